Source: an optimization exercise on an open RTL-to-GDS flow (aim: small area). Production flows keep margins and buffers that such runs may drop. RTL that was checked went through simulation tests only; none was proved equivalent to the original. Runs are listed by start time; runs that overlapped did not see each other's results, and the first one shown may already differ from the original design. Some runs may be left out. An edit can pass the tests and still lose a function that they never use. Only the layout flow was run in run 3; the RTL was not checked for function there. Power figures rest on the tool's default switching activity, not on a simulated workload.

===== flow/run.sh =====
#!/bin/bash
# synth_recipe.tcl (not shown) runs the flow's synth.tcl, then flattens the netlist and writes it again
# the make line also repeats each setting of config.mk as NAME=value (left out here)
make -C /OpenROAD-flow-scripts/flow DESIGN_CONFIG=/design/flow/config.mk WORK_HOME=/design/flow/orfs CLKGATE_MAP_FILE= SYNTH_SCRIPT=/design/flow/synth_recipe.tcl finish

===== flow/config.mk =====
export PLATFORM = sky130hd
export DESIGN_NAME = vector_cpu
export DESIGN_NICKNAME = vector_cpu
export VERILOG_FILES = /design/flow/design.v
export SDC_FILE = /design/flow/constraint.sdc
export NUM_CORES = 4
export LEC_CHECK = 0
export CAP_MARGIN = 20
export CORE_MARGIN = 2
export CORE_UTILIZATION = 40
export SLEW_MARGIN = 20

===== flow/constraint.sdc =====
create_clock -name core_clock -period 6.0 [get_ports {clk_i}]
set_input_delay 1.2000 -clock core_clock [delete_from_list [all_inputs] [get_ports {clk_i}]]
set_output_delay 1.2000 -clock core_clock [all_outputs]
set_load 0.01 [all_outputs]

===== flow/design.v =====
package cpu_isa_pkg;
  localparam int data_width_lp = 32;
  localparam int lane_width_lp = 8;
  localparam int lane_count_lp = 4;
  localparam int reg_count_lp  = 16;
  localparam int opcode_msb_lp = 31;
  localparam int opcode_lsb_lp = 28;
  localparam int rd_msb_lp     = 27;
  localparam int rd_lsb_lp     = 24;
  localparam int rs1_msb_lp    = 23;
  localparam int rs1_lsb_lp    = 20;
  localparam int rs2_msb_lp    = 19;
  localparam int rs2_lsb_lp    = 16;
  localparam int imm_width_lp  = 16;
  localparam int imm_lsb_lp    = 0;
  localparam int imm_msb_lp    = imm_lsb_lp + imm_width_lp - 1;
  typedef logic [$clog2(reg_count_lp)-1:0] reg_addr_t;
  typedef logic [lane_count_lp-1:0][lane_width_lp-1:0] lane_vec_t;
  typedef enum logic [3:0] {
    op_nop, op_add, op_sub, op_and, op_or, op_addi,
    op_vadd, op_vsub, op_vand, op_vor, op_vadds,
    op_lw, op_sw, op_vlw, op_vsw
  } opcode_e;
  typedef enum logic [1:0] {alu_add, alu_sub, alu_and, alu_or} alu_op_e;
  typedef struct packed {
    logic                 reg_we;
    logic                 is_vector;
    logic                 use_imm;
    logic                 broadcast;
    logic                 mem_read;
    logic                 mem_write;
    alu_op_e alu_op;
  } ctrl_t;
  typedef struct packed {
    ctrl_t                                 ctrl;
    reg_addr_t                rd;
    logic [data_width_lp-1:0] rs1_s;
    logic [data_width_lp-1:0] rs2_s;
    lane_vec_t                rs1_v;
    lane_vec_t                rs2_v;
    logic [data_width_lp-1:0] imm;
  } id_ex_t;
  typedef struct packed {
    ctrl_t                                 ctrl;
    reg_addr_t                rd;
    logic [data_width_lp-1:0] result_s;
    lane_vec_t                result_v;
    logic [data_width_lp-1:0] store_data;
  } ex_mem_t;
endpackage
`timescale 1ns/1ns
module fetch_stage (
  input  logic                                  clk_i,
  input  logic                                  arst_n_i,
  input  logic [cpu_isa_pkg::data_width_lp-1:0] inst_i,
  output logic [cpu_isa_pkg::data_width_lp-1:0] pc_o,
  output logic [cpu_isa_pkg::data_width_lp-1:0] inst_o
);
  logic [cpu_isa_pkg::data_width_lp-1:0] pc_q;
  logic [cpu_isa_pkg::data_width_lp-1:0] inst_q;
  always_ff @(posedge clk_i or negedge arst_n_i) begin
    if (!arst_n_i) begin
      pc_q   <= '0;
      inst_q <= '0;
    end else begin
      pc_q   <= pc_q + 1'b1;
      inst_q <= inst_i;
    end
  end
  assign pc_o   = pc_q;
  assign inst_o = inst_q;
endmodule
`timescale 1ns/1ns
module register_file (
  input  logic                                  clk_i,
  input  logic                                  arst_n_i,
  input  cpu_isa_pkg::reg_addr_t                rs1_addr_i,
  input  cpu_isa_pkg::reg_addr_t                rs2_addr_i,
  output logic [cpu_isa_pkg::data_width_lp-1:0] rs1_s_o,
  output logic [cpu_isa_pkg::data_width_lp-1:0] rs2_s_o,
  output cpu_isa_pkg::lane_vec_t                rs1_v_o,
  output cpu_isa_pkg::lane_vec_t                rs2_v_o,
  input  logic                                  wr_we_i,
  input  cpu_isa_pkg::reg_addr_t                wr_addr_i,
  input  logic                                  wr_is_vector_i,
  input  logic [cpu_isa_pkg::data_width_lp-1:0] wr_sdata_i,
  input  cpu_isa_pkg::lane_vec_t                wr_vdata_i
);
  logic [cpu_isa_pkg::data_width_lp-1:0] scalar_q [cpu_isa_pkg::reg_count_lp];
  cpu_isa_pkg::lane_vec_t                vector_q [cpu_isa_pkg::reg_count_lp];
  always_ff @(posedge clk_i or negedge arst_n_i) begin
    if (!arst_n_i) begin
      for (int i = 0; i < cpu_isa_pkg::reg_count_lp; i++) begin
        scalar_q[i] <= '0;
        vector_q[i] <= '0;
      end
    end else if (wr_we_i) begin
      if (wr_is_vector_i) begin
        vector_q[wr_addr_i] <= wr_vdata_i;
      end else begin
        scalar_q[wr_addr_i] <= wr_sdata_i;
      end
    end
  end
  assign rs1_s_o = scalar_q[rs1_addr_i];
  assign rs2_s_o = scalar_q[rs2_addr_i];
  assign rs1_v_o = vector_q[rs1_addr_i];
  assign rs2_v_o = vector_q[rs2_addr_i];
endmodule
`timescale 1ns/1ns
module decode_stage (
  input  logic                                  clk_i,
  input  logic                                  arst_n_i,
  input  logic [cpu_isa_pkg::data_width_lp-1:0] inst_i,
  output cpu_isa_pkg::reg_addr_t                rs1_addr_o,
  output cpu_isa_pkg::reg_addr_t                rs2_addr_o,
  input  logic [cpu_isa_pkg::data_width_lp-1:0] rs1_s_i,
  input  logic [cpu_isa_pkg::data_width_lp-1:0] rs2_s_i,
  input  cpu_isa_pkg::lane_vec_t                rs1_v_i,
  input  cpu_isa_pkg::lane_vec_t                rs2_v_i,
  output cpu_isa_pkg::id_ex_t                  id_ex_o
);
  cpu_isa_pkg::opcode_e                  opcode;
  cpu_isa_pkg::ctrl_t                   ctrl;
  logic [cpu_isa_pkg::data_width_lp-1:0] imm_ext;
  cpu_isa_pkg::id_ex_t                  id_ex_q;
  assign opcode = cpu_isa_pkg::opcode_e'(
    inst_i[cpu_isa_pkg::opcode_msb_lp:cpu_isa_pkg::opcode_lsb_lp]);
  assign rs1_addr_o = inst_i[cpu_isa_pkg::rs1_msb_lp:cpu_isa_pkg::rs1_lsb_lp];
  assign rs2_addr_o = inst_i[cpu_isa_pkg::rs2_msb_lp:cpu_isa_pkg::rs2_lsb_lp];
  assign imm_ext = {
    {(cpu_isa_pkg::data_width_lp - cpu_isa_pkg::imm_width_lp){
      inst_i[cpu_isa_pkg::imm_msb_lp]}},
    inst_i[cpu_isa_pkg::imm_msb_lp:cpu_isa_pkg::imm_lsb_lp]
  };
  always_comb begin
    ctrl = '0;
    case (opcode)
      cpu_isa_pkg::op_add:   {ctrl.reg_we, ctrl.alu_op} = {1'b1, cpu_isa_pkg::alu_add};
      cpu_isa_pkg::op_sub:   {ctrl.reg_we, ctrl.alu_op} = {1'b1, cpu_isa_pkg::alu_sub};
      cpu_isa_pkg::op_and:   {ctrl.reg_we, ctrl.alu_op} = {1'b1, cpu_isa_pkg::alu_and};
      cpu_isa_pkg::op_or:    {ctrl.reg_we, ctrl.alu_op} = {1'b1, cpu_isa_pkg::alu_or};
      cpu_isa_pkg::op_addi:  {ctrl.reg_we, ctrl.use_imm} = 2'b11;
      cpu_isa_pkg::op_vadd:  {ctrl.reg_we, ctrl.is_vector} = 2'b11;
      cpu_isa_pkg::op_vsub:  {ctrl.reg_we, ctrl.is_vector, ctrl.alu_op} =
                             {2'b11, cpu_isa_pkg::alu_sub};
      cpu_isa_pkg::op_vand:  {ctrl.reg_we, ctrl.is_vector, ctrl.alu_op} =
                             {2'b11, cpu_isa_pkg::alu_and};
      cpu_isa_pkg::op_vor:   {ctrl.reg_we, ctrl.is_vector, ctrl.alu_op} =
                             {2'b11, cpu_isa_pkg::alu_or};
      cpu_isa_pkg::op_vadds: {ctrl.reg_we, ctrl.is_vector, ctrl.broadcast} = 3'b111;
      cpu_isa_pkg::op_lw:    {ctrl.reg_we, ctrl.use_imm, ctrl.mem_read} = 3'b111;
      cpu_isa_pkg::op_sw:    {ctrl.use_imm, ctrl.mem_write} = 2'b11;
      cpu_isa_pkg::op_vlw:   {ctrl.reg_we, ctrl.is_vector, ctrl.use_imm, ctrl.mem_read} = 4'hf;
      cpu_isa_pkg::op_vsw:   {ctrl.is_vector, ctrl.use_imm, ctrl.mem_write} = 3'b111;
      default:               ctrl = '0;
    endcase
  end
  always_ff @(posedge clk_i or negedge arst_n_i) begin
    if (!arst_n_i) begin
      id_ex_q <= '0;
    end else begin
      id_ex_q.ctrl  <= ctrl;
      id_ex_q.rd    <= inst_i[cpu_isa_pkg::rd_msb_lp:cpu_isa_pkg::rd_lsb_lp];
      id_ex_q.rs1_s <= rs1_s_i;
      id_ex_q.rs2_s <= rs2_s_i;
      id_ex_q.rs1_v <= rs1_v_i;
      id_ex_q.rs2_v <= rs2_v_i;
      id_ex_q.imm   <= imm_ext;
    end
  end
  assign id_ex_o = id_ex_q;
endmodule
`timescale 1ns/1ns
module execute_stage (
  input  logic                  clk_i,
  input  logic                  arst_n_i,
  input  cpu_isa_pkg::id_ex_t  id_ex_i,
  output cpu_isa_pkg::ex_mem_t ex_mem_o
);
  logic [cpu_isa_pkg::data_width_lp-1:0] op_b_s;
  logic [cpu_isa_pkg::data_width_lp-1:0] result_s;
  logic [cpu_isa_pkg::data_width_lp-1:0] rs1_v_flat;
  logic [cpu_isa_pkg::data_width_lp-1:0] rs2_v_flat;
  logic [cpu_isa_pkg::data_width_lp-1:0] op_b_v;
  logic [cpu_isa_pkg::data_width_lp-1:0] result_v;
  logic [cpu_isa_pkg::data_width_lp-1:0] lane_full [cpu_isa_pkg::lane_count_lp];
  cpu_isa_pkg::ex_mem_t                 ex_mem_q;
  function automatic logic [cpu_isa_pkg::data_width_lp-1:0] alu_f(
    input cpu_isa_pkg::alu_op_e                op,
    input logic [cpu_isa_pkg::data_width_lp-1:0] a,
    input logic [cpu_isa_pkg::data_width_lp-1:0] b
  );
    case (op)
      cpu_isa_pkg::alu_add: alu_f = a + b;
      cpu_isa_pkg::alu_sub: alu_f = a - b;
      cpu_isa_pkg::alu_and: alu_f = a & b;
      default:              alu_f = a | b;
    endcase
  endfunction
  assign op_b_s   = id_ex_i.ctrl.use_imm ? id_ex_i.imm : id_ex_i.rs2_s;
  assign result_s = alu_f(id_ex_i.ctrl.alu_op, id_ex_i.rs1_s, op_b_s);
  assign rs1_v_flat = id_ex_i.rs1_v;
  assign rs2_v_flat = id_ex_i.rs2_v;
  always_comb begin
    for (int lane = 0; lane < cpu_isa_pkg::lane_count_lp; lane++) begin
      op_b_v[lane*cpu_isa_pkg::lane_width_lp +: cpu_isa_pkg::lane_width_lp] =
        id_ex_i.ctrl.broadcast ?
        id_ex_i.rs2_s[cpu_isa_pkg::lane_width_lp-1:0] :
        rs2_v_flat[lane*cpu_isa_pkg::lane_width_lp +: cpu_isa_pkg::lane_width_lp];
      lane_full[lane] = alu_f(
        id_ex_i.ctrl.alu_op,
        {{(cpu_isa_pkg::data_width_lp - cpu_isa_pkg::lane_width_lp){1'b0}},
         rs1_v_flat[lane*cpu_isa_pkg::lane_width_lp +: cpu_isa_pkg::lane_width_lp]},
        {{(cpu_isa_pkg::data_width_lp - cpu_isa_pkg::lane_width_lp){1'b0}},
         op_b_v[lane*cpu_isa_pkg::lane_width_lp +: cpu_isa_pkg::lane_width_lp]}
      );
      result_v[lane*cpu_isa_pkg::lane_width_lp +: cpu_isa_pkg::lane_width_lp] =
        lane_full[lane][cpu_isa_pkg::lane_width_lp-1:0];
    end
  end
  always_ff @(posedge clk_i or negedge arst_n_i) begin
    if (!arst_n_i) begin
      ex_mem_q <= '0;
    end else begin
      ex_mem_q.ctrl       <= id_ex_i.ctrl;
      ex_mem_q.rd         <= id_ex_i.rd;
      ex_mem_q.result_s   <= result_s;
      ex_mem_q.result_v   <= result_v;
      ex_mem_q.store_data <= id_ex_i.ctrl.is_vector ? id_ex_i.rs2_v : id_ex_i.rs2_s;
    end
  end
  assign ex_mem_o = ex_mem_q;
endmodule
`timescale 1ns/1ns
module memory_stage (
  input  logic                                  clk_i,
  input  logic                                  arst_n_i,
  input  cpu_isa_pkg::ex_mem_t                 ex_mem_i,
  input  logic [cpu_isa_pkg::data_width_lp-1:0] data_mem_out_data_i,
  output logic [cpu_isa_pkg::data_width_lp-1:0] data_mem_address_o,
  output logic [cpu_isa_pkg::data_width_lp-1:0] data_mem_in_data_o,
  output logic                                  data_mem_we_o,
  output logic                                  wr_we_o,
  output cpu_isa_pkg::reg_addr_t                wr_addr_o,
  output logic                                  wr_is_vector_o,
  output logic [cpu_isa_pkg::data_width_lp-1:0] wr_sdata_o,
  output cpu_isa_pkg::lane_vec_t                wr_vdata_o
);
  cpu_isa_pkg::ctrl_t                   wb_ctrl_q;
  cpu_isa_pkg::reg_addr_t                wb_rd_q;
  logic [cpu_isa_pkg::data_width_lp-1:0] load_q;
  logic [cpu_isa_pkg::data_width_lp-1:0] result_s_q;
  cpu_isa_pkg::lane_vec_t                result_v_q;
  assign data_mem_address_o = ex_mem_i.result_s;
  assign data_mem_in_data_o = ex_mem_i.store_data;
  assign data_mem_we_o      = ex_mem_i.ctrl.mem_write;
  always_ff @(posedge clk_i or negedge arst_n_i) begin
    if (!arst_n_i) begin
      wb_ctrl_q  <= '0;
      wb_rd_q    <= '0;
      load_q     <= '0;
      result_s_q <= '0;
      result_v_q <= '0;
    end else begin
      wb_ctrl_q  <= ex_mem_i.ctrl;
      wb_rd_q    <= ex_mem_i.rd;
      load_q     <= data_mem_out_data_i;
      result_s_q <= ex_mem_i.result_s;
      result_v_q <= ex_mem_i.result_v;
    end
  end
  assign wr_we_o       = wb_ctrl_q.reg_we;
  assign wr_addr_o     = wb_rd_q;
  assign wr_is_vector_o = wb_ctrl_q.is_vector;
  assign wr_sdata_o     = wb_ctrl_q.mem_read ? load_q : result_s_q;
  assign wr_vdata_o     = wb_ctrl_q.mem_read ? cpu_isa_pkg::lane_vec_t'(load_q) : result_v_q;
endmodule
`timescale 1ns/1ns
module vector_cpu (
  input  logic                                  clk_i,
  input  logic                                  arst_n_i,
  input  logic [cpu_isa_pkg::data_width_lp-1:0] inst_mem_data_i,
  output logic [cpu_isa_pkg::data_width_lp-1:0] inst_mem_address_o,
  input  logic [cpu_isa_pkg::data_width_lp-1:0] data_mem_out_data_i,
  output logic [cpu_isa_pkg::data_width_lp-1:0] data_mem_address_o,
  output logic [cpu_isa_pkg::data_width_lp-1:0] data_mem_in_data_o,
  output logic                                  data_mem_we_o
);
  logic [cpu_isa_pkg::data_width_lp-1:0] inst_id;
  cpu_isa_pkg::reg_addr_t                rs1_addr;
  cpu_isa_pkg::reg_addr_t                rs2_addr;
  logic [cpu_isa_pkg::data_width_lp-1:0] rs1_s;
  logic [cpu_isa_pkg::data_width_lp-1:0] rs2_s;
  cpu_isa_pkg::lane_vec_t                rs1_v;
  cpu_isa_pkg::lane_vec_t                rs2_v;
  cpu_isa_pkg::id_ex_t                  id_ex;
  cpu_isa_pkg::ex_mem_t                 ex_mem;
  logic                                  wr_we;
  cpu_isa_pkg::reg_addr_t                wr_addr;
  logic                                  wr_is_vector;
  logic [cpu_isa_pkg::data_width_lp-1:0] wr_sdata;
  cpu_isa_pkg::lane_vec_t                wr_vdata;
  fetch_stage u_fetch (
    .clk_i   (clk_i),
    .arst_n_i(arst_n_i),
    .inst_i  (inst_mem_data_i),
    .pc_o    (inst_mem_address_o),
    .inst_o  (inst_id)
  );
  decode_stage u_decode (
    .clk_i     (clk_i),
    .arst_n_i  (arst_n_i),
    .inst_i    (inst_id),
    .rs1_addr_o(rs1_addr),
    .rs2_addr_o(rs2_addr),
    .rs1_s_i   (rs1_s),
    .rs2_s_i   (rs2_s),
    .rs1_v_i   (rs1_v),
    .rs2_v_i   (rs2_v),
    .id_ex_o   (id_ex)
  );
  register_file u_regfile (
    .clk_i     (clk_i),
    .arst_n_i  (arst_n_i),
    .rs1_addr_i(rs1_addr),
    .rs2_addr_i(rs2_addr),
    .rs1_s_o   (rs1_s),
    .rs2_s_o   (rs2_s),
    .rs1_v_o   (rs1_v),
    .rs2_v_o   (rs2_v),
    .wr_we_i       (wr_we),
    .wr_addr_i     (wr_addr),
    .wr_is_vector_i(wr_is_vector),
    .wr_sdata_i    (wr_sdata),
    .wr_vdata_i    (wr_vdata)
  );
  execute_stage u_execute (
    .clk_i   (clk_i),
    .arst_n_i(arst_n_i),
    .id_ex_i (id_ex),
    .ex_mem_o(ex_mem)
  );
  memory_stage u_memory (
    .clk_i              (clk_i),
    .arst_n_i           (arst_n_i),
    .ex_mem_i           (ex_mem),
    .data_mem_out_data_i(data_mem_out_data_i),
    .data_mem_address_o (data_mem_address_o),
    .data_mem_in_data_o (data_mem_in_data_o),
    .data_mem_we_o      (data_mem_we_o),
    .wr_we_o            (wr_we),
    .wr_addr_o          (wr_addr),
    .wr_is_vector_o     (wr_is_vector),
    .wr_sdata_o         (wr_sdata),
    .wr_vdata_o         (wr_vdata)
  );
endmodule

==> results by group, run 1 <==
Detailed routing
  – Final wirelength: 314000 um
  – DRC Markers: 0
  – Vias/cell: 6.50
  – Via count: 61300
  – Iter 0 DRT Violations: 11000
  – Routed length per instance: 33.3 um
  – Final ANT Viol Nets: 0
  – Drt pass-1 iters: 7

Logic synthesis
  – YS warnings: 8
  – Net Count, Synth: 7274
  – Adder-cell share of the synthesized area: 2.12%
  – Post-synthesis async set-or-reset flop share: 100%
  – Xor/xnor share of the synthesized area: 1.47%
  – Cell area after synthesis: 68000 sq um
  – Yosys top cell by area: dfrtp_1
  – Main combinational cell family by area after synthesis: compound AO/OA/AOI/OAI gates
  – EDFF count, synth: 0
  – Complex-gate fraction of the synthesized area: 23.0%
  – Simple-Gate Fraction of Synth Area: 12.6%
  – Post-synth top area share: 53.4%
  – Prevailing post-synth register cell: dfrtp_1
  – Post-Synthesis Cells: 7122
  – Sequential element share of the synthesized area: 53.4%
  – Multiplexer share of the synthesized area: 2.99%
  – Area contributors post-synth: dfrtp_1 53%, a21oi_1 5.5%, a22oi_1 5.4%, o21ai_0 5.0%, nor2_1 4.6%
  – Synth Area per Inst: 9.54 sq um
  – Seq cells post-synth: 1451
  – Unique cell type count in the Yosys netlist: 72

Timing
  – Max-slew headroom: 16.6%
  – Setup violators final: 0
  – Setup tns final: 0 ps
  – Final WS setup: 346 ps
  – RSZ-0062 raised after global routing: false
  – Final Hold Fails: 0
  – Fmax achieved: 0.177 GHz
  – Worst slew pin tran: 1250 ps
  – Crit share post-route: 94.2%
  – Final Max Slew Viols: 0
  – Layout Skew: 31.7 ps
  – Minimum clock period: 5650 ps

Pwr
  – Static Leak: 33.1 nW
  – PD cells: 485 nW/um^2
  – Peak VDD IR: 255 uV
  – Overall Power: 37.9 mW

Status
  – Status: timing/DRC/antenna clean

Job
  – Max-cap viol count: 0

Critical path
  – Worst setup SP type: flip-flop
  – R2R depth: 17
  – Max stage delay on crit path: 540 ps
  – Element type at the critical path end: flip-flop
  – Crit path kind: reg2reg
  – R2r setup slk: 350 ps
  – Crit path required time: 6700 ps
  – R2R Path End: u_execute.ex_mem_q[95]$_DFF_PN0_
  – CP Max Fanout: 35
  – Critical Path AT: 6360 ps
  – CP Cell Sequence: buf_4, or3b_1, a222oi_1, and3_2, and3_1, a21boi_1, nor4b_1, o32ai_1, a21oi_1, ha_1, nand3_1, nor3_1, o21ai_0, and4_4, or3_4, xor2_1, o311ai_1
  – CP max stage cell: a222oi_1
  – R2R Path Start: u_decode.id_ex_q[169]$_DFF_PN0_

Clock tree
  – H-tree lvl count: 4
  – Clock slew at reported path FFs: 70 ps
  – TritonCTS Buffers: 160
  – CTS hold repair buffers: 0
  – Clock sink total: 1451
  – Post-CTS Setup Bufs: 0
  – Max clock buf depth: 3
  – Clock Latency Late Sink: 830 ps
  – CTS root buf: clkbuf_16
  – PostCTS Resize Cnt: 0
  – CTS tree: done

Placement
  – HPWL Detailed: 199000 um
  – Dpl ws: 509 ps
  – Port-buffer cells: 162
  – GP Congestion: 0.972

Die
  – Die width: 416 um
  – Io pins: 163
  – Core area: 169000 sq um
  – Die ar.: 173000 sq um
  – Die height: 416 um
  – Initial core utilization: 40.2%
  – Row count: 151

Hold path
  – Hold path depth: 0
  – Worst hold path type: reg2reg
  – Worst Hold Path EP: u_decode.id_ex_q[161]$_DFF_PN0_
  – Worst hold path startpoint: u_fetch.inst_q[25]$_DFF_PN0_

Final layout
  – Leading cell type in the layout, fill and taps excluded: dfrtp_1
  – Nets: 7223
  – Commonest non-fill, non-tap cells in the layout: 1437 x dfrtp_1, 799 x nor2_1, 742 x a21oi_1
  – Area growth from synthesis to final layout: 14.8%
  – Layout cell share with drive strength beyond 1: 9.41%

Global route
  – First-pass GRT wire length: 439000 um
  – Largest net degree at the start of global routing: 160
  – Vias in the first global route: 58000
  – Initial antenna violation count: 30
  – Gr usage total: 35.5%
  – GRT Residual Overflow: 0
## worst max-delay path: cells and delay by family, from the launching register on
family	cells	cell delay, ps
compound gates	6	1670
fa+ha+maj	1	310
xor+xnor	1	170
flops	1	490
buf+inv	1	370
simple gates	8	2490
## power breakdown
group          internal (mW)  switching [mW]  leakage (nW)  total, mW
logic                   4.02            6.73          12.6       10.8
registers               13.4            3.41          17.9       16.8
clock network           6.05            4.28          2.65       10.3
total                   23.4            14.4          33.1       37.9
## cell type report
| class | instances | area [sq um] |
|---|---|---|
| tap | 2218 | 2780 |
| antenna | 16 | 40.0 |
| sequential | 1451 | 36300 |
| clock buffer | 238 | 4920 |
| fill | 15900 | 91100 |
| multi-input combinational | 4934 | 29100 |
| clock inverter | 48 | 533 |
| timing repair buffer | 427 | 3960 |
| inverter | 97 | 364 |
## cell usage after synthesis, drive strengths merged (96+ instances only)
| library cell | count |
|---|---|
| nor2 | 837 |
| o21ai | 684 |
| nand3 | 164 |
| inv | 96 |
| nand2 | 736 |
| a22oi | 489 |
| buf | 114 |
| a221oi | 120 |
| dfrtp | 1451 |
| a22o | 99 |
| a21oi | 742 |
| clkbuf | 526 |
| mux2i | 142 |
## metrics by stage
stage	instances	instance area [sq um]	hold WS (ps)	util, %
after floorplan	7122	68000	331	-
after global placement	9126	72500	332	42.9
after detailed placement	9126	72500	335	42.9
after CTS	9412	77900	349	46.1
after global routing	9414	78000	350	46.1
final	9429	78000	343	46.1
## worst max-delay path by stage
stage,from,to,slack (ps),cells after the start
floorplan,u_decode.id_ex_q[169]$_DFF_PN0_,u_execute.ex_mem_q[95]$_DFF_PN0_,60,26
global placement,u_decode.id_ex_q[169]$_DFF_PN0_,u_execute.ex_mem_q[95]$_DFF_PN0_,380,22
detailed placement,u_decode.id_ex_q[169]$_DFF_PN0_,u_execute.ex_mem_q[95]$_DFF_PN0_,510,17
CTS,u_decode.id_ex_q[169]$_DFF_PN0_,u_execute.ex_mem_q[95]$_DFF_PN0_,460,22
global route,u_decode.id_ex_q[169]$_DFF_PN0_,u_execute.ex_mem_q[95]$_DFF_PN0_,80,22
finish,u_decode.id_ex_q[169]$_DFF_PN0_,u_execute.ex_mem_q[95]$_DFF_PN0_,350,17
## sequential cells by signal, summed over array words and instances (netlist names)
signal,cells
u_decode.id_ex_q,156
u_execute.ex_mem_q,104
u_fetch.inst_q,32
u_fetch.pc_q,32
u_memory.load_q,32
u_memory.result_s_q,32
u_memory.result_v_q,32
u_memory.wb_ctrl_q,3
u_memory.wb_rd_q,4
u_regfile.scalar_q,512
u_regfile.vector_q,512
## per-layer routing
metal	vias up	part of all wire (%)	global-route usage (%)
li1	25500	-	-
met1	29800	37	44.6
met2	4696	42	51.1
met3	1299	14	12.9
met4	20	8.0	23.8
met5	-	0.049	0
## cells by family (layout without fill, tap and decap cells)
kind of cell             count (synthesis)  after routing
adder cells (fa/ha/maj)                119            119
XOR/XNOR                               114            114
buffers and inverters                  737            810
AO/OA/AOI/OAI                         2472           2472
flip-flops                            1451           1451
other                                    0             16
multiplexers                           195            195
AND/OR/NAND/NOR                       2034           2034
==> inputs of run 2 (changes only) <==
==> flow/design.v (replaced) <==
package cpu_isa_pkg;
  localparam int data_width_lp = 32;
  localparam int lane_width_lp = 8;
  localparam int lane_count_lp = 4;
  localparam int reg_count_lp  = 16;
  localparam int opcode_msb_lp = 31;
  localparam int opcode_lsb_lp = 28;
  localparam int rd_msb_lp     = 27;
  localparam int rd_lsb_lp     = 24;
  localparam int rs1_msb_lp    = 23;
  localparam int rs1_lsb_lp    = 20;
  localparam int rs2_msb_lp    = 19;
  localparam int rs2_lsb_lp    = 16;
  localparam int imm_width_lp  = 16;
  localparam int imm_lsb_lp    = 0;
  localparam int imm_msb_lp    = imm_lsb_lp + imm_width_lp - 1;
  typedef logic [$clog2(reg_count_lp)-1:0] reg_addr_t;
  typedef logic [lane_count_lp-1:0][lane_width_lp-1:0] lane_vec_t;
  typedef enum logic [3:0] {
    op_nop, op_add, op_sub, op_and, op_or, op_addi,
    op_vadd, op_vsub, op_vand, op_vor, op_vadds,
    op_lw, op_sw, op_vlw, op_vsw
  } opcode_e;
  typedef enum logic [1:0] {alu_add, alu_sub, alu_and, alu_or} alu_op_e;
  typedef struct packed {
    logic                 reg_we;
    logic                 is_vector;
    logic                 use_imm;
    logic                 broadcast;
    logic                 mem_read;
    logic                 mem_write;
    alu_op_e alu_op;
  } ctrl_t;
  typedef struct packed {
    ctrl_t                                 ctrl;
    reg_addr_t                rd;
    logic [data_width_lp-1:0] rs1_s;
    logic [data_width_lp-1:0] rs2_s;
    lane_vec_t                rs1_v;
    lane_vec_t                rs2_v;
    logic [data_width_lp-1:0] imm;
  } id_ex_t;
  typedef struct packed {
    ctrl_t                                 ctrl;
    reg_addr_t                rd;
    logic [data_width_lp-1:0] result_s;
    lane_vec_t                result_v;
    logic [data_width_lp-1:0] store_data;
  } ex_mem_t;
endpackage
`timescale 1ns/1ns
module fetch_stage (
  input  logic        clk_i,
  input  logic        arst_n_i,
  input  logic [31:0] inst_i,
  output logic [31:0] pc_o,
  output logic [31:0] inst_o
);
  logic [31:0] pc_q;
  logic [3:0]  op_q;
  logic [27:0] fields_q;
  always_ff @(posedge clk_i or negedge arst_n_i) begin
    if (!arst_n_i) begin
      pc_q <= '0;
      op_q <= '0;
    end else begin
      pc_q <= pc_q + 1'b1;
      op_q <= inst_i[31:28];
    end
  end
  always_ff @(posedge clk_i) begin
    fields_q <= inst_i[27:0];
  end
  assign pc_o   = pc_q;
  assign inst_o = {op_q, fields_q};
endmodule
`timescale 1ns/1ns
module register_file (
  input  logic        clk_i,
  input  logic        arst_n_i,
  input  logic [4:0]  ra_addr_i,
  input  logic [4:0]  rb_addr_i,
  output logic [31:0] ra_data_o,
  output logic [31:0] rb_data_o,
  input  logic        wr_we_i,
  input  logic [4:0]  wr_addr_i,
  input  logic [31:0] wr_data_i
);
  logic [31:0] data_q [32];
  logic [31:0] valid_q;
  always_ff @(posedge clk_i) begin
    for (int i = 0; i < 32; i++) begin
      if (wr_we_i && wr_addr_i == 5'(i)) data_q[i] <= wr_data_i;
    end
  end
  always_ff @(posedge clk_i or negedge arst_n_i) begin
    if (!arst_n_i) begin
      valid_q <= '0;
    end else begin
      for (int i = 0; i < 32; i++) begin
        if (wr_we_i && wr_addr_i == 5'(i)) valid_q[i] <= 1'b1;
      end
    end
  end
  always_comb begin
    ra_data_o = '0;
    rb_data_o = '0;
    for (int i = 0; i < 32; i++) begin
      ra_data_o = ra_data_o | ({32{valid_q[i] && ra_addr_i == 5'(i)}} & data_q[i]);
      rb_data_o = rb_data_o | ({32{valid_q[i] && rb_addr_i == 5'(i)}} & data_q[i]);
    end
  end
endmodule
`timescale 1ns/1ns
module decode_stage (
  input  logic        clk_i,
  input  logic        arst_n_i,
  input  logic [31:0] inst_i,
  output logic [4:0]  ra_addr_o,
  output logic [4:0]  rb_addr_o,
  input  logic [31:0] ra_data_i,
  input  logic [31:0] rb_data_i,
  output logic        ex_we_o,
  output logic        ex_vec_o,
  output logic        ex_rd_mem_o,
  output logic        ex_wr_mem_o,
  output logic [3:0]  ex_rd_o,
  output logic [31:0] ex_res_o,
  output logic [31:0] ex_sd_o
);
  logic [3:0]  op;
  logic        a_vec, b_vec, lanes, use_imm, sub, is_and, is_or, bcast;
  logic        we, vec, rd_mem, wr_mem;
  logic [31:0] imm, b_op, b_add, sum, res;
  assign op = inst_i[31:28];
  always_comb begin
    a_vec   = (op >= 4'd6) && (op <= 4'd10);
    b_vec   = ((op >= 4'd6) && (op <= 4'd9)) || (op == 4'd14);
    lanes   = a_vec;
    bcast   = (op == 4'd10);
    use_imm = (op == 4'd5) || ((op >= 4'd11) && (op <= 4'd14));
    sub     = (op == 4'd2) || (op == 4'd7);
    is_and  = (op == 4'd3) || (op == 4'd8);
    is_or   = (op == 4'd4) || (op == 4'd9);
    we      = ((op >= 4'd1) && (op <= 4'd11)) || (op == 4'd13);
    vec     = a_vec || (op == 4'd13);
    rd_mem  = (op == 4'd11) || (op == 4'd13);
    wr_mem  = (op == 4'd12) || (op == 4'd14);
  end
  assign ra_addr_o = {a_vec, inst_i[23:20]};
  assign rb_addr_o = {b_vec, inst_i[19:16]};
  assign imm   = {{16{inst_i[15]}}, inst_i[15:0]};
  assign b_op  = use_imm ? imm : (bcast ? {4{rb_data_i[7:0]}} : rb_data_i);
  assign b_add = sub ? ~b_op : b_op;
  logic        gap_a, gap_b;
  logic [35:0] add_a, add_b, add_s;
  assign gap_a = !lanes || sub;
  assign gap_b = lanes && sub;
  assign add_a = {ra_data_i[31:24], gap_a, ra_data_i[23:16], gap_a,
                  ra_data_i[15:8], gap_a, ra_data_i[7:0], 1'b1};
  assign add_b = {b_add[31:24], gap_b, b_add[23:16], gap_b,
                  b_add[15:8], gap_b, b_add[7:0], sub};
  assign add_s = add_a + add_b;
  assign sum   = {add_s[35:28], add_s[26:19], add_s[17:10], add_s[8:1]};
  assign res = is_and ? (ra_data_i & rb_data_i) :
               is_or  ? (ra_data_i | rb_data_i) : sum;
  always_ff @(posedge clk_i or negedge arst_n_i) begin
    if (!arst_n_i) begin
      ex_we_o     <= 1'b0;
      ex_wr_mem_o <= 1'b0;
    end else begin
      ex_we_o     <= we;
      ex_wr_mem_o <= wr_mem;
    end
  end
  always_ff @(posedge clk_i) begin
    ex_vec_o    <= vec;
    ex_rd_mem_o <= rd_mem;
    ex_rd_o     <= inst_i[27:24];
    ex_res_o    <= res;
    ex_sd_o     <= rb_data_i;
  end
endmodule
`timescale 1ns/1ns
module execute_stage (
  input  logic        clk_i,
  input  logic        arst_n_i,
  input  logic        we_i,
  input  logic        vec_i,
  input  logic        rd_mem_i,
  input  logic        wr_mem_i,
  input  logic [3:0]  rd_i,
  input  logic [31:0] res_i,
  input  logic [31:0] sd_i,
  output logic        we_o,
  output logic        vec_o,
  output logic        rd_mem_o,
  output logic        wr_mem_o,
  output logic [3:0]  rd_o,
  output logic [31:0] res_o,
  output logic [31:0] sd_o
);
  always_ff @(posedge clk_i or negedge arst_n_i) begin
    if (!arst_n_i) begin
      we_o     <= 1'b0;
      wr_mem_o <= 1'b0;
    end else begin
      we_o     <= we_i;
      wr_mem_o <= wr_mem_i;
    end
  end
  always_ff @(posedge clk_i) begin
    vec_o    <= vec_i;
    rd_mem_o <= rd_mem_i;
    rd_o     <= rd_i;
    res_o    <= res_i;
    sd_o     <= sd_i;
  end
endmodule
`timescale 1ns/1ns
module memory_stage (
  input  logic        clk_i,
  input  logic        arst_n_i,
  input  logic        we_i,
  input  logic        vec_i,
  input  logic        rd_mem_i,
  input  logic        wr_mem_i,
  input  logic [3:0]  rd_i,
  input  logic [31:0] res_i,
  input  logic [31:0] sd_i,
  input  logic [31:0] data_mem_out_data_i,
  output logic [31:0] data_mem_address_o,
  output logic [31:0] data_mem_in_data_o,
  output logic        data_mem_we_o,
  output logic        wr_we_o,
  output logic [4:0]  wr_addr_o,
  output logic [31:0] wr_data_o
);
  assign data_mem_address_o = res_i;
  assign data_mem_in_data_o = sd_i;
  assign data_mem_we_o      = wr_mem_i;
  always_ff @(posedge clk_i or negedge arst_n_i) begin
    if (!arst_n_i) begin
      wr_we_o <= 1'b0;
    end else begin
      wr_we_o <= we_i;
    end
  end
  always_ff @(posedge clk_i) begin
    wr_addr_o <= {vec_i, rd_i};
    wr_data_o <= rd_mem_i ? data_mem_out_data_i : res_i;
  end
endmodule
`timescale 1ns/1ns
module vector_cpu (
  input  logic                                  clk_i,
  input  logic                                  arst_n_i,
  input  logic [cpu_isa_pkg::data_width_lp-1:0] inst_mem_data_i,
  output logic [cpu_isa_pkg::data_width_lp-1:0] inst_mem_address_o,
  input  logic [cpu_isa_pkg::data_width_lp-1:0] data_mem_out_data_i,
  output logic [cpu_isa_pkg::data_width_lp-1:0] data_mem_address_o,
  output logic [cpu_isa_pkg::data_width_lp-1:0] data_mem_in_data_o,
  output logic                                  data_mem_we_o
);
  logic [31:0] inst_id;
  logic [4:0]  ra_addr, rb_addr;
  logic [31:0] ra_data, rb_data;
  logic        ex_we, ex_vec, ex_rd_mem, ex_wr_mem;
  logic [3:0]  ex_rd;
  logic [31:0] ex_res, ex_sd;
  logic        mem_we, mem_vec, mem_rd_mem, mem_wr_mem;
  logic [3:0]  mem_rd;
  logic [31:0] mem_res, mem_sd;
  logic        wr_we;
  logic [4:0]  wr_addr;
  logic [31:0] wr_data;
  fetch_stage u_fetch (
    .clk_i   (clk_i),
    .arst_n_i(arst_n_i),
    .inst_i  (inst_mem_data_i),
    .pc_o    (inst_mem_address_o),
    .inst_o  (inst_id)
  );
  register_file u_regfile (
    .clk_i    (clk_i),
    .arst_n_i (arst_n_i),
    .ra_addr_i(ra_addr),
    .rb_addr_i(rb_addr),
    .ra_data_o(ra_data),
    .rb_data_o(rb_data),
    .wr_we_i  (wr_we),
    .wr_addr_i(wr_addr),
    .wr_data_i(wr_data)
  );
  decode_stage u_decode (
    .clk_i      (clk_i),
    .arst_n_i   (arst_n_i),
    .inst_i     (inst_id),
    .ra_addr_o  (ra_addr),
    .rb_addr_o  (rb_addr),
    .ra_data_i  (ra_data),
    .rb_data_i  (rb_data),
    .ex_we_o    (ex_we),
    .ex_vec_o   (ex_vec),
    .ex_rd_mem_o(ex_rd_mem),
    .ex_wr_mem_o(ex_wr_mem),
    .ex_rd_o    (ex_rd),
    .ex_res_o   (ex_res),
    .ex_sd_o    (ex_sd)
  );
  execute_stage u_execute (
    .clk_i   (clk_i),
    .arst_n_i(arst_n_i),
    .we_i    (ex_we),
    .vec_i   (ex_vec),
    .rd_mem_i(ex_rd_mem),
    .wr_mem_i(ex_wr_mem),
    .rd_i    (ex_rd),
    .res_i   (ex_res),
    .sd_i    (ex_sd),
    .we_o    (mem_we),
    .vec_o   (mem_vec),
    .rd_mem_o(mem_rd_mem),
    .wr_mem_o(mem_wr_mem),
    .rd_o    (mem_rd),
    .res_o   (mem_res),
    .sd_o    (mem_sd)
  );
  memory_stage u_memory (
    .clk_i              (clk_i),
    .arst_n_i           (arst_n_i),
    .we_i               (mem_we),
    .vec_i              (mem_vec),
    .rd_mem_i           (mem_rd_mem),
    .wr_mem_i           (mem_wr_mem),
    .rd_i               (mem_rd),
    .res_i              (mem_res),
    .sd_i               (mem_sd),
    .data_mem_out_data_i(data_mem_out_data_i),
    .data_mem_address_o (data_mem_address_o),
    .data_mem_in_data_o (data_mem_in_data_o),
    .data_mem_we_o      (data_mem_we_o),
    .wr_we_o            (wr_we),
    .wr_addr_o          (wr_addr),
    .wr_data_o          (wr_data)
  );
endmodule
==> results by group, run 2 <==
Placement
  – Placed Area: 60400 sq um
  – Dpl ws: -166 ps
  – GP Congestion: 0.999
  – HPWL Detailed: 168000 um
  – Port-buffer cells: 162
  – Placed insts: 5900

Critical path
  – R2R Path Start: u_fetch.op_q[2]$_DFF_PN0_
  – Element type at the critical path end: flip-flop
  – R2R Path End: u_decode.ex_res_o[31]$_DFF_P_
  – Most frequent CP cell: buf_4
  – Critical Path AT: 6540 ps
  – R2r setup slk: 160 ps
  – Crit path kind: reg2reg
  – CP Max Fanout: 11
  – Max stage delay on crit path: 820 ps
  – Crit path required time: 6700 ps
  – Worst setup SP type: flip-flop
  – CP max stage cell: nor3_2
  – Buf/Inv on CP: 6
  – CP delay by family, top: compound AO/OA/AOI/OAI gates
  – R2R depth: 25

Final layout
  – Area growth from synthesis to final layout: 22.4%
  – Max reg flops: 1024
  – Leading cell type in the layout, fill and taps excluded: edfxtp_1
  – Nets: 4384
  – Final Non-Filler Cells: 6177
  – Layout cell share with drive strength beyond 1: 18.9%
  – Commonest non-fill, non-tap cells in the layout: 1024 x edfxtp_1, 590 x a22oi_1, 343 x buf_4
  – Final Cell Area: 65300 sq um
  – Biggest register: u_regfile.data_q

Timing
  – Crit share post-route: 97.3%
  – Layout Skew: 38.6 ps
  – Final Max Slew Viols: 0
  – RSZ-0062 raised after global routing: false
  – Final WS setup: 163 ps
  – Minimum clock period: 5840 ps
  – Setup tns final: 0 ps
  – Max-slew headroom: 14.3%
  – Fmax achieved: 0.171 GHz
  – Final Hold Fails: 0
  – Worst slew pin tran: 1290 ps
  – Setup violators final: 0

Clock tree
  – H-tree lvl count: 4
  – TritonCTS Buffers: 139
  – Clock sink total: 1302
  – Clock slew at reported path FFs: 60 ps
  – Max clock buf depth: 3
  – Clock Latency Late Sink: 810 ps
  – CTS root buf: clkbuf_16
  – CTS tree: done

Status
  – Status: timing/DRC/antenna clean

Logic synthesis
  – Unique cell type count in the Yosys netlist: 78
  – Seq cells post-synth: 1302
  – Main combinational cell family by area after synthesis: compound AO/OA/AOI/OAI gates
  – Adder-cell share of the synthesized area: 0.750%
  – Prevailing post-synth register cell: edfxtp_1
  – Sequential element share of the synthesized area: 68.7%
  – EDFF count, synth: 1024
  – Multiplexer share of the synthesized area: 1.02%
  – Area contributors post-synth: edfxtp_1 58%, a22oi_1 8.3%, dfxtp_1 7.7%, dfrtp_1 3.4%, nand4_1 2.1%
  – Cell area after synthesis: 53400 sq um
  – Net Count, Synth: 3943
  – Xor/xnor share of the synthesized area: 1.44%
  – Top post-synthesis cells by count: 1024 x edfxtp_1, 590 x a22oi_1, 205 x dfxtp_1
  – Yosys top cell by area: edfxtp_1
  – Post-Synthesis Cells: 3845
  – Simple-Gate Fraction of Synth Area: 8.54%
  – Post-synthesis async set-or-reset flop share: 5.61%
  – YS warnings: 6
  – Synth Area per Inst: 13.9 sq um
  – Post-synth top area share: 57.6%
  – Count leader, synth: edfxtp_1
  – Complex-gate fraction of the synthesized area: 17.4%

Detailed routing
  – Final ANT Viol Nets: 0
  – Via count: 44600
  – Vias/cell: 7.22
  – Met3 WL: 45200 um
  – Final wirelength: 277000 um
  – DRC Markers: 0
  – Drt pass-1 iters: 12
  – Metal2 WL: 115000 um
  – Iter 0 DRT Violations: 10700
  – Routed length per instance: 44.8 um
  – M1 wire length: 96700 um
  – Max layer used: met5

Die
  – Core area: 133000 sq um
  – Initial core utilization: 40.1%
  – Io pins: 163
  – Die ar.: 136000 sq um
  – Row count: 134
  – Die height: 369 um
  – Die width: 369 um

Global route
  – Gr usage total: 39.5%
  – First-pass GRT wire length: 363000 um
  – Initial antenna violation count: 19
  – Largest net degree at the start of global routing: 74
  – Vias in the first global route: 42100
  – GRT Residual Overflow: 0

Pwr
  – Static Leak: 22.1 nW
  – Peak VDD IR: 199 uV
  – PD cells: 379 nW/um^2
  – Overall Power: 24.8 mW

Hold path
  – Worst Hold Path EP: u_decode.ex_rd_o[2]$_DFF_P_
  – Hold path depth: 0
  – Worst hold path type: reg2reg
  – Worst hold path startpoint: u_fetch.fields_q[26]$_DFF_P_

Job
  – Max-cap viol count: 0
-- run 2: cell types whose count changed after synthesis, sizes merged, moves of 330 or more --
cell,delta
a21oi,-661
clkbuf,-330
dfrtp,-1378
nand2,-536
edfxtp,+1024
o21ai,-616
nor2,-705
-- run 2: worst max-delay path by stage --
| stage | start | endpoint | slack (ps) | cells after the start |
|---|---|---|---|---|
| floorplan | u_fetch.op_q[1]$_DFF_PN0_ | u_decode.ex_res_o[31]$_DFF_P_ | 880 | 26 |
| detailed placement | u_fetch.op_q[2]$_DFF_PN0_ | u_decode.ex_res_o[31]$_DFF_P_ | -170 | 24 |
| CTS | u_fetch.op_q[2]$_DFF_PN0_ | u_decode.ex_res_o[31]$_DFF_P_ | 6 | 24 |
| finish | u_fetch.op_q[2]$_DFF_PN0_ | u_decode.ex_res_o[31]$_DFF_P_ | 160 | 25 |
| global route | u_fetch.op_q[2]$_DFF_PN0_ | u_decode.ex_res_o[31]$_DFF_P_ | 20 | 28 |
| global placement | u_fetch.op_q[2]$_DFF_PN0_ | u_decode.ex_res_o[31]$_DFF_P_ | -230 | 24 |
-- run 2: logic make-up (layout without fill, tap and decap cells) --
kind of cell	Yosys count	count (layout)
buffers and inverters	285	842
DFF	1302	1302
adders and majority gates	32	32
other	0	6
xor gates and xnor gates	88	88
and+or+nand+nor	876	876
AOI/OAI and AO/OA	1212	1213
muxes	50	50
-- run 2: stage by stage --
step	util [%]	hold WS (ps)
after CTS	49.0	321
after global placement	45.4	310
after floorplan	-	310
after global routing	49.1	329
after detailed placement	45.4	312
final	49.2	321
-- run 2: layout make-up --
class / instances / area, sq um
fill: 11500 / 67600
sequential: 1302 / 36700
multi-input combinational: 2259 / 16300
timing repair buffer: 562 / 5350
clock buffer: 186 / 3890
tap: 1768 / 2210
clock inverter: 72 / 769
inverter: 22 / 82.6
antenna: 6 / 15.0
-- run 2: power breakdown --
group | internal [mW] | total, mW | switching, mW | leakage [nW]
sequential | 11.3 | 12.5 | 1.17 | 11.9
combinational | 1.31 | 3.45 | 2.15 | 7.96
clock | 5.08 | 8.85 | 3.77 | 2.29
total | 17.7 | 24.8 | 7.09 | 22.1
-- run 2: what timing repair did --
item	CTS	global route
pin swaps	1	9
setup buffers	2	9
cloned	0	1
resized for setup	5	32
endpoints found under the hold margin	0	0
endpoints found under the setup margin	2	15
hold buffers	0	0
-- run 2: layer usage --
layer	GRT usage (%)	vias up
li1	-	16800
met1	49.7	21900
met3	16.1	1215
met2	56.4	4672
met4	24.2	22
met5	0	-
==> inputs of run 3 (changes only) <==
--- a/flow/design.v
+++ b/flow/design.v
@@ -54,11 +54,16 @@
   input  logic        arst_n_i,
   input  logic [31:0] inst_i,
   output logic [31:0] pc_o,
-  output logic [31:0] inst_o
+  output logic [31:0] inst_o,
+  output logic        a_vec_o,
+  output logic        b_vec_o
 );
   logic [31:0] pc_q;
   logic [3:0]  op_q;
   logic [27:0] fields_q;
+  logic [3:0]  op_in;
+  logic        a_vec_q, b_vec_q;
+  assign op_in = inst_i[31:28];
   always_ff @(posedge clk_i or negedge arst_n_i) begin
     if (!arst_n_i) begin
       pc_q <= '0;
@@ -70,9 +75,13 @@
   end
   always_ff @(posedge clk_i) begin
     fields_q <= inst_i[27:0];
+    a_vec_q  <= (op_in >= 4'd6) && (op_in <= 4'd10);
+    b_vec_q  <= ((op_in >= 4'd6) && (op_in <= 4'd9)) || (op_in == 4'd14);
   end
   assign pc_o   = pc_q;
-  assign inst_o = {op_q, fields_q};
+  assign inst_o  = {op_q, fields_q};
+  assign a_vec_o = a_vec_q;
+  assign b_vec_o = b_vec_q;
 endmodule
 `timescale 1ns/1ns
 module register_file (
@@ -116,6 +125,8 @@
   input  logic        clk_i,
   input  logic        arst_n_i,
   input  logic [31:0] inst_i,
+  input  logic        a_vec_i,
+  input  logic        b_vec_i,
   output logic [4:0]  ra_addr_o,
   output logic [4:0]  rb_addr_o,
   input  logic [31:0] ra_data_i,
@@ -129,13 +140,12 @@
   output logic [31:0] ex_sd_o
 );
   logic [3:0]  op;
-  logic        a_vec, b_vec, lanes, use_imm, sub, is_and, is_or, bcast;
+  logic        a_vec, lanes, use_imm, sub, is_and, is_or, bcast;
   logic        we, vec, rd_mem, wr_mem;
   logic [31:0] imm, b_op, b_add, sum, res;
   assign op = inst_i[31:28];
   always_comb begin
     a_vec   = (op >= 4'd6) && (op <= 4'd10);
-    b_vec   = ((op >= 4'd6) && (op <= 4'd9)) || (op == 4'd14);
     lanes   = a_vec;
     bcast   = (op == 4'd10);
     use_imm = (op == 4'd5) || ((op >= 4'd11) && (op <= 4'd14));
@@ -147,8 +157,8 @@
     rd_mem  = (op == 4'd11) || (op == 4'd13);
     wr_mem  = (op == 4'd12) || (op == 4'd14);
   end
-  assign ra_addr_o = {a_vec, inst_i[23:20]};
-  assign rb_addr_o = {b_vec, inst_i[19:16]};
+  assign ra_addr_o = {a_vec_i, inst_i[23:20]};
+  assign rb_addr_o = {b_vec_i, inst_i[19:16]};
   assign imm   = {{16{inst_i[15]}}, inst_i[15:0]};
   assign b_op  = use_imm ? imm : (bcast ? {4{rb_data_i[7:0]}} : rb_data_i);
   assign b_add = sub ? ~b_op : b_op;
@@ -263,6 +273,7 @@
   output logic                                  data_mem_we_o
 );
   logic [31:0] inst_id;
+  logic        a_vec, b_vec;
   logic [4:0]  ra_addr, rb_addr;
   logic [31:0] ra_data, rb_data;
   logic        ex_we, ex_vec, ex_rd_mem, ex_wr_mem;
@@ -279,7 +290,9 @@
     .arst_n_i(arst_n_i),
     .inst_i  (inst_mem_data_i),
     .pc_o    (inst_mem_address_o),
-    .inst_o  (inst_id)
+    .inst_o  (inst_id),
+    .a_vec_o (a_vec),
+    .b_vec_o (b_vec)
   );
   register_file u_regfile (
     .clk_i    (clk_i),
@@ -296,6 +309,8 @@
     .clk_i      (clk_i),
     .arst_n_i   (arst_n_i),
     .inst_i     (inst_id),
+    .a_vec_i    (a_vec),
+    .b_vec_i    (b_vec),
     .ra_addr_o  (ra_addr),
     .rb_addr_o  (rb_addr),
     .ra_data_i  (ra_data),
==> flow/flow/run.sh (new file) <==
#!/bin/bash
# Layout flow: the standard ORFS flow (standard.sh make call) with
#  - an area-oriented ABC script for the combinational logic when
#    flow/abc_area.script is present (registers are mapped exactly as in the
#    standard synthesis, before ABC runs; the standard flow's synthesis wrapper is kept),
#  - small buffers on the ports,
#  - its own clock tree settings, placement density and timing margin.
# Each tool's full output is in its ORFS log under orfs/logs; make's own
# output goes to make.log and the DEF export's to write_def.log.
set -euo pipefail
W=$PWD
SYN=$W/synth_recipe.tcl
if [ -f "$W/flow/abc_area.script" ]; then
  {
    head -n 1 synth_recipe.tcl
    echo "proc abc {args} { set i [lsearch \$args -script]; lset args [expr {\$i+1}] $W/flow/abc_area.script; yosys abc {*}\$args -dont_use sky130_fd_sc_hd__a222oi_1 }"
    tail -n +2 synth_recipe.tcl
  } > synth_area.tcl
  SYN=$W/synth_area.tcl
fi

make -C "$FLOW_HOME" DESIGN_CONFIG="$FLOW_CONFIG" WORK_HOME="$W/orfs" CLKGATE_MAP_FILE= \
  SYNTH_SCRIPT="$SYN" CAP_MARGIN=20 CORE_MARGIN=2 CORE_UTILIZATION=45 PLACE_DENSITY=0.6 SLEW_MARGIN=20 \
  BUFFER_PORTS_ARGS="-buffer_cell sky130_fd_sc_hd__buf_1" \
  CTS_ARGS="-sink_clustering_enable -repair_clock_nets -dont_use_dummy_load -root_buf sky130_fd_sc_hd__clkbuf_16 -buf_list {sky130_fd_sc_hd__clkbuf_4 sky130_fd_sc_hd__clkbuf_8} -sink_clustering_buffer sky130_fd_sc_hd__clkbuf_4" SETUP_SLACK_MARGIN=0.2 \
  finish > "$W/make.log" 2>&1

R=$W/orfs/results/$FLOW_PLATFORM/vector_cpu/base
: # left out here: write the final layout as DEF
==> flow/flow/abc_area.script (new file) <==
&get -n
&st
&syn2
&dch -f
&nf -p -R 1000
&st
&syn2
&dch -f
&nf -p -R 1000
&put
topo
stime -c
==> flow/standard.sh (new file) <==
#!/bin/bash
# synth_recipe.tcl (not shown) runs the flow's synth.tcl, then flattens the netlist and writes it again
# the make line also repeats each setting of config.mk as NAME=value (left out here)
make -C /OpenROAD-flow-scripts/flow DESIGN_CONFIG=/design/flow/config.mk WORK_HOME=/design/flow/orfs CLKGATE_MAP_FILE= SYNTH_SCRIPT=/design/flow/synth_recipe.tcl "${@:-finish}"
removed: flow/run.sh
==> results by group, run 3 <==
Placement
  – Port-buffer cells: 162
  – GP Congestion: 1.04
  – Dpl ws: 24.4 ps
  – HPWL Detailed: 148000 um

Detailed routing
  – Iter 0 DRT Violations: 10600
  – Final ANT Viol Nets: 0
  – DRC Markers: 0
  – Final wirelength: 255000 um
  – Vias/cell: 7.81
  – Routed length per instance: 45.2 um
  – Via count: 44100
  – Drt pass-1 iters: 17

Logic synthesis
  – EDFF count, synth: 1024
  – Seq cells post-synth: 1304
  – Post-synthesis async set-or-reset flop share: 5.60%
  – Top post-synthesis cells by count: 1024 x edfxtp_1, 673 x a22oi_1, 207 x dfxtp_1
  – Post-synth top area share: 59.8%
  – Net Count, Synth: 3480
  – Yosys top cell by area: edfxtp_1
  – Area contributors post-synth: edfxtp_1 60%, a22oi_1 9.8%, dfxtp_1 8.1%, dfrtp_1 3.6%, a221oi_1 3.1%
  – YS warnings: 6
  – Post-Synthesis Cells: 3382
  – Prevailing post-synth register cell: edfxtp_1
  – Count leader, synth: edfxtp_1
  – Synth Area per Inst: 15.2 sq um
  – Unique cell type count in the Yosys netlist: 45
  – Cell area after synthesis: 51400 sq um
  – Sequential element share of the synthesized area: 71.5%

Pwr
  – Part of the power in registers: 57.0%
  – Int Pwr: 15.8 mW
  – PD cells: 371 nW/um^2
  – Peak VDD IR: 264 uV
  – Net switching power: 6.41 mW
  – Net Sw Frac: 28.9%
  – Static Leak: 20.5 nW
  – Comb pwr share: 12.1%
  – Clock Power Share: 30.9%

Hold path
  – Worst hold path startpoint: u_decode.ex_vec_o$_DFF_P_
  – Worst Hold Path EP: u_execute.vec_o$_DFF_P_
  – Hold path depth: 0
  – Worst hold path type: reg2reg

Timing
  – Crit share post-route: 95.1%
  – Final Max Slew Viols: 0
  – Fmax achieved: 0.175 GHz
  – Setup violators final: 0
  – Layout Skew: 84.8 ps
  – Final WS setup: 293 ps
  – Max-slew headroom: 14.5%
  – Worst slew pin tran: 1280 ps
  – RSZ-0062 raised after global routing: true
  – Setup tns final: 0 ps
  – Minimum clock period: 5710 ps
  – Final Hold Fails: 0

Critical path
  – Element type at the critical path end: flip-flop
  – Crit path required time: 6680 ps
  – R2R Path End: u_decode.ex_res_o[20]$_DFF_P_
  – CP Max Fanout: 5
  – Most frequent CP cell: o21a_1
  – Worst setup SP type: flip-flop
  – CP max stage cell: or4_4
  – Max stage delay on crit path: 570 ps
  – Critical Path AT: 6390 ps
  – R2R Path Start: u_fetch.fields_q[16]$_DFF_P_
  – R2R depth: 30
  – Crit path kind: reg2reg
  – R2r setup slk: 290 ps

Final layout
  – Leading cell type in the layout, fill and taps excluded: edfxtp_1
  – Max reg flops: 1024
  – Layout cell share with drive strength beyond 1: 18.1%
  – Filler cells: 9449
  – Commonest non-fill, non-tap cells in the layout: 1024 x edfxtp_1, 666 x a22oi_1, 295 x clkbuf_4
  – Fin util: 53.1%
  – Area growth from synthesis to final layout: 16.5%
  – Biggest register: u_regfile.data_q
  – Nets: 4233

Clock tree
  – CTS hold repair buffers: 0
  – H-tree lvl count: 5
  – Clock Latency Late Sink: 820 ps
  – CTS tree: done
  – Max clock buf depth: 4
  – TritonCTS Buffers: 344
  – Clock slew at reported path FFs: 60 ps
  – Clock sink total: 1304
  – CTS root buf: clkbuf_16

Die
  – Die ar.: 117000 sq um
  – Io pins: 163
  – Core area: 113000 sq um
  – Die width: 342 um
  – Die height: 342 um
  – Initial core utilization: 45.6%
  – Row count: 123

Global route
  – Gr usage total: 42.8%
  – Initial antenna violation count: 15
  – GRT Residual Overflow: 0
  – First-pass GRT wire length: 340000 um
  – Vias in the first global route: 41500
  – Largest net degree at the start of global routing: 74

Status
  – Status: timing/DRC/antenna clean

Job
  – Max-cap viol count: 0
-- run 3: worst max-delay path by stage --
stage	startpoint	to	slack (ps)	depth (start not counted)
finish	u_fetch.fields_q[16]$_DFF_P_	u_decode.ex_res_o[20]$_DFF_P_	290	30
global placement	u_fetch.b_vec_q$_DFF_P_	u_decode.ex_res_o[25]$_DFF_P_	80	30
global route	u_fetch.fields_q[20]$_DFF_P_	u_decode.ex_res_o[29]$_DFF_P_	130	26
floorplan	u_fetch.op_q[2]$_DFF_PN0_	u_decode.ex_res_o[29]$_DFF_P_	210	23
CTS	u_fetch.fields_q[19]$_DFF_P_	u_decode.ex_res_o[25]$_DFF_P_	200	29
detailed placement	u_fetch.b_vec_q$_DFF_P_	u_decode.ex_res_o[29]$_DFF_P_	20	30
-- run 3: per-layer routing --
metal / routed length [um] / track usage, % / vias to the layer above / share of wire [%]
li1: - / - / 16000 / -
met1: 86800 / 54.5 / 21200 / 34
met2: 98300 / 56.6 / 5415 / 39
met3: 48600 / 23.0 / 1500 / 19
met4: 21300 / 26.7 / 10 / 8.3
met5: 76 / 0.0408 / - / 0.030
-- run 3: cells by family (layout without fill, tap and decap cells) --
| family | count (synthesis) | count (layout) | synth area share (%) |
|---|---|---|---|
| DFF | 1304 | 1304 | 71.5 |
| AOI/OAI and AO/OA | 1203 | 1203 | 18.0 |
| and+or+nand+nor | 714 | 714 | 7.41 |
| xor gates and xnor gates | 93 | 93 | 1.59 |
| muxes | 33 | 33 | 0.723 |
| adders and majority gates | 32 | 32 | 0.779 |
| buffers and inverters | 3 | 754 | 0.0219 |
| other | 0 | 10 | 0 |
-- run 3: timing repair --
action | CTS | global route
endpoints found under the setup margin | 5 | 15
setup buffers | 5 | 11
pin swaps | 10 | 27
resized for setup | 23 | 69
-- run 3: layout make-up --
type / count / area, sq um / area share (%)
Clock buffer: 344 / 3260 / 5.45
Tap cell: 1500 / 1880 / 3.14
Sequential cell: 1304 / 36700 / 61.4
Inverter: 3 / 11.3 / 0.0188
Antenna cell: 10 / 25.0 / 0.0418
Multi-Input combinational cell: 2075 / 15300 / 25.5
Timing Repair Buffer: 407 / 2660 / 4.44
-- run 3: worst max-delay path, delay by kind of cell, from the launching register on --
kind | cells | cell delay, ps
simple gates | 13 | 1930
fa+ha+maj | 1 | 330
buf+inv | 2 | 330
flops | 1 | 360
compound gates | 12 | 2480
xor+xnor | 2 | 190
-- run 3: per-stage QoR --
stage	total power [mW]	hold slack [ps]	area [sq um]	cells
finish	22.2	287	59900	5643
CTS	21.9	295	59500	5621
detailed placement	15.2	312	56100	5272
global route	22.8	310	59800	5634
global placement	15.2	310	56000	5266
floorplan	13.4	310	51400	3382
-- run 3: power by group through the flow --
stage / logic, mW / clock network (mW) / registers, mW
after global placement: 2.45 / 0 / 12.7
after floorplan: 1.13 / 0 / 12.3
after detailed placement: 2.44 / 0 / 12.7
final: 2.69 / 6.85 / 12.6
after global routing: 2.75 / 7.31 / 12.7
after CTS: 2.48 / 6.88 / 12.6
==> inputs of run 4 (changes only) <==
--- a/flow/design.v
+++ b/flow/design.v
@@ -131,77 +131,37 @@
   output logic [4:0]  rb_addr_o,
   input  logic [31:0] ra_data_i,
   input  logic [31:0] rb_data_i,
-  output logic        ex_we_o,
-  output logic        ex_vec_o,
-  output logic        ex_rd_mem_o,
-  output logic        ex_wr_mem_o,
+  output logic [3:0]  ex_op_o,
   output logic [3:0]  ex_rd_o,
-  output logic [31:0] ex_res_o,
-  output logic [31:0] ex_sd_o
+  output logic [15:0] ex_imm_o,
+  output logic [31:0] ex_a_o,
+  output logic [31:0] ex_b_o
 );
-  logic [3:0]  op;
-  logic        a_vec, lanes, use_imm, sub, is_and, is_or, bcast;
-  logic        we, vec, rd_mem, wr_mem;
-  logic [31:0] imm, b_op, b_add, sum, res;
-  assign op = inst_i[31:28];
-  always_comb begin
-    a_vec   = (op >= 4'd6) && (op <= 4'd10);
-    lanes   = a_vec;
-    bcast   = (op == 4'd10);
-    use_imm = (op == 4'd5) || ((op >= 4'd11) && (op <= 4'd14));
-    sub     = (op == 4'd2) || (op == 4'd7);
-    is_and  = (op == 4'd3) || (op == 4'd8);
-    is_or   = (op == 4'd4) || (op == 4'd9);
-    we      = ((op >= 4'd1) && (op <= 4'd11)) || (op == 4'd13);
-    vec     = a_vec || (op == 4'd13);
-    rd_mem  = (op == 4'd11) || (op == 4'd13);
-    wr_mem  = (op == 4'd12) || (op == 4'd14);
-  end
   assign ra_addr_o = {a_vec_i, inst_i[23:20]};
   assign rb_addr_o = {b_vec_i, inst_i[19:16]};
-  assign imm   = {{16{inst_i[15]}}, inst_i[15:0]};
-  assign b_op  = use_imm ? imm : (bcast ? {4{rb_data_i[7:0]}} : rb_data_i);
-  assign b_add = sub ? ~b_op : b_op;
-  logic        gap_a, gap_b;
-  logic [35:0] add_a, add_b, add_s;
-  assign gap_a = !lanes || sub;
-  assign gap_b = lanes && sub;
-  assign add_a = {ra_data_i[31:24], gap_a, ra_data_i[23:16], gap_a,
-                  ra_data_i[15:8], gap_a, ra_data_i[7:0], 1'b1};
-  assign add_b = {b_add[31:24], gap_b, b_add[23:16], gap_b,
-                  b_add[15:8], gap_b, b_add[7:0], sub};
-  assign add_s = add_a + add_b;
-  assign sum   = {add_s[35:28], add_s[26:19], add_s[17:10], add_s[8:1]};
-  assign res = is_and ? (ra_data_i & rb_data_i) :
-               is_or  ? (ra_data_i | rb_data_i) : sum;
   always_ff @(posedge clk_i or negedge arst_n_i) begin
     if (!arst_n_i) begin
-      ex_we_o     <= 1'b0;
-      ex_wr_mem_o <= 1'b0;
+      ex_op_o <= '0;
     end else begin
-      ex_we_o     <= we;
-      ex_wr_mem_o <= wr_mem;
+      ex_op_o <= inst_i[31:28];
     end
   end
   always_ff @(posedge clk_i) begin
-    ex_vec_o    <= vec;
-    ex_rd_mem_o <= rd_mem;
-    ex_rd_o     <= inst_i[27:24];
-    ex_res_o    <= res;
-    ex_sd_o     <= rb_data_i;
+    ex_rd_o  <= inst_i[27:24];
+    ex_imm_o <= inst_i[15:0];
+    ex_a_o   <= ra_data_i;
+    ex_b_o   <= rb_data_i;
   end
 endmodule
 `timescale 1ns/1ns
 module execute_stage (
   input  logic        clk_i,
   input  logic        arst_n_i,
-  input  logic        we_i,
-  input  logic        vec_i,
-  input  logic        rd_mem_i,
-  input  logic        wr_mem_i,
+  input  logic [3:0]  op_i,
   input  logic [3:0]  rd_i,
-  input  logic [31:0] res_i,
-  input  logic [31:0] sd_i,
+  input  logic [15:0] imm_i,
+  input  logic [31:0] a_i,
+  input  logic [31:0] b_i,
   output logic        we_o,
   output logic        vec_o,
   output logic        rd_mem_o,
@@ -210,21 +170,48 @@
   output logic [31:0] res_o,
   output logic [31:0] sd_o
 );
+  logic        lanes, use_imm, sub, is_and, is_or, bcast;
+  logic        we, vec, rd_mem, wr_mem;
+  logic [31:0] b_op, b_add, sum, res;
+  logic        gap_a, gap_b;
+  logic [35:0] add_a, add_b, add_s;
+  always_comb begin
+    lanes   = (op_i >= 4'd6) && (op_i <= 4'd10);
+    bcast   = (op_i == 4'd10);
+    use_imm = (op_i == 4'd5) || ((op_i >= 4'd11) && (op_i <= 4'd14));
+    sub     = (op_i == 4'd2) || (op_i == 4'd7);
+    is_and  = (op_i == 4'd3) || (op_i == 4'd8);
+    is_or   = (op_i == 4'd4) || (op_i == 4'd9);
+    we      = ((op_i >= 4'd1) && (op_i <= 4'd11)) || (op_i == 4'd13);
+    vec     = lanes || (op_i == 4'd13);
+    rd_mem  = (op_i == 4'd11) || (op_i == 4'd13);
+    wr_mem  = (op_i == 4'd12) || (op_i == 4'd14);
+  end
+  assign b_op  = use_imm ? {{16{imm_i[15]}}, imm_i} : (bcast ? {4{b_i[7:0]}} : b_i);
+  assign b_add = sub ? ~b_op : b_op;
+  assign gap_a = !lanes || sub;
+  assign gap_b = lanes && sub;
+  assign add_a = {a_i[31:24], gap_a, a_i[23:16], gap_a, a_i[15:8], gap_a, a_i[7:0], 1'b1};
+  assign add_b = {b_add[31:24], gap_b, b_add[23:16], gap_b, b_add[15:8], gap_b, b_add[7:0], sub};
+  assign add_s = add_a + add_b;
+  assign sum   = {add_s[35:28], add_s[26:19], add_s[17:10], add_s[8:1]};
+  assign res = is_and ? (a_i & b_i) :
+               is_or  ? (a_i | b_i) : sum;
   always_ff @(posedge clk_i or negedge arst_n_i) begin
     if (!arst_n_i) begin
       we_o     <= 1'b0;
       wr_mem_o <= 1'b0;
     end else begin
-      we_o     <= we_i;
-      wr_mem_o <= wr_mem_i;
+      we_o     <= we;
+      wr_mem_o <= wr_mem;
     end
   end
   always_ff @(posedge clk_i) begin
-    vec_o    <= vec_i;
-    rd_mem_o <= rd_mem_i;
+    vec_o    <= vec;
+    rd_mem_o <= rd_mem;
     rd_o     <= rd_i;
-    res_o    <= res_i;
-    sd_o     <= sd_i;
+    res_o    <= res;
+    sd_o     <= b_i;
   end
 endmodule
 `timescale 1ns/1ns
@@ -276,9 +263,10 @@
   logic        a_vec, b_vec;
   logic [4:0]  ra_addr, rb_addr;
   logic [31:0] ra_data, rb_data;
-  logic        ex_we, ex_vec, ex_rd_mem, ex_wr_mem;
+  logic [3:0]  ex_op;
   logic [3:0]  ex_rd;
-  logic [31:0] ex_res, ex_sd;
+  logic [15:0] ex_imm;
+  logic [31:0] ex_a, ex_b;
   logic        mem_we, mem_vec, mem_rd_mem, mem_wr_mem;
   logic [3:0]  mem_rd;
   logic [31:0] mem_res, mem_sd;
@@ -315,24 +303,20 @@
     .rb_addr_o  (rb_addr),
     .ra_data_i  (ra_data),
     .rb_data_i  (rb_data),
-    .ex_we_o    (ex_we),
-    .ex_vec_o   (ex_vec),
-    .ex_rd_mem_o(ex_rd_mem),
-    .ex_wr_mem_o(ex_wr_mem),
+    .ex_op_o    (ex_op),
     .ex_rd_o    (ex_rd),
-    .ex_res_o   (ex_res),
-    .ex_sd_o    (ex_sd)
+    .ex_imm_o   (ex_imm),
+    .ex_a_o     (ex_a),
+    .ex_b_o     (ex_b)
   );
   execute_stage u_execute (
     .clk_i   (clk_i),
     .arst_n_i(arst_n_i),
-    .we_i    (ex_we),
-    .vec_i   (ex_vec),
-    .rd_mem_i(ex_rd_mem),
-    .wr_mem_i(ex_wr_mem),
+    .op_i    (ex_op),
     .rd_i    (ex_rd),
-    .res_i   (ex_res),
-    .sd_i    (ex_sd),
+    .imm_i   (ex_imm),
+    .a_i     (ex_a),
+    .b_i     (ex_b),
     .we_o    (mem_we),
     .vec_o   (mem_vec),
     .rd_mem_o(mem_rd_mem),
--- a/flow/flow/run.sh
+++ b/flow/flow/run.sh
@@ -13,16 +13,16 @@
 if [ -f "$W/flow/abc_area.script" ]; then
   {
     head -n 1 synth_recipe.tcl
-    echo "proc abc {args} { set i [lsearch \$args -script]; lset args [expr {\$i+1}] $W/flow/abc_area.script; yosys abc {*}\$args -dont_use sky130_fd_sc_hd__a222oi_1 }"
+    echo "proc abc {args} { set i [lsearch \$args -script]; lset args [expr {\$i+1}] $W/flow/abc_area.script; yosys abc {*}\$args }"
     tail -n +2 synth_recipe.tcl
   } > synth_area.tcl
   SYN=$W/synth_area.tcl
 fi
 
 make -C "$FLOW_HOME" DESIGN_CONFIG="$FLOW_CONFIG" WORK_HOME="$W/orfs" CLKGATE_MAP_FILE= \
-  SYNTH_SCRIPT="$SYN" CAP_MARGIN=20 CORE_MARGIN=2 CORE_UTILIZATION=45 PLACE_DENSITY=0.6 SLEW_MARGIN=20 \
+  SYNTH_SCRIPT="$SYN" CAP_MARGIN=20 CORE_MARGIN=2 CORE_UTILIZATION=40 PLACE_DENSITY=0.6 SLEW_MARGIN=20 \
   BUFFER_PORTS_ARGS="-buffer_cell sky130_fd_sc_hd__buf_1" \
-  CTS_ARGS="-sink_clustering_enable -repair_clock_nets -dont_use_dummy_load -root_buf sky130_fd_sc_hd__clkbuf_16 -buf_list {sky130_fd_sc_hd__clkbuf_4 sky130_fd_sc_hd__clkbuf_8} -sink_clustering_buffer sky130_fd_sc_hd__clkbuf_4" SETUP_SLACK_MARGIN=0.2 \
+  CTS_ARGS="-sink_clustering_enable -repair_clock_nets -dont_use_dummy_load -root_buf sky130_fd_sc_hd__clkbuf_16 -buf_list sky130_fd_sc_hd__clkbuf_16 -sink_clustering_size 24 -sink_clustering_max_diameter 80"  \
   finish > "$W/make.log" 2>&1
 
 R=$W/orfs/results/$FLOW_PLATFORM/vector_cpu/base
==> results by group, run 4 <==
Status
  – Status: timing/DRC/antenna clean

Clock tree
  – Post-CTS Setup Bufs: 0
  – CTS hold repair buffers: 0
  – TritonCTS Buffers: 70
  – H-tree lvl count: 3
  – Max clock buf depth: 3
  – Clock Latency Late Sink: 710 ps
  – Clock slew at reported path FFs: 100 ps
  – CTS root buf: clkbuf_16
  – Clock sink total: 1320
  – CTS tree: done
  – PostCTS Resize Cnt: 0

Placement
  – GP Congestion: 1.06
  – Placed Area: 55200 sq um
  – Dpl ws: 770 ps
  – HPWL Detailed: 146000 um
  – Port-buffer cells: 162
  – Placed insts: 5254

Pwr
  – Peak VDD IR: 245 uV
  – PD cells: 350 nW/um^2
  – Overall Power: 20.0 mW
  – Static Leak: 18.9 nW

Logic synthesis
  – Post-Synthesis Cells: 3299
  – Post-synthesis async set-or-reset flop share: 5.68%
  – Unique cell type count in the Yosys netlist: 48
  – Top post-synthesis cells by count: 1024 x edfxtp_1, 361 x a222oi_1, 250 x nand2_1
  – Synth Area per Inst: 15.5 sq um
  – Net Count, Synth: 3397
  – Prevailing post-synth register cell: edfxtp_1
  – Sequential element share of the synthesized area: 72.4%
  – Yosys top cell by area: edfxtp_1
  – YS warnings: 6
  – Post-synth top area share: 60.1%
  – Cell area after synthesis: 51100 sq um
  – EDFF count, synth: 1024
  – Count leader, synth: edfxtp_1
  – Seq cells post-synth: 1320
  – Area contributors post-synth: edfxtp_1 60%, dfxtp_1 8.7%, a222oi_1 7.1%, dfrtp_1 3.7%, a22oi_1 3.2%

Final layout
  – Leading cell type in the layout, fill and taps excluded: edfxtp_1
  – Commonest non-fill, non-tap cells in the layout: 1024 x edfxtp_1, 361 x a222oi_1, 250 x nand2_1
  – Max reg flops: 1024
  – Final Cell Area: 57100 sq um
  – Biggest register: u_regfile.data_q
  – Filler cells: 11200
  – Layout cell share with drive strength beyond 1: 8.43%
  – Nets: 3766
  – Final Non-Filler Cells: 5347
  – Area growth from synthesis to final layout: 11.7%

Die
  – Io pins: 163
  – Core area: 127000 sq um
  – Initial core utilization: 40.2%
  – Die ar.: 131000 sq um
  – Row count: 131
  – Die height: 362 um
  – Die width: 362 um

Global route
  – Vias in the first global route: 38900
  – First-pass GRT wire length: 333000 um
  – Gr usage total: 37.3%
  – Largest net degree at the start of global routing: 76
  – GRT Residual Overflow: 0
  – Initial antenna violation count: 21

Detailed routing
  – Final ANT Viol Nets: 0
  – Final wirelength: 252000 um
  – Via count: 42300
  – Routed length per instance: 47.2 um
  – Drt pass-1 iters: 15
  – Vias/cell: 7.92
  – Iter 0 DRT Violations: 14200
  – DRC Markers: 0

Critical path
  – Worst setup SP type: flip-flop
  – Crit path kind: reg2reg
  – R2R Path End: u_execute.res_o[31]$_DFF_P_
  – R2R depth: 23
  – R2r setup slk: 630 ps
  – Critical Path AT: 5920 ps
  – CP max stage cell: dfrtp_1
  – Max stage delay on crit path: 570 ps
  – Crit path required time: 6560 ps
  – Element type at the critical path end: flip-flop
  – R2R Path Start: u_decode.ex_op_o[2]$_DFF_PN0_
  – CP Cell Sequence: clkinv_1, nor3_1, buf_4, a31o_2, buf_4, xnor2_1, ha_1, a21oi_1, nand2_1, nand3_1, nand2_1, and4b_1, a311o_1, a21o_1, a32oi_1, nor3_1, nor2_1, nor3_1, nor2_1, nor2_1, a21bo_1, xnor2_1, a22oi_1
  – CP Max Fanout: 29

Hold path
  – Worst hold path type: reg2reg
  – Worst hold path startpoint: u_decode.ex_rd_o[3]$_DFF_P_
  – Worst Hold Path EP: u_execute.rd_o[3]$_DFF_P_
  – Hold path depth: 0

Timing
  – Minimum clock period: 5370 ps
  – Fmax achieved: 0.186 GHz
  – Setup tns final: 0 ps
  – Final Max Slew Viols: 0
  – Worst slew pin tran: 1380 ps
  – RSZ-0062 raised after global routing: false
  – Final WS setup: 634 ps
  – Setup violators final: 0
  – Final Hold Fails: 0
  – Crit share post-route: 89.4%
  – Max-slew headroom: 7.79%
  – Layout Skew: 69.1 ps

Job
  – Max-cap viol count: 0
run 4: changes by cell type after synthesis, sizes merged, moves of 14 or more:
cell / previous run / this run
nand3: 140 / 154
nor2b: 28 / 10
a22oi: 673 / 221
dfxtp: 207 / 221
a22o: 183 / 109
a221oi: 183 / 106
nand2: 138 / 250
o22ai: 18 / 0
a222oi: 0 / 361
a21oi: 40 / 74
a211oi: 27 / 0
nand4: 130 / 100
o21ai: 43 / 91
run 4: final cells by class:
type / instances / area (sq um) / share of cell area (%)
well taps: 1662 / 2080 / 3.64
repair buffers: 297 / 1720 / 3.01
multi-input cells: 1973 / 14400 / 25.3
inverters: 6 / 22.5 / 0.0394
flip-flops and latches: 1320 / 37100 / 64.9
diodes: 19 / 47.5 / 0.0833
clock buffers: 70 / 1750 / 3.07
run 4: per-stage QoR:
step                hold slack, ps  util (%)
finish                         320      44.9
global route                   330      44.9
CTS                            327      44.8
detailed placement             312      43.4
global placement               313      43.4
floorplan                      310         -
run 4: worst max-delay path: cells and delay by family, from the launching register on:
family	cells	cell delay, ps
adders and majority gates	1	360
buffers and inverters	3	920
DFF	1	570
AOI/OAI and AO/OA	7	1630
and+or+nand+nor	10	1400
xor gates and xnor gates	2	320
run 4: layer usage:
metal / wire (um) / part of all wire [%] / global-route usage (%)
met5: 276 / 0.11 / 0.925
met4: 22600 / 9.0 / 23.9
met3: 49300 / 20 / 19.1
met2: 97800 / 39 / 50.9
met1: 82500 / 33 / 46.3
run 4: worst max path at each step:
| stage | from | end | slack [ps] | cells after the start |
|---|---|---|---|---|
| detailed placement | u_decode.ex_op_o[2]$_DFF_PN0_ | u_execute.res_o[31]$_DFF_P_ | 770 | 23 |
| global route | u_decode.ex_op_o[2]$_DFF_PN0_ | u_execute.res_o[31]$_DFF_P_ | 160 | 23 |
| floorplan | u_decode.ex_op_o[2]$_DFF_PN0_ | u_execute.res_o[31]$_DFF_P_ | 730 | 23 |
| finish | u_decode.ex_op_o[2]$_DFF_PN0_ | u_execute.res_o[31]$_DFF_P_ | 630 | 23 |
| CTS | u_decode.ex_op_o[2]$_DFF_PN0_ | u_execute.res_o[31]$_DFF_P_ | 700 | 23 |
| global placement | u_decode.ex_op_o[2]$_DFF_PN0_ | u_execute.res_o[31]$_DFF_P_ | 820 | 23 |
run 4: where the power goes:
group / internal (mW) / switching [mW]
clock network: 2.09 / 2.92
registers: 11.4 / 1.48
logic: 0.704 / 1.39
run 4: logic make-up (layout without fill, tap and decap cells):
family	count (synthesis)	count (layout)	synth area share, %
DFF	1320	1320	72.4
AOI/OAI and AO/OA	995	995	16.1
and+or+nand+nor	811	811	8.13
xor gates and xnor gates	94	94	1.61
muxes	41	41	0.881
adders and majority gates	32	32	0.783
buffers and inverters	6	373	0.0440
other	0	19	0

-- what the ideal ports hide --
No port has a modelled driver above. Below, the same layouts with a new extraction and two added sets of constraints.
Step 1 sets driving cells, clkbuf_16 on the clock port and buf_2 on the other inputs (assumed; they add their load-dependent delay and slew).
Step 2 moves the port delays by t, midway between the first and last clock arrival at a register: inputs arrive t later, outputs are due t later. That takes back most of the time a late clock gives input paths.
Slacks: no drivers / after step 1 / after step 2; pairs: no drivers / after step 1.
run | shift t [ns] | setup slack, ns | worst setup path after step 2 | worst slew at a driven data input, ns | pins driven straight from the clock port
run 1 | 0.907 | 0.346 / 0.346 / 0.346 | register to register | 0.08 | 1
run 2 | 0.863 | 0.163 / 0.163 / 0.163 | register to register | 0.06 | 1
run 3 | 0.862 | 0.293 / 0.293 / 0.293 | register to register | 0.08 | 1
run 4 | 0.754 | 0.634 / 0.634 / 0.634 | register to register | 0.05 | 1
After both steps setup and hold are still met in every run listed.
